What follows belongs to an exercise in optimizing a design on an open flow for small area, a short achievable clock period and few clock cycles per item; a production flow would make more cautious choices. The RTL was checked by simulation tests, not by an equivalence proof against the original design. Order is by start time. A run may have started before the one above it ended, and the first run may already hold edits. Not every run is shown, and edits may drop behaviour that the tests do not exercise. Power is estimated from default activity; no workload was simulated.

<file path="flow/run.sh">
#!/bin/bash
# synth_recipe.tcl (not shown) runs the flow's synth.tcl, then flattens the netlist and writes it again
# the make line also repeats each setting of config.mk as NAME=value (left out here)
make -C /OpenROAD-flow-scripts/flow DESIGN_CONFIG=/design/flow/config.mk WORK_HOME=/design/flow/orfs CLKGATE_MAP_FILE= SYNTH_SCRIPT=/design/flow/synth_recipe.tcl finish
</file>
<file path="flow/constraint.sdc">
create_clock -name core_clock -period 8.5 [get_ports {clk}]
set_input_delay 1.7000 -clock core_clock [delete_from_list [all_inputs] [get_ports {clk}]]
set_output_delay 1.7000 -clock core_clock [all_outputs]
set_load 0.01 [all_outputs]
</file>
<file path="flow/design.v">
package roqt_pkg;
	localparam int ID_W           = 5;
	localparam int IN_COORD_W     = 16;
	localparam int IN_SIZE_W      = 15;
	localparam int MAX_RECTS_DEF  = 32;
	localparam int COORD_BITS_DEF = 16;
	localparam logic [1:0] REQ_REGISTER = 2'd0;
	localparam logic [1:0] REQ_UPDATE   = 2'd1;
	localparam logic [1:0] REQ_QUERY    = 2'd2;
	localparam logic [1:0] ST_OK    = 2'd0;
	localparam logic [1:0] ST_FULL  = 2'd1;
	localparam logic [1:0] ST_UNREG = 2'd2;
endpackage
import roqt_pkg::*;
module rect_overlap_query_table #(
	parameter int MAX_RECTS  = roqt_pkg::MAX_RECTS_DEF,
	parameter int COORD_BITS = roqt_pkg::COORD_BITS_DEF
) (
	input  logic               clk,
	input  logic               arst_n,
	input  logic               req_valid,
	output logic               req_ready,
	input  logic [1:0]         req_type,
	input  logic [4:0]         req_entry_id,
	input  logic signed [15:0] req_pos_x,
	input  logic signed [15:0] req_pos_y,
	input  logic [14:0]        req_width,
	input  logic [14:0]        req_height,
	input  logic               req_active,
	output logic               resp_valid,
	input  logic               resp_ready,
	output logic [1:0]         resp_kind,
	output logic [4:0]         resp_result_id,
	output logic               resp_hit_valid,
	output logic [1:0]         resp_status,
	output logic               resp_last
);
	localparam int N = 32;
	logic [N-1:0][15:0] e_x, e_y;    
	logic [N-1:0][16:0] e_r, e_t;    
	logic [N-1:0]       e_act;       
	logic [N-1:0] used_q;            
	logic [5:0]   count_q;
	logic         a_vld;
	logic [1:0]   a_type;
	logic [4:0]   a_id;
	logic [N-1:0] a_sel;
	logic [15:0]  a_x, a_y;
	logic [16:0]  a_r, a_t;
	logic         a_act;
	logic accept;
	assign accept = req_valid && req_ready;
	always_ff @(posedge clk or negedge arst_n) begin
		if (!arst_n) a_vld <= 1'b0;
		else         a_vld <= accept && (req_type != 2'd3);
	end
	always_ff @(posedge clk) begin
		a_type <= req_type;
		a_id   <= req_entry_id;
		a_sel  <= N'(1) << req_entry_id;
		a_x    <= {~req_pos_x[15], req_pos_x[14:0]};
		a_y    <= {~req_pos_y[15], req_pos_y[14:0]};
		a_r    <= {1'b0, ~req_pos_x[15], req_pos_x[14:0]} + {2'b00, req_width};
		a_t    <= {1'b0, ~req_pos_y[15], req_pos_y[14:0]} + {2'b00, req_height};
		a_act  <= req_active;
	end
	logic a_reg, a_upd, a_qry, a_full, a_idok, a_inc;
	logic [N-1:0] a_cnt_sel, a_we;
	logic [1:0]   a_stat;
	logic [4:0]   a_rid;
	assign a_reg     = (a_type == REQ_REGISTER);
	assign a_upd     = (a_type == REQ_UPDATE);
	assign a_qry     = (a_type == REQ_QUERY);
	assign a_full    = used_q[N-1];
	assign a_idok    = |(a_sel & used_q);
	assign a_inc     = a_vld && a_reg && !a_full;
	assign a_cnt_sel = ~used_q & {used_q[N-2:0], 1'b1};
	assign a_we      = ({N{a_vld && a_reg}} & a_cnt_sel) |
		({N{a_vld && a_upd}} & a_sel & used_q);
	assign a_stat    = a_reg ? (a_full ? ST_FULL : ST_OK) : (a_idok ? ST_OK : ST_UNREG);
	assign a_rid     = a_reg ? (a_full ? 5'd0 : count_q[4:0]) : (a_idok ? a_id : 5'd0);
	always_ff @(posedge clk or negedge arst_n) begin
		if (!arst_n) begin
			count_q <= '0;
			used_q  <= '0;
		end else if (a_inc) begin
			count_q <= count_q + 6'd1;
			used_q  <= {used_q[N-2:0], 1'b1};
		end
	end
	genvar gi;
	generate
		for (gi = 0; gi < N; gi++) begin : g_ent
			always_ff @(posedge clk) begin
				if (a_we[gi]) begin
					e_x[gi]   <= a_x;
					e_y[gi]   <= a_y;
					e_r[gi]   <= a_r;
					e_t[gi]   <= a_t;
					e_act[gi] <= a_act;
				end
			end
		end
	endgenerate
	logic [15:0]  s_x, s_y;
	logic [16:0]  s_r, s_t;
	always_comb begin
		s_x = '0; s_y = '0; s_r = '0; s_t = '0;
		for (int i = 0; i < N; i++) begin
			s_x = s_x | ({16{a_sel[i]}} & e_x[i]);
			s_y = s_y | ({16{a_sel[i]}} & e_y[i]);
			s_r = s_r | ({17{a_sel[i]}} & e_r[i]);
			s_t = s_t | ({17{a_sel[i]}} & e_t[i]);
		end
	end
	logic         b_vld;
	logic [1:0]   b_kind, b_stat;
	logic [4:0]   b_id;
	logic [4:0]   b_q;
	logic         b_qok;
	logic [15:0]  b_x, b_y;
	logic [16:0]  b_r, b_t;
	always_ff @(posedge clk or negedge arst_n) begin
		if (!arst_n) b_vld <= 1'b0;
		else         b_vld <= a_vld;
	end
	always_ff @(posedge clk) begin
		b_kind <= a_type;
		b_stat <= a_stat;
		b_id   <= a_rid;
		b_q    <= a_id;
		b_qok  <= a_qry && a_idok;
		b_x    <= s_x;
		b_y    <= s_y;
		b_r    <= s_r;
		b_t    <= s_t;
	end
	function automatic logic le17(input logic [16:0] a, input logic [16:0] b);
		logic [31:0] g, l;
		g = '0;
		l = '0;
		g[16:0] = a & ~b;
		l[16:0] = ~a & b;
		for (int w = 1; w < 32; w = w * 2) begin
			for (int i = 0; i < 32; i = i + 2 * w) begin
				g[i] = g[i + w] | (~l[i + w] & g[i]);
				l[i] = l[i + w] | (~g[i + w] & l[i]);
			end
		end
		le17 = ~g[0];
	endfunction
	logic [N-1:0] b_hit;
	always_comb begin
		for (int i = 0; i < N; i++) begin
			b_hit[i] = used_q[i] && e_act[i] && (b_q != 5'(i)) &&
				le17({1'b0, b_x}, e_r[i]) && le17({1'b0, e_x[i]}, b_r) &&
				le17({1'b0, b_y}, e_t[i]) && le17({1'b0, e_y[i]}, b_t);
		end
	end
	localparam int RW = 2 + 2 + 5 + 1 + N;
	logic [RW-1:0] push_data;
	logic          push;
	assign push      = b_vld;
	assign push_data = {b_kind, b_stat, b_id, b_qok, b_hit};
	logic [2:0][RW-1:0] f_data;
	logic [1:0] f_wr, f_rd, f_cnt;
	logic          cur_vld;
	logic [1:0]    cur_kind, cur_stat;
	logic [4:0]    cur_id;
	logic          cur_qok;
	logic [N-1:0]  cur_h;
	logic          out_vld;
	logic [1:0]    out_kind, out_stat;
	logic [4:0]    out_id;
	logic          out_hit, out_last;
	logic free, emit, take_req, avail, take;
	logic [RW-1:0] head;
	logic [N-1:0]  h_rest, h_below;
	logic          h_any, h_two;
	logic          it_hit, it_last;
	logic [4:0]    it_id, h_low;
	always_comb begin
		logic [N-1:0] p;
		p = cur_h;
		for (int w = 1; w < N; w = w * 2) begin
			for (int i = N - 1; i >= w; i--) p[i] = p[i] | p[i - w];
		end
		h_below = ~{p[N-2:0], 1'b0};
	end
	assign h_rest = cur_h & ~h_below;
	always_comb begin
		logic [N-1:0] lowbit;
		lowbit = cur_h & h_below;
		for (int k = 0; k < 5; k++) begin
			h_low[k] = 1'b0;
			for (int i = 0; i < N; i++) begin
				if (((i >> k) & 1) == 1) h_low[k] = h_low[k] | lowbit[i];
			end
		end
	end
	always_comb begin
		logic [N-1:0] an, tw;
		an = cur_h;
		tw = '0;
		for (int w = 1; w < N; w = w * 2) begin
			for (int i = 0; i < N; i = i + 2 * w) begin
				tw[i] = tw[i] | tw[i + w] | (an[i] & an[i + w]);
				an[i] = an[i] | an[i + w];
			end
		end
		h_any = an[0];
		h_two = tw[0];
	end
	assign it_hit  = cur_qok && h_any;
	assign it_id   = cur_qok ? h_low : cur_id;
	assign it_last = !cur_qok || !h_two;
	assign free     = !out_vld || resp_ready;
	assign emit     = cur_vld && free;
	assign take_req = !cur_vld || (emit && it_last);
	assign avail    = (f_cnt != 2'd0) || push;
	assign take     = take_req && avail;
	assign head     = (f_cnt != 2'd0) ? f_data[f_rd] : push_data;
	always_ff @(posedge clk) begin
		if (push) f_data[f_wr] <= push_data;
	end
	always_ff @(posedge clk or negedge arst_n) begin
		if (!arst_n) begin
			f_wr    <= 2'd0;
			f_rd    <= 2'd0;
			f_cnt   <= 2'd0;
			cur_vld <= 1'b0;
			out_vld <= 1'b0;
		end else begin
			if (push) f_wr <= (f_wr == 2'd2) ? 2'd0 : f_wr + 2'd1;
			if (take) f_rd <= (f_rd == 2'd2) ? 2'd0 : f_rd + 2'd1;
			f_cnt <= f_cnt + {1'b0, push} - {1'b0, take};
			if (take_req) cur_vld <= avail;
			if (emit) out_vld <= 1'b1;
			else if (resp_ready) out_vld <= 1'b0;
		end
	end
	always_ff @(posedge clk) begin
		if (take) begin
			{cur_kind, cur_stat, cur_id, cur_qok, cur_h} <= head;
		end else if (emit) begin
			cur_h <= h_rest;
		end
		if (emit) begin
			out_kind <= cur_kind;
			out_stat <= cur_stat;
			out_id   <= it_id;
			out_hit  <= it_hit;
			out_last <= it_last;
		end
	end
	logic [2:0] inflight_n;
	logic       rdy_q;
	assign inflight_n = {2'b00, accept && (req_type != 2'd3)} + {2'b00, a_vld} +
		{1'b0, f_cnt + {1'b0, push} - {1'b0, take}} +
		{2'b00, take_req ? avail : cur_vld};
	always_ff @(posedge clk or negedge arst_n) begin
		if (!arst_n) rdy_q <= 1'b1;
		else         rdy_q <= (inflight_n <= 3'd3);
	end
	assign req_ready      = rdy_q;
	assign resp_valid     = out_vld;
	assign resp_kind      = out_kind;
	assign resp_result_id = out_id;
	assign resp_hit_valid = out_hit;
	assign resp_status    = out_stat;
	assign resp_last      = out_last;
endmodule
</file>
<file path="flow/config.mk">
export PLATFORM = sky130hd
export DESIGN_NAME = rect_overlap_query_table
export DESIGN_NICKNAME = rect_overlap_query_table
export VERILOG_FILES = /design/flow/design.v
export SDC_FILE = /design/flow/constraint.sdc
export NUM_CORES = 4
export LEC_CHECK = 0
export CAP_MARGIN = 20
export CELL_PAD_IN_SITES_DETAIL_PLACEMENT = 1
export CELL_PAD_IN_SITES_GLOBAL_PLACEMENT = 1
export CORE_MARGIN = 2
export CORE_UTILIZATION = 30
export PLACE_DENSITY = 0.5
export SETUP_SLACK_MARGIN = 4.6
export SLEW_MARGIN = 20
</file>
==> metrics.md, run 1 <==
| Metric | Value |
|---|---|
| Max Clock Skew | `just over 60 ps` |
| Hold_ws | `roughly 360 ps` |
| Final net count | `11,617` |
| Area share of and/or/nand/nor cells after synthesis | `11.7%` |
| Hold buffer count at CTS | `0` |
| Proportion of synthesized chip area in sequential cells | `57.3%` |
| Top flip-flop cell by instance count after synthesis | `sky130_fd_sc_hd__edfxtp_1` |
| Initial antenna violation count | `71` |
| Cell family contributing the most delay on the critical path | `compound AO/OA/AOI/OAI gates` |
| Overall die height | `663 um` |
| Clock insertion delay at the later pin of the skew report | `~1100 ps` |
| Library cell appearing most often on the critical path | `sky130_fd_sc_hd__maj3_2` |
| Power Density | `254 nW/um^2` |
| Final count of negative-setup-slack endpoints | `0` |
| Synthesized instance count | `11,023` |
| Static Leakage | `51.6 nW` |
| Number of search-and-repair iterations in the first detailed-routing pass | `10` |
| Via count | `between 100k and 150k` |
| Post-route setup slack | `4270 ps` |
| Total of max-cap violations | `0` |
| Count of nets left with antenna violations after detail routing | `0` |
| Share of post-route cells with drive strength above 1 | `18.0%` |
| Wire length of the first global-routing pass | `between 1,000,000 and 1,500,000 um` |
| Number of enable flip-flop cells after synthesis | `2,323` |
| Total placed instance area | `roughly 140,000 um^2` |
| Synthesized cell area | `130,000 um^2` |
| Net switching power of the design | `14.1 mW` |
| Adder-cell share of the synthesized area | `7.63%` |
| I/O pin count | `87` |
| DRC violation count after routing | `0` |
| TritonCTS clock tree | `done` |
| Max-slew violation total from the final report | `0` |
| Origin of the worst setup path | `b_y[1]` |
| Tightest Pin Transition | `1280 ps` |
| Maximum clock frequency | `237 MHz` |
| CTS clk-pin slew, worst paths | `60 ps` |
| Worst Path Class, Setup | `register to register` |
| Worst setup slack after placement | `roughly 2400 ps` |
| Warning count from the yosys run | `1` |
| Clock sink count | `around 2,600` |
| Share of synthesized registers carrying an async set or reset | `1.88%` |
| Pin count of the biggest net entering global routing | `61` |
| Final critical-path share of the clock period | `between 40 and 50%` |
| Cells along the critical path | `buf_8 -> clkinvlp_4 -> buf_12 -> maj3_2 -> maj3_2 -> a2111oi_4 -> buf_4 -> o211ai_1 -> o2111a_2 -> nor3b_4 -> mux2i_2 -> nand2_2 -> o21ai_2 -> o221ai_1` |
| Critical Path Fanout Max | `8` |
| Run status | `finished clean` |
| Relative contribution of combinational cells to total power | `26.3%` |
| Die ar. | `440,000 um^2` |
| Required time of the critical path | `9230 ps` |
| Worst stage delay on the critical path | `around 510 ps` |
| Final design area excluding fillers | `approximately 160,000 um^2` |
| Worst min-delay path startpoint | `a_id[1]` |
| Vias in the first global route | `110,968` |
| Fraction of synthesized area in multiplexers | `0.904%` |
| Switching Share | `34.4%` |
| Number of inserted filler cells in the final layout | `about 46,000` |
| DRC marker count from the first detailed-route iteration | `18,850` |
| Post-Route WL | `807,000 um` |
| Hold Crit Endpoint | `b_q[1]` |
| Unrepaired setup endpoints after global routing | `true` |
| Proportion of power drawn by flip-flops and latches | `37.7%` |
| Die width | `663 um` |
| Number of H-tree branching levels | `5` |
| Placeable core region | `434,000 um^2` |
| Area growth, synth to finish | `23.5%` |
| Synthesized area per cell | `11.8 um^2` |
| Syn nets | `11,140` |
| Hold path cells | `0` |
| Detailed Place HPWL | `545,000 um` |
| Placer's final routability congestion estimate | `0.977` |
| Fraction of the mapped netlist area in compound gates | `a little under a fifth` |
| Routed wire per std cell | `~46 um` |
| CP startpoint kind | `register` |
| Number of buffers created by CTS | `~320` |
| Slew Limit Headroom | `14.0%` |
| Most common cell after layout, fill and taps aside | `sky130_fd_sc_hd__edfxtp_1` |
| Standard cell with the maximum stage delay on the critical path | `sky130_fd_sc_hd__o211ai_1` |
| Logic depth of the worst register-to-register path | `14` |
| Number of buffer and inverter stages on the critical path | `4` |
| Cell internal pwr | `26.7 mW` |
| Total negative slack for setup checks | `0 ps` |
| Hold WC Path Type | `register to register` |
| Effective utilization at floorplan | `30.1%` |
| Register-to-register setup slack | `4270 ps` |
| Top library cells by usage in the layout, fill and taps aside | `sky130_fd_sc_hd__edfxtp_1 (2,323), sky130_fd_sc_hd__a22oi_1 (870), sky130_fd_sc_hd__maj3_1 (869)` |
| Number of cell rows | `242` |
| Largest family of logic cells by synthesized area | `compound AO/OA/AOI/OAI gates` |
| Count of different cell masters after synthesis | `108` |
| Buffer levels on the longest clock path | `4` |
| Vias per inst | `6.59` |
| Buffer type at the clock tree root | `sky130_fd_sc_hd__clkbuf_16` |
| Final global-route overflow total | `0` |
| Endpoint class of the critical path | `register` |
| Number of buffer cells added on primary ports | `86` |
| Startpoint of the worst register-to-register path | `b_y[1]` |
| FF-to-FF End | `f_data[88]` |
| Clock group share of total power | `36.0%` |
| Overall routing resource usage | `35.1%` |
| Crit path arrival time | `4960 ps` |
| Number of hold violations in the final report | `0` |
| Xor/xnor share of the synthesized area | `0.195%` |
| Final worst path period need | `4230 ps` |
| Worst vdd rail ir drop | `0.281 mV` |
| Synth Register Bits | `2,558` |
layout make-up:
cell class / instances / area, um^2 / share of cell area (%)
timing repair inverter: 3 / 20.0 / 0.0124
antenna: 64 / 160 / 0.0995
clock buffer: 412 / 8700 / 5.41
inverter: 387 / 1690 / 1.05
multi-input combinational: 7354 / 55900 / 34.8
sequential: 2558 / 75000 / 46.6
timing repair buffer: 877 / 10000 / 6.24
clock inverter: 176 / 2210 / 1.37
tap: 5734 / 7170 / 4.46
cells in the mapped netlist (47+ instances only):
cell	count	share of area (%)
sky130_fd_sc_hd__o2bb2ai_1	80	0.54
sky130_fd_sc_hd__buf_2	87	0.33
sky130_fd_sc_hd__inv_1	356	1.0
sky130_fd_sc_hd__a2111oi_0	60	0.40
sky130_fd_sc_hd__a22oi_1	875	5.0
sky130_fd_sc_hd__maj3_1	924	7.1
sky130_fd_sc_hd__or4_1	73	0.42
sky130_fd_sc_hd__clkbuf_1	456	1.3
sky130_fd_sc_hd__a31oi_1	86	0.41
sky130_fd_sc_hd__o221ai_1	98	0.66
sky130_fd_sc_hd__nand4_1	175	0.84
sky130_fd_sc_hd__a221oi_1	210	1.4
sky130_fd_sc_hd__edfxtp_1	2323	54
sky130_fd_sc_hd__nor3_1	107	0.41
sky130_fd_sc_hd__nor2_1	423	1.2
sky130_fd_sc_hd__dfxtp_1	187	2.9
sky130_fd_sc_hd__nor2b_1	505	2.4
sky130_fd_sc_hd__o2111ai_1	59	0.40
sky130_fd_sc_hd__dfrtp_1	47	0.90
sky130_fd_sc_hd__buf_1	172	0.50
sky130_fd_sc_hd__nand2b_1	529	2.5
sky130_fd_sc_hd__nand2_1	510	1.5
sky130_fd_sc_hd__a22o_1	194	1.3
sky130_fd_sc_hd__a211oi_1	97	0.56
sky130_fd_sc_hd__o211ai_1	136	0.78
sky130_fd_sc_hd__o21ai_0	413	1.6
sky130_fd_sc_hd__a21oi_1	408	1.6
sky130_fd_sc_hd__o22ai_1	188	0.90
sky130_fd_sc_hd__nand3_1	246	0.94
sky130_fd_sc_hd__mux2i_1	66	0.51
per-layer routing:
metal | vias up | track usage, % | routed length [um]
met2 | 8369 | 50.5 | 334000
met1 | 60813 | 46.9 | 321000
met5 | - | 0 | 258
met3 | 1924 | 10.3 | 96500
li1 | 44690 | - | -
met4 | 38 | 20.1 | 55500
power by group through the flow:
stage,Combinational (mW),Sequential (mW),Clock [mW]
floorplan,4.36,15.4,0
global placement,8.37,15.6,0
detailed placement,8.44,15.6,0
CTS,9.95,15.4,14.8
global route,11.0,15.4,15.2
finish,10.7,15.4,14.7
repair_timing:
| item | CTS | global route |
|---|---|---|
| gates cloned | 56 | 10 |
| setup buffers | 200 | 100 |
| pin swaps | 193 | 158 |
| setup endpoints to repair | 309 | 319 |
| gates resized for setup | 1019 | 286 |
how the worst max path moves through the flow:
stage,endpoint,slack [ps],depth (start not counted)
after floorplan,rdy_q,4440,18
after global placement,f_data[0],2200,12
after detailed placement,f_data[17],2450,13
after CTS,f_data[23],4410,14
after global routing,f_data[12],4300,14
final,f_data[88],4270,14
kinds of logic (layout without fill, tap and decap cells):
| logic type | after synthesis | after routing |
|---|---|---|
| XOR/XNOR | 29 | 29 |
| AO/OA/AOI/OAI | 3408 | 3408 |
| other | 0 | 64 |
| AND/OR/NAND/NOR | 2826 | 2828 |
| flip-flops | 2558 | 2558 |
| adder cells (fa/ha/maj) | 978 | 978 |
| buffers and inverters | 1113 | 1855 |
| multiplexers | 111 | 111 |
worst reg2reg max path: cells and delay by family, from the launching register on:
family,cells,cell delay [ps]
AO/OA/AOI/OAI,5,1670
adder cells (fa/ha/maj),2,680
buffers and inverters,4,620
AND/OR/NAND/NOR,2,360
flip-flops,1,340
multiplexers,1,270
metrics by stage:
stage	utilization [%]	total power [mW]	instances
finish	37.1	40.8	17565
global route	37.1	41.6	17505
CTS	36.6	40.1	17390
detailed placement	32.3	24.0	16546
global placement	32.2	24.0	16535
floorplan	-	19.8	11023
sequential cells by signal, indices dropped and copies added, names as in the netlist, 16 cells and up:
signal / count
e_y: 512
e_x: 512
a_y: 16
a_sel: 32
b_r: 17
b_t: 17
cur_h: 32
b_y: 16
a_t: 17
e_r: 544
a_x: 16
f_data: 126
e_t: 544
e_act: 32
a_r: 17
b_x: 16
used_q: 32
Testbench counts, summed over its fixed seeds: cycles 7,107, items 4,800.
==> run 2: changes to the inputs <==
--- a/flow/design.v
+++ b/flow/design.v
@@ -50,6 +50,21 @@
 	logic         a_act;
 	logic accept;
 	assign accept = req_valid && req_ready;
+	function automatic logic [16:0] add16(input logic [15:0] a, input logic [15:0] b);
+		logic [15:0] g, p, gg, pp, c;
+		g  = a & b;
+		p  = a ^ b;
+		gg = g;
+		pp = p;
+		for (int w = 1; w < 16; w = w * 2) begin
+			for (int i = 15; i >= w; i--) begin
+				gg[i] = gg[i] | (pp[i] & gg[i - w]);
+				pp[i] = pp[i] & pp[i - w];
+			end
+		end
+		c = {gg[14:0], 1'b0};
+		add16 = {gg[15], p ^ c};
+	endfunction
 	always_ff @(posedge clk or negedge arst_n) begin
 		if (!arst_n) a_vld <= 1'b0;
 		else         a_vld <= accept && (req_type != 2'd3);
@@ -60,12 +75,12 @@
 		a_sel  <= N'(1) << req_entry_id;
 		a_x    <= {~req_pos_x[15], req_pos_x[14:0]};
 		a_y    <= {~req_pos_y[15], req_pos_y[14:0]};
-		a_r    <= {1'b0, ~req_pos_x[15], req_pos_x[14:0]} + {2'b00, req_width};
-		a_t    <= {1'b0, ~req_pos_y[15], req_pos_y[14:0]} + {2'b00, req_height};
+		a_r    <= add16({~req_pos_x[15], req_pos_x[14:0]}, {1'b0, req_width});
+		a_t    <= add16({~req_pos_y[15], req_pos_y[14:0]}, {1'b0, req_height});
 		a_act  <= req_active;
 	end
 	logic a_reg, a_upd, a_qry, a_full, a_idok, a_inc;
-	logic [N-1:0] a_cnt_sel, a_we;
+	logic [N-1:0] a_we, used_n, cnt_sel_n, we_n;
 	logic [1:0]   a_stat;
 	logic [4:0]   a_rid;
 	assign a_reg     = (a_type == REQ_REGISTER);
@@ -74,9 +89,14 @@
 	assign a_full    = used_q[N-1];
 	assign a_idok    = |(a_sel & used_q);
 	assign a_inc     = a_vld && a_reg && !a_full;
-	assign a_cnt_sel = ~used_q & {used_q[N-2:0], 1'b1};
-	assign a_we      = ({N{a_vld && a_reg}} & a_cnt_sel) |
-		({N{a_vld && a_upd}} & a_sel & used_q);
+	assign used_n    = a_inc ? {used_q[N-2:0], 1'b1} : used_q;
+	assign cnt_sel_n = ~used_n & {used_n[N-2:0], 1'b1};
+	assign we_n      = ({N{accept && (req_type == REQ_REGISTER)}} & cnt_sel_n) |
+		({N{accept && (req_type == REQ_UPDATE)}} & (N'(1) << req_entry_id) & used_n);
+	always_ff @(posedge clk or negedge arst_n) begin
+		if (!arst_n) a_we <= '0;
+		else         a_we <= we_n;
+	end
 	assign a_stat    = a_reg ? (a_full ? ST_FULL : ST_OK) : (a_idok ? ST_OK : ST_UNREG);
 	assign a_rid     = a_reg ? (a_full ? 5'd0 : count_q[4:0]) : (a_idok ? a_id : 5'd0);
 	always_ff @(posedge clk or negedge arst_n) begin
@@ -157,13 +177,30 @@
 				le17({1'b0, b_y}, e_t[i]) && le17({1'b0, e_y[i]}, b_t);
 		end
 	end
+	logic         c_vld;
+	logic [1:0]   c_kind, c_stat;
+	logic [4:0]   c_id;
+	logic         c_qok;
+	logic [N-1:0] c_hit;
+	always_ff @(posedge clk or negedge arst_n) begin
+		if (!arst_n) c_vld <= 1'b0;
+		else         c_vld <= b_vld;
+	end
+	always_ff @(posedge clk) begin
+		c_kind <= b_kind;
+		c_stat <= b_stat;
+		c_id   <= b_id;
+		c_qok  <= b_qok;
+		c_hit  <= b_hit;
+	end
 	localparam int RW = 2 + 2 + 5 + 1 + N;
 	logic [RW-1:0] push_data;
 	logic          push;
-	assign push      = b_vld;
-	assign push_data = {b_kind, b_stat, b_id, b_qok, b_hit};
-	logic [2:0][RW-1:0] f_data;
-	logic [1:0] f_wr, f_rd, f_cnt;
+	assign push      = c_vld;
+	assign push_data = {c_kind, c_stat, c_id, c_qok, c_hit};
+	logic [3:0][RW-1:0] f_data;
+	logic [1:0] f_wr, f_rd;
+	logic [2:0] f_cnt;
 	logic          cur_vld;
 	logic [1:0]    cur_kind, cur_stat;
 	logic [4:0]    cur_id;
@@ -217,23 +254,28 @@
 	assign free     = !out_vld || resp_ready;
 	assign emit     = cur_vld && free;
 	assign take_req = !cur_vld || (emit && it_last);
-	assign avail    = (f_cnt != 2'd0) || push;
+	assign avail    = (f_cnt != 3'd0) || push;
 	assign take     = take_req && avail;
-	assign head     = (f_cnt != 2'd0) ? f_data[f_rd] : push_data;
-	always_ff @(posedge clk) begin
-		if (push) f_data[f_wr] <= push_data;
-	end
+	assign head     = (f_cnt != 3'd0) ? f_data[f_rd] : push_data;
+	genvar gf;
+	generate
+		for (gf = 0; gf < 4; gf++) begin : g_fifo
+			always_ff @(posedge clk) begin
+				if (push && (f_wr == 2'(gf))) f_data[gf] <= push_data;
+			end
+		end
+	endgenerate
 	always_ff @(posedge clk or negedge arst_n) begin
 		if (!arst_n) begin
 			f_wr    <= 2'd0;
 			f_rd    <= 2'd0;
-			f_cnt   <= 2'd0;
+			f_cnt   <= 3'd0;
 			cur_vld <= 1'b0;
 			out_vld <= 1'b0;
 		end else begin
-			if (push) f_wr <= (f_wr == 2'd2) ? 2'd0 : f_wr + 2'd1;
-			if (take) f_rd <= (f_rd == 2'd2) ? 2'd0 : f_rd + 2'd1;
-			f_cnt <= f_cnt + {1'b0, push} - {1'b0, take};
+			if (push) f_wr <= f_wr + 2'd1;
+			if (take) f_rd <= f_rd + 2'd1;
+			f_cnt <= f_cnt + {2'b00, push} - {2'b00, take};
 			if (take_req) cur_vld <= avail;
 			if (emit) out_vld <= 1'b1;
 			else if (resp_ready) out_vld <= 1'b0;
@@ -253,14 +295,20 @@
 			out_last <= it_last;
 		end
 	end
-	logic [2:0] inflight_n;
+	logic       arrive, depart;
+	logic [2:0] occ_q;
 	logic       rdy_q;
-	assign inflight_n = {2'b00, accept && (req_type != 2'd3)} + {2'b00, a_vld} +
-		{1'b0, f_cnt + {1'b0, push} - {1'b0, take}} +
-		{2'b00, take_req ? avail : cur_vld};
-	always_ff @(posedge clk or negedge arst_n) begin
-		if (!arst_n) rdy_q <= 1'b1;
-		else         rdy_q <= (inflight_n <= 3'd3);
+	assign arrive = accept && (req_type != 2'd3);
+	assign depart = emit && it_last;
+	always_ff @(posedge clk or negedge arst_n) begin
+		if (!arst_n) begin
+			occ_q <= 3'd0;
+			rdy_q <= 1'b1;
+		end else begin
+			occ_q <= occ_q + {2'b00, arrive} - {2'b00, depart};
+			rdy_q <= (occ_q <= 3'd3) || ((occ_q == 3'd4) && (!arrive || depart)) ||
+				((occ_q == 3'd5) && depart);
+		end
 	end
 	assign req_ready      = rdy_q;
 	assign resp_valid     = out_vld;
--- a/flow/config.mk
+++ b/flow/config.mk
@@ -11,5 +11,5 @@
 export CORE_MARGIN = 2
 export CORE_UTILIZATION = 30
 export PLACE_DENSITY = 0.5
-export SETUP_SLACK_MARGIN = 4.6
+export SETUP_SLACK_MARGIN = 4.8
 export SLEW_MARGIN = 20
==> run 2 against run 1 <==
  * Still clean
  * Sequential share of layout area up 6.1 points
  * Clock skew rose by 19 ps
  * Combinational power shrank 31%
  * Final cell count is 7.0% lower
  * Largest cell class unchanged
  * Highest routed layer unchanged
==> metrics.md, run 2 <==
| Metric | Value |
|---|---|
| Number of H-tree branching levels | `5 (unchanged)` |
| Cells taking the most area after synthesis | `sky130_fd_sc_hd__edfxtp_1 (56%), sky130_fd_sc_hd__a22oi_1 (5.3%), sky130_fd_sc_hd__maj3_1 (4.6%)` |
| Slew Limit Headroom | `13.7% (-0.32 points)` |
| Vias in the first global route | `102,616 (-7.5%)` |
| Last element of the critical path | `c_hit[22]` |
| Required time of the critical path | `9340 ps (+110 ps)` |
| Power Density | `255 nW/um^2 (+0.50%)` |
| Origin of the worst setup path | `b_y[14]` |
| Synthesized cell area | `126,000 um^2 (-3.2%)` |
| Routed wire per std cell | `44.7 um (-2.7%)` |
| Synthesized instance count | `10,350 (-6.1%)` |
| Buffer levels on the longest clock path | `4 (unchanged)` |
| Share of post-route cells with drive strength above 1 | `13.7% (-4.3 points)` |
| Run status | `finished clean` |
| Final count of negative-setup-slack endpoints | `0 (unchanged)` |
| Overall routing resource usage | `33.0% (-2.1 points)` |
| Via count | `106,838 (-7.8%)` |
| Critical Path Fanout Max | `50 (+42)` |
| Register-to-register setup slack | `4730 ps (+450 ps)` |
| Synth Register Bits | `2,679 (+4.7%)` |
| Synthesized area per cell | `12.2 um^2 (+3.1%)` |
| Worst vdd rail ir drop | `0.272 mV (-3.2%)` |
| Final net count | `10,627 (-8.5%)` |
| Synth cell count leaders | `sky130_fd_sc_hd__edfxtp_1 (2,365), sky130_fd_sc_hd__a22oi_1 (884), sky130_fd_sc_hd__a21oi_1 (782), sky130_fd_sc_hd__o21ai_0 (756), sky130_fd_sc_hd__maj3_1 (580)` |
| Number of inserted filler cells in the final layout | `44,281 (-2.8%)` |
| Overall die height | `652 um (-1.6%)` |
| Most common cell after layout, fill and taps aside | `sky130_fd_sc_hd__edfxtp_1` |
| Placeable core region | `419,000 um^2 (-3.3%)` |
| Largest registers | `e_r x544, e_t x544` |
| Count of different cell masters after synthesis | `97 (-10%)` |
| Effective utilization at floorplan | `30.1% (about the same)` |
| Final worst path period need | `3770 ps (-452 ps)` |
| Unrepaired setup endpoints after global routing | `true` |
| Number of hold violations in the final report | `0 (unchanged)` |
| Clock sink count | `2,679 (+4.7%)` |
| Number of enable flip-flop cells after synthesis | `2,365 (+1.8%)` |
| Total negative slack for setup checks | `0 ps (unchanged)` |
| Wire length of the first global-routing pass | `963,000 um (-8.9%)` |
| Library cell with the highest instance count after synthesis | `sky130_fd_sc_hd__edfxtp_1` |
| Worst Path Class, Setup | `register to register` |
| Die ar. | `426,000 um^2 (-3.2%)` |
| Clock insertion delay at the later pin of the skew report | `1040 ps (-20 ps)` |
| TritonCTS clock tree | `done` |
| Number of search-and-repair iterations in the first detailed-routing pass | `7 (-3)` |
| Post-layout util | `35.3% (-1.8 points)` |
| Logic depth of the worst register-to-register path | `7 (-7)` |
| Max Clock Skew | `80.5 ps (+18.9 ps)` |
| Final global-route overflow total | `0 (unchanged)` |
| Placer's final routability congestion estimate | `1.02 (+4.4%)` |
| Yosys top cell by area | `sky130_fd_sc_hd__edfxtp_1` |
| Vias per inst | `6.54 (-0.85%)` |
| Crit path arrival time | `4610 ps (-350 ps)` |
| Count of nets left with antenna violations after detail routing | `0 (unchanged)` |
| CP startpoint kind | `register` |
| DRC marker count from the first detailed-route iteration | `17,727 (-6.0%)` |
| Proportion of synthesized chip area in sequential cells | `61.6% (+4.3 points)` |
| Initial antenna violation count | `53 (-25%)` |
| CTS clk-pin slew, worst paths | `60 ps (about the same)` |
| Startpoint of the worst register-to-register path | `b_y[14]` |
| I/O pin count | `87 (unchanged)` |
| Hold WC Path Type | `register to register` |
| Static Leakage | `47.7 nW (-7.6%)` |
| Top library cells by usage in the layout, fill and taps aside | `sky130_fd_sc_hd__edfxtp_1 (2,365), sky130_fd_sc_hd__a22oi_1 (881), sky130_fd_sc_hd__a21oi_1 (757)` |
| Number of buffers created by CTS | `329 (+3.1%)` |
| Top flip-flop cell by instance count after synthesis | `sky130_fd_sc_hd__edfxtp_1` |
| Share of synthesized registers carrying an async set or reset | `3.17% (+1.3 points)` |
| Detailed Place HPWL | `494,000 um (-9.3%)` |
| Area growth, synth to finish | `17.3%` |
| Tightest Pin Transition | `1290 ps (+6.59 ps)` |
| Proportion of netlist area held by the largest area contributor | `56.3% (+2.8 points)` |
| Number of buffer cells added on primary ports | `86 (unchanged)` |
| Warning count from the yosys run | `1 (unchanged)` |
| Max-slew violation total from the final report | `0 (unchanged)` |
| Maximum clock frequency | `265 MHz (+12%)` |
| Syn nets | `10,468 (-6.0%)` |
| DRC violation count after routing | `0 (unchanged)` |
| Die width | `652 um (-1.6%)` |
| Buffer type at the clock tree root | `sky130_fd_sc_hd__clkbuf_16` |
| Endpoint class of the critical path | `register` |
| Final critical-path share of the clock period | `44.4% (-5.3 points)` |
| Post-Route WL | `730,000 um (-9.5%)` |
| Number of cell rows | `238 (-1.7%)` |
| FF-to-FF End | `c_hit[22]` |
| Pin count of the biggest net entering global routing | `72 (+18%)` |
| Total power | `37.7 mW (-7.6%)` |
| Total of max-cap violations | `0 (unchanged)` |
-- run 2: cell count changes after synthesis, moves of 53 or more --
cell,before,now
sky130_fd_sc_hd__nand2_1,510,457
sky130_fd_sc_hd__o21ai_0,413,756
sky130_fd_sc_hd__a21oi_1,408,782
sky130_fd_sc_hd__o2bb2ai_1,80,24
sky130_fd_sc_hd__nand2b_1,529,139
sky130_fd_sc_hd__buf_2,87,32
sky130_fd_sc_hd__nor2_1,423,534
sky130_fd_sc_hd__maj3_1,924,580
sky130_fd_sc_hd__o211ai_1,136,57
sky130_fd_sc_hd__nor2b_1,505,98
-- run 2: final cells by class --
cell class | count | area, um^2 | area share [%]
multi-input cells | 6584 | 45800 | 30.9
diodes | 35 | 87.6 | 0.0592
repair inverters | 1 | 7.51 | 0.00507
repair buffers | 524 | 4870 | 3.29
clock buffers | 437 | 8940 | 6.04
clock inverters | 170 | 1830 | 1.24
inverters | 390 | 1570 | 1.06
well taps | 5520 | 6910 | 4.67
flip-flops and latches | 2679 | 78100 | 52.7
-- run 2: layer usage --
layer	GRT usage (%)	vias to the layer above	share of wire [%]
met5	0	-	0.015
met4	19.4	16	7.0
met3	7.73	1500	11
met2	47.4	7199	41
met1	45.3	56489	41
li1	-	41634	-
-- run 2: worst max-delay path, cell delays in order (launching register included) --
cell                       delay, ps
sky130_fd_sc_hd__dfxtp_1         310
sky130_fd_sc_hd__buf_4           330
sky130_fd_sc_hd__clkinv_1        260
sky130_fd_sc_hd__buf_6           330
sky130_fd_sc_hd__a221oi_2        680
sky130_fd_sc_hd__o221ai_1        400
sky130_fd_sc_hd__o41ai_4        1170
sky130_fd_sc_hd__a211oi_1         90
-- run 2: stage by stage --
stage | cell area [um^2] | setup slack [ps] | instances | hold slack, ps
after floorplan | 126000 | 4750 | 10350 | 310
after global placement | 134000 | 2860 | 15623 | 313
after detailed placement | 135000 | 2990 | 15628 | 313
after CTS | 147000 | 4690 | 16276 | 321
after global routing | 148000 | 4770 | 16313 | 333
final | 148000 | 4730 | 16340 | 317
-- run 2: power breakdown --
group	internal [mW]	leakage, nW	switching [mW]
logic	2.22	18.0	5.13
clock network	8.33	5.28	6.20
registers	15.1	24.4	0.736
total	25.7	47.7	12.1
-- run 2: logic make-up (layout without fill, tap and decap cells) --
family	Yosys count	in the layout	share of synthesized area, %
AO/OA/AOI/OAI	3853	3853	20.6
flip-flops	2679	2679	61.6
AND/OR/NAND/NOR	1893	1893	7.30
buffers and inverters	1087	1522	3.29
adder cells (fa/ha/maj)	666	666	5.44
multiplexers	142	142	1.59
XOR/XNOR	30	30	0.208
other	0	35	0
-- run 2: worst min path at each step --
stage | end | start | cells after the start | slack (ps)
CTS | c_id[1] | b_id[1] | 0 | 320
global placement | c_qok | b_qok | 0 | 310
detailed placement | c_id[3] | b_id[3] | 0 | 310
global route | c_id[4] | b_id[4] | 0 | 330
floorplan | c_id[0] | b_id[0] | 0 | 310
finish | c_id[1] | b_id[1] | 0 | 320
-- run 2: what timing repair did --
action                                  CTS  global route
hold buffers                              0             0
setup buffers                            34            26
resized for setup                       288           180
endpoints found under the setup margin  105            47
pin swaps                                38            53
cloned                                    7             3
Testbench counts for the RTL of run 2, summed over its fixed seeds: cycles 7,107, items 4,800.
==> run 3: changes to the inputs <==
--- a/flow/config.mk
+++ b/flow/config.mk
@@ -10,6 +10,8 @@
 export CELL_PAD_IN_SITES_GLOBAL_PLACEMENT = 1
 export CORE_MARGIN = 2
 export CORE_UTILIZATION = 30
+export CTS_CLUSTER_DIAMETER = 70
+export CTS_CLUSTER_SIZE = 30
 export PLACE_DENSITY = 0.5
-export SETUP_SLACK_MARGIN = 4.8
+export SETUP_SLACK_MARGIN = 5.0
 export SLEW_MARGIN = 20
==> run 3 against run 2 <==
  * Worst setup slack gained 35 ps
  * Synthesized cell count did not move
  * First-iteration DRC count is 5.6% lower
  * Via count shrank 0.68%
  * Sequential cell count did not move
==> metrics.md, run 3 <==
| Metric | Value |
|---|---|
| Clock group share of total power | `34.2% (-4.3 points)` |
| Hold_ws | `334 ps (+17.0 ps)` |
| Syn nets | `10,468 (unchanged)` |
| Total power | `35.8 mW (-5.1%)` |
| Proportion of netlist area held by the largest area contributor | `56.3% (unchanged)` |
| Worst Path Class, Setup | `register to register` |
| Vias per inst | `6.54 (about the same)` |
| Placeable core region | `419,000 um^2 (unchanged)` |
| Detailed Place HPWL | `502,000 um (+1.5%)` |
| Buffer levels on the longest clock path | `4 (unchanged)` |
| Die width | `652 um (unchanged)` |
| Cell internal pwr | `23.3 mW (-9.2%)` |
| Vias in the first global route | `101,225 (-1.4%)` |
| Synthesized area per cell | `12.2 um^2 (unchanged)` |
| Overall die height | `652 um (unchanged)` |
| Library cell appearing most often on the critical path | `sky130_fd_sc_hd__buf_4` |
| Wire length of the first global-routing pass | `967,000 um (+0.49%)` |
| DRC violation count after routing | `0 (unchanged)` |
| Final critical-path share of the clock period | `44.0% (-0.41 points)` |
| CTS clk-pin slew, worst paths | `90 ps (+30 ps)` |
| I/O pin count | `87 (unchanged)` |
| Endpoint class of the critical path | `register` |
| Total placed instance area | `135,000 um^2 (about the same)` |
| TritonCTS clock tree | `done` |
| Final count of negative-setup-slack endpoints | `0 (unchanged)` |
| Number of hold violations in the final report | `0 (unchanged)` |
| Final design area excluding fillers | `147,000 um^2 (-0.40%)` |
| Number of non-filler instances in the completed layout | `16,232 (-0.66%)` |
| Number of buffer cells added on primary ports | `86 (unchanged)` |
| Top Usage Layer GRT | `met2` |
| Top library cells by usage in the layout, fill and taps aside | `sky130_fd_sc_hd__edfxtp_1 (2,365), sky130_fd_sc_hd__a22oi_1 (876), sky130_fd_sc_hd__a21oi_1 (742)` |
| Net switching power of the design | `12.5 mW (+3.6%)` |
| Total of max-cap violations | `0 (unchanged)` |
| Area growth, synth to finish | `16.9%` |
| Number of buffer and inverter stages on the critical path | `4 (+1)` |
| Warning count from the yosys run | `1 (unchanged)` |
| Placer's final routability congestion estimate | `1.01 (-0.54%)` |
| Via count | `106,108 (-0.68%)` |
| Count of nets left with antenna violations after detail routing | `0 (unchanged)` |
| Static Leakage | `47.1 nW (-1.1%)` |
| Met2 Resource Use GR | `48.2% (+0.83 points)` |
| Number of search-and-repair iterations in the first detailed-routing pass | `9 (+2)` |
| Number of cell rows | `238 (unchanged)` |
| Critical Path Fanout Max | `35 (-30%)` |
| Required time of the critical path | `9450 ps (+110 ps)` |
| # placed instances | `15,617 (-0.070%)` |
| Synthesized cell area | `126,000 um^2 (unchanged)` |
| Share of post-route cells with drive strength above 1 | `15.4% (+1.7 points)` |
| Synth Register Bits | `2,679 (unchanged)` |
| Cell family contributing the most delay on the critical path | `compound AO/OA/AOI/OAI gates` |
| Standard cell with the maximum stage delay on the critical path | `sky130_fd_sc_hd__a221o_1` |
| Share of synthesized registers carrying an async set or reset | `3.17% (unchanged)` |
| Switching Share | `34.9% (+2.9 points)` |
| Initial antenna violation count | `52 (-1.9%)` |
| Buffer type at the clock tree root | `sky130_fd_sc_hd__clkbuf_16` |
| Fraction of the mapped netlist area in compound gates | `20.6% (unchanged)` |
| Hold buffer count at CTS | `0 (unchanged)` |
| Max Clock Skew | `81.1 ps (+0.686 ps)` |
| DRC marker count from the first detailed-route iteration | `16,730 (-5.6%)` |
| Clock insertion delay at the later pin of the skew report | `1080 ps (+40 ps)` |
| Worst vdd rail ir drop | `0.386 mV (+42%)` |
| Post-route setup slack | `4760 ps (+35.1 ps)` |
| Largest registers | `e_r x544, e_t x544` |
| Number of H-tree branching levels | `4 (-1)` |
| Total negative slack for setup checks | `0 ps (unchanged)` |
| Met1 Usage GRT | `45.8% (+0.50 points)` |
| Register-to-register setup slack | `4760 ps (+40 ps)` |
| Adder-cell share of the synthesized area | `5.44% (unchanged)` |
| Number of enable flip-flop cells after synthesis | `2,365 (unchanged)` |
| Crit path arrival time | `4690 ps (+80 ps)` |
| Maximum clock frequency | `267 MHz (+0.94%)` |
| Final net count | `10,605 (-0.21%)` |
| Power Density | `243 nW/um^2 (-4.7%)` |
| Tightest Pin Transition | `1290 ps (-1.44 ps)` |
| Synth cell count leaders | `sky130_fd_sc_hd__edfxtp_1 (2,365), sky130_fd_sc_hd__a22oi_1 (884), sky130_fd_sc_hd__a21oi_1 (782), sky130_fd_sc_hd__o21ai_0 (756), sky130_fd_sc_hd__maj3_1 (580)` |
| Max-slew violation total from the final report | `0 (unchanged)` |
| Yosys top cell by area | `sky130_fd_sc_hd__edfxtp_1` |
| Xor/xnor share of the synthesized area | `0.208% (unchanged)` |
| Most common cell after layout, fill and taps aside | `sky130_fd_sc_hd__edfxtp_1` |
| Worst setup slack after placement | `2970 ps (-23.8 ps)` |
| Hold WC Path Type | `register to register` |
| Effective utilization at floorplan | `30.1% (unchanged)` |
| Library cell with the highest instance count after synthesis | `sky130_fd_sc_hd__edfxtp_1` |
| Count of different cell masters after synthesis | `97 (unchanged)` |
| Top flip-flop cell by instance count after synthesis | `sky130_fd_sc_hd__edfxtp_1` |
| Worst stage delay on the critical path | `480 ps (-690 ps)` |
| CP startpoint kind | `register` |
| Cells along the critical path | `buf_4 -> clkinvlp_4 -> buf_8 -> nor2_1 -> o21ai_1 -> o21ai_0 -> a221o_1 -> a311oi_2 -> o221ai_2 -> a211oi_4 -> o41ai_2 -> buf_4 -> a211oi_1` |
| Synthesized instance count | `10,350 (unchanged)` |
| Pin count of the biggest net entering global routing | `65 (-9.7%)` |
| Post-layout util | `35.2% (-0.14 points)` |
| Overall routing resource usage | `33.4% (+0.33 points)` |
| Proportion of synthesized chip area in sequential cells | `61.6% (unchanged)` |
| Final worst path period need | `3740 ps (-35.1 ps)` |
| Run status | `finished clean` |
| Cells taking the most area after synthesis | `sky130_fd_sc_hd__edfxtp_1 (56%), sky130_fd_sc_hd__a22oi_1 (5.3%), sky130_fd_sc_hd__maj3_1 (4.6%)` |
| Relative contribution of combinational cells to total power | `21.6% (+2.1 points)` |
| Fraction of synthesized area in multiplexers | `1.59% (unchanged)` |
| Slew Limit Headroom | `14.2% (+0.50 points)` |
| Routed wire per std cell | `45.3 um (+1.4%)` |
| Unrepaired setup endpoints after global routing | `true` |
| Final global-route overflow total | `0 (unchanged)` |
| Proportion of power drawn by flip-flops and latches | `44.2% (+2.2 points)` |
| Global-route met3 utilization | `7.58% (-0.15 points)` |
| Die ar. | `426,000 um^2 (unchanged)` |
| Largest family of logic cells by synthesized area | `compound AO/OA/AOI/OAI gates` |
| Number of buffers created by CTS | `234 (-29%)` |
| Post-Route WL | `736,000 um (+0.77%)` |
| Area share of and/or/nand/nor cells after synthesis | `7.30% (unchanged)` |
| Clock sink count | `2,679 (unchanged)` |
## run 3: cell counts after synthesis
No cell type changed its count.
## run 3: final timing paths
check,depth (start not counted),end,from
setup reg to reg,13,c_hit[22],b_y[12]
max in group asynchronous,2,a_we[10],arst_n
hold / removal,0,c_id[3],b_id[3]
setup / recovery,13,c_hit[22],b_y[12]
min in group asynchronous,1,f_rd[0],arst_n
hold reg to reg,0,c_id[3],b_id[3]
## run 3: layer usage
metal	share of wire (%)	vias to the layer above
met2	42	6986
met1	41	56161
met5	0.029	-
met4	6.8	32
met3	10	1394
li1	-	41535
## run 3: kinds of logic after synthesis
| group | Yosys count |
|---|---|
| compound gates | 3853 |
| flops | 2679 |
| simple gates | 1893 |
| buf+inv | 1087 |
| fa+ha+maj | 666 |
| mux | 142 |
| xor+xnor | 30 |
## run 3: area by class of cell
| class | count | area (um^2) |
|---|---|---|
| multi-input cells | 6584 | 46600 |
| well taps | 5520 | 6910 |
| inverters | 390 | 1630 |
| diodes | 21 | 52.6 |
| repair inverters | 1 | 5.00 |
| fillers | 44208 | 272000 |
| flip-flops and latches | 2679 | 78100 |
| clock buffers | 241 | 5930 |
| repair buffers | 597 | 5610 |
| clock inverters | 199 | 2550 |
## run 3: power groups by stage
stage | clock, mW | sequential (mW) | combinational [mW]
floorplan | 0 | 15.8 | 3.47
global placement | 0 | 16.2 | 6.47
detailed placement | 0 | 16.2 | 6.55
CTS | 12.4 | 15.8 | 7.28
global route | 12.8 | 15.9 | 7.94
finish | 12.3 | 15.8 | 7.72
## run 3: what timing repair did
item,in CTS,in global routing
pin swaps,76,105
resized for setup,507,225
endpoints found under the setup margin,140,81
setup buffers,97,44
gates cloned,5,8
==> run 4: changes to the inputs <==
--- a/flow/config.mk
+++ b/flow/config.mk
@@ -12,6 +12,6 @@
 export CORE_UTILIZATION = 30
 export CTS_CLUSTER_DIAMETER = 70
 export CTS_CLUSTER_SIZE = 30
-export PLACE_DENSITY = 0.5
+export PLACE_DENSITY = 0.6
 export SETUP_SLACK_MARGIN = 5.0
 export SLEW_MARGIN = 20
==> run 4 against run 3 <==
  * Largest cell class unchanged
  * Sequential cell count did not move
  * Still clean
  * Core utilization shrank 0.22 points
  * Non-clock buffer count is 1 higher
  * Highest routed layer unchanged
  * Final area fell by 0.63%
==> metrics.md, run 4 <==
| Metric | Value |
|---|---|
| Run status | `finished clean` |
| Syn nets | `10,468 (unchanged)` |
| Tightest Pin Transition | `1280 ps (-11.4 ps)` |
| Number of hold violations in the final report | `0 (unchanged)` |
| # placed instances | `15,587 (-0.19%)` |
| Proportion of synthesized chip area in sequential cells | `61.6% (unchanged)` |
| Power Density | `240 nW/um^2 (-1.4%)` |
| Die width | `652 um (unchanged)` |
| Hold WC Path Type | `register to register` |
| Number of non-filler instances in the completed layout | `16,200 (-0.20%)` |
| Cell family contributing the most delay on the critical path | `compound AO/OA/AOI/OAI gates` |
| Number of cell rows | `238 (unchanged)` |
| Number of H-tree branching levels | `4 (unchanged)` |
| Initial antenna violation count | `58 (+12%)` |
| Critical Path Fanout Max | `42 (+20%)` |
| Number of buffer cells added on primary ports | `86 (unchanged)` |
| Placeable core region | `419,000 um^2 (unchanged)` |
| Final critical-path share of the clock period | `43.0% (-1.0 points)` |
| Worst Path Class, Setup | `register to register` |
| Via count | `107,216 (+1.0%)` |
| Unrepaired setup endpoints after global routing | `true` |
| Most common cell after layout, fill and taps aside | `sky130_fd_sc_hd__edfxtp_1` |
| Clock insertion delay at the later pin of the skew report | `1010 ps (-70 ps)` |
| Maximum clock frequency | `274 MHz (+2.4%)` |
| Max-slew violation total from the final report | `0 (unchanged)` |
| Slew Limit Headroom | `14.9% (+0.76 points)` |
| Count of nets left with antenna violations after detail routing | `0 (unchanged)` |
| Synth cell count leaders | `sky130_fd_sc_hd__edfxtp_1 (2,365), sky130_fd_sc_hd__a22oi_1 (884), sky130_fd_sc_hd__a21oi_1 (782), sky130_fd_sc_hd__o21ai_0 (756), sky130_fd_sc_hd__maj3_1 (580)` |
| Cells taking the most area after synthesis | `sky130_fd_sc_hd__edfxtp_1 (56%), sky130_fd_sc_hd__a22oi_1 (5.3%), sky130_fd_sc_hd__maj3_1 (4.6%)` |
| DRC violation count after routing | `0 (unchanged)` |
| Buffer type at the clock tree root | `sky130_fd_sc_hd__clkbuf_16` |
| Final net count | `10,588 (-0.16%)` |
| Number of inserted filler cells in the final layout | `44,411 (+0.46%)` |
| Number of buffer and inverter stages on the critical path | `3 (-1)` |
| Overall die height | `652 um (unchanged)` |
| Max Clock Skew | `94.7 ps (+13.5 ps)` |
| Largest registers | `e_r x544, e_t x544` |
| Vias in the first global route | `102,114 (+0.88%)` |
| Hold buffer count at CTS | `0 (unchanged)` |
| Wire length of the first global-routing pass | `930,000 um (-3.8%)` |
| I/O pin count | `87 (unchanged)` |
| Library cell with the highest instance count after synthesis | `sky130_fd_sc_hd__edfxtp_1` |
| Die ar. | `426,000 um^2 (unchanged)` |
| Top library cells by usage in the layout, fill and taps aside | `sky130_fd_sc_hd__edfxtp_1 (2,365), sky130_fd_sc_hd__a22oi_1 (883), sky130_fd_sc_hd__a21oi_1 (749)` |
| Static Leakage | `46.7 nW (-0.84%)` |
| Cells along the critical path | `buf_4 -> inv_1 -> buf_4 -> a21oi_1 -> nor2_1 -> maj3_1 -> maj3_1 -> o21ai_1 -> o2111ai_1 -> nand4b_1 -> nor4b_2` |
| Synth Register Bits | `2,679 (unchanged)` |
| Placer's final routability congestion estimate | `1.03 (+1.1%)` |
| Total negative slack for setup checks | `0 ps (unchanged)` |
| Pin count of the biggest net entering global routing | `70 (+7.7%)` |
| Vias per inst | `6.62 (+1.2%)` |
| Required time of the critical path | `9360 ps (-90 ps)` |
| Synthesized instance count | `10,350 (unchanged)` |
| Worst vdd rail ir drop | `0.386 mV (about the same)` |
| Number of search-and-repair iterations in the first detailed-routing pass | `6 (-3)` |
| TritonCTS clock tree | `done` |
| Routed wire per std cell | `43.2 um (-4.7%)` |
| Count of different cell masters after synthesis | `97 (unchanged)` |
| Share of post-route cells with drive strength above 1 | `14.8% (-0.64 points)` |
| Number of enable flip-flop cells after synthesis | `2,365 (unchanged)` |
| Worst stage delay on the critical path | `530 ps (+50 ps)` |
| Share of synthesized registers carrying an async set or reset | `3.17% (unchanged)` |
| Detailed Place HPWL | `472,000 um (-6.0%)` |
| Buffer levels on the longest clock path | `4 (unchanged)` |
| Crit path arrival time | `4510 ps (-180 ps)` |
| Yosys top cell by area | `sky130_fd_sc_hd__edfxtp_1` |
| DRC marker count from the first detailed-route iteration | `18,595 (+11%)` |
| Overall routing resource usage | `31.6% (-1.8 points)` |
| Area growth, synth to finish | `16.1%` |
| CTS clk-pin slew, worst paths | `100 ps (about the same)` |
| Warning count from the yosys run | `1 (unchanged)` |
| Proportion of netlist area held by the largest area contributor | `56.3% (unchanged)` |
| Effective utilization at floorplan | `30.1% (unchanged)` |
| Clock sink count | `2,679 (unchanged)` |
| Final worst path period need | `3650 ps (-88.0 ps)` |
| Total of max-cap violations | `0 (unchanged)` |
| Synthesized cell area | `126,000 um^2 (unchanged)` |
| CP startpoint kind | `register` |
| Final global-route overflow total | `0 (unchanged)` |
| Standard cell with the maximum stage delay on the critical path | `sky130_fd_sc_hd__o21ai_1` |
| Endpoint class of the critical path | `register` |
| Post-Route WL | `700,000 um (-4.9%)` |
| Final count of negative-setup-slack endpoints | `0 (unchanged)` |
| Number of buffers created by CTS | `212 (-9.4%)` |
| Synthesized area per cell | `12.2 um^2 (unchanged)` |
| Top flip-flop cell by instance count after synthesis | `sky130_fd_sc_hd__edfxtp_1` |
run 4: final cells by class:
cell class,count,area [um^2],area share (%)
multi-input cells,6585,46300,31.6
inverters,390,1650,1.13
repair inverters,4,25.0,0.0171
clock inverters,166,2320,1.59
flip-flops and latches,2679,78100,53.3
diodes,29,72.6,0.0495
repair buffers,598,5600,3.82
clock buffers,229,5500,3.76
well taps,5520,6910,4.71
run 4: what timing repair did:
action | CTS | global route
pin swaps | 68 | 80
setup buffers | 104 | 66
hold endpoints to repair | 0 | 0
gates cloned | 15 | 2
setup endpoints to repair | 104 | 84
gates resized for setup | 448 | 212
run 4: report_power, final:
| group | internal, mW | switching [mW] |
|---|---|---|
| sequential | 15.1 | 0.792 |
| combinational | 2.47 | 5.12 |
| clock | 5.49 | 6.12 |
| total | 23.0 | 12.0 |
run 4: cells by family after synthesis:
| kind of cell | count (synthesis) | synth area share [%] |
|---|---|---|
| AO/OA/AOI/OAI | 3853 | 20.6 |
| flip-flops | 2679 | 61.6 |
| AND/OR/NAND/NOR | 1893 | 7.30 |
| buffers and inverters | 1087 | 3.29 |
| adder cells (fa/ha/maj) | 666 | 5.44 |
| multiplexers | 142 | 1.59 |
| XOR/XNOR | 30 | 0.208 |
run 4: final timing paths:
path,start,to,slack (ps),cells after the start
min in group asynchronous,arst_n,occ_q[0],550,1
setup / recovery,b_x[7],c_hit[16],4850,11
hold reg to reg,b_id[2],c_id[2],340,0
setup reg to reg,b_x[7],c_hit[16],4850,11
max in group asynchronous,arst_n,a_we[9],6550,2
hold / removal,b_id[2],c_id[2],340,0
run 4: metal layers:
layer	GRT usage [%]	share of wire, %
met2	45.2	41
met4	20.9	8.0
met5	0.260	0.050
met3	7.73	12
met1	42.2	39
run 4: stage by stage:
| step | power [mW] | area [um^2] | worst slack, ps | utilization, % | hold slack, ps |
|---|---|---|---|---|---|
| 6_report | 35.1 | 147000 | 4850 | 34.9 | 338 |
| 5_1_grt | 35.7 | 146000 | 4880 | 34.9 | 346 |
| 3_3_place_gp | 22.4 | 134000 | 2650 | 32.0 | 314 |
| 4_1_cts | 34.6 | 145000 | 4870 | 34.6 | 338 |
| 3_5_place_dp | 22.5 | 134000 | 3110 | 32.0 | 313 |
| 2_1_floorplan | 19.3 | 126000 | 4880 | - | 310 |
==> run 5: changes to the inputs <==
--- a/flow/design.v
+++ b/flow/design.v
@@ -169,19 +169,20 @@
 		end
 		le17 = ~g[0];
 	endfunction
-	logic [N-1:0] b_hit;
+	logic [N-1:0] b_c0, b_c1, b_c2, b_c3;
 	always_comb begin
 		for (int i = 0; i < N; i++) begin
-			b_hit[i] = used_q[i] && e_act[i] && (b_q != 5'(i)) &&
-				le17({1'b0, b_x}, e_r[i]) && le17({1'b0, e_x[i]}, b_r) &&
-				le17({1'b0, b_y}, e_t[i]) && le17({1'b0, e_y[i]}, b_t);
+			b_c0[i] = used_q[i] && e_act[i] && (b_q != 5'(i)) && le17({1'b0, b_x}, e_r[i]);
+			b_c1[i] = le17({1'b0, e_x[i]}, b_r);
+			b_c2[i] = le17({1'b0, b_y}, e_t[i]);
+			b_c3[i] = le17({1'b0, e_y[i]}, b_t);
 		end
 	end
 	logic         c_vld;
 	logic [1:0]   c_kind, c_stat;
 	logic [4:0]   c_id;
 	logic         c_qok;
-	logic [N-1:0] c_hit;
+	logic [N-1:0] c_c0, c_c1, c_c2, c_c3, c_hit;
 	always_ff @(posedge clk or negedge arst_n) begin
 		if (!arst_n) c_vld <= 1'b0;
 		else         c_vld <= b_vld;
@@ -191,8 +192,12 @@
 		c_stat <= b_stat;
 		c_id   <= b_id;
 		c_qok  <= b_qok;
-		c_hit  <= b_hit;
+		c_c0   <= b_c0;
+		c_c1   <= b_c1;
+		c_c2   <= b_c2;
+		c_c3   <= b_c3;
 	end
+	assign c_hit = c_c0 & c_c1 & c_c2 & c_c3;
 	localparam int RW = 2 + 2 + 5 + 1 + N;
 	logic [RW-1:0] push_data;
 	logic          push;
--- a/flow/config.mk
+++ b/flow/config.mk
@@ -10,8 +10,6 @@
 export CELL_PAD_IN_SITES_GLOBAL_PLACEMENT = 1
 export CORE_MARGIN = 2
 export CORE_UTILIZATION = 30
-export CTS_CLUSTER_DIAMETER = 70
-export CTS_CLUSTER_SIZE = 30
-export PLACE_DENSITY = 0.6
+export PLACE_DENSITY = 0.5
 export SETUP_SLACK_MARGIN = 5.0
 export SLEW_MARGIN = 20
==> run 5 against run 4 <==
  * Combinational power shrank 12%
  * Synthesized cell count grew 2.2%
  * Die area rose by 2.1%
  * Wire length decreased by 5.4%
  * Power grew 9.4%
  * Largest cell class unchanged
  * Critical path type unchanged
  * Fmax is 3.1% higher
  * Largest power group unchanged
  * Worst hold slack worse by 11 ps
  * Global-route usage is 2.3 points lower
==> metrics.md, run 5 <==
| Metric | Value |
|---|---|
| Run status | `finished clean` |
| Hold WC Path Type | `register to register` |
| Warning count from the yosys run | `1 (unchanged)` |
| Area growth, synth to finish | `17.2%` |
| Total of max-cap violations | `0 (unchanged)` |
| Die width | `659 um (+1.0%)` |
| Crit path arrival time | `4450 ps (-60 ps)` |
| Vias in the first global route | `99,606 (-2.5%)` |
| Worst Path Class, Setup | `register to register` |
| Cell family contributing the most delay on the critical path | `compound AO/OA/AOI/OAI gates` |
| Max-slew violation total from the final report | `0 (unchanged)` |
| Final critical-path share of the clock period | `41.7% (-1.3 points)` |
| Tightest Pin Transition | `1210 ps (-67.8 ps)` |
| Number of buffers created by CTS | `335 (+58%)` |
| Post-Route WL | `662,000 um (-5.4%)` |
| Overall die height | `659 um (+1.0%)` |
| Final worst path period need | `3540 ps (-108 ps)` |
| Number of hold violations in the final report | `0 (unchanged)` |
| Final net count | `10,763 (+1.7%)` |
| Cells along the critical path | `buf_12 -> clkinvlp_4 -> a21boi_0 -> a2111oi_4 -> a2111oi_1 -> a2111o_1 -> nand2_1 -> maj3_1 -> a21oi_1 -> nor3_1 -> o21bai_1` |
| Required time of the critical path | `9400 ps (+40 ps)` |
| Endpoint class of the critical path | `register` |
| Effective utilization at floorplan | `30.1% (+0.056 points)` |
| Count of nets left with antenna violations after detail routing | `0 (unchanged)` |
| Critical Path Fanout Max | `10 (-76%)` |
| Pin count of the biggest net entering global routing | `72 (+2.9%)` |
| Synth Register Bits | `2,775 (+3.6%)` |
| Yosys top cell by area | `sky130_fd_sc_hd__edfxtp_1` |
| Max Clock Skew | `59.1 ps (-35.6 ps)` |
| CP startpoint kind | `register` |
| Number of buffer cells added on primary ports | `86 (unchanged)` |
| Initial antenna violation count | `70 (+21%)` |
| Proportion of netlist area held by the largest area contributor | `55.1% (-1.2 points)` |
| Number of cell rows | `240 (+0.84%)` |
| Power Density | `254 nW/um^2 (+6.2%)` |
| Routed wire per std cell | `39.5 um (-8.5%)` |
| Placer's final routability congestion estimate | `0.907 (-12%)` |
| Synth cell count leaders | `sky130_fd_sc_hd__edfxtp_1 (2,365), sky130_fd_sc_hd__a22oi_1 (825), sky130_fd_sc_hd__a21oi_1 (750), sky130_fd_sc_hd__o21ai_0 (643), sky130_fd_sc_hd__nor2_1 (610)` |
| Overall routing resource usage | `29.3% (-2.3 points)` |
| Number of H-tree branching levels | `5 (+1)` |
| Final global-route overflow total | `0 (unchanged)` |
| Number of buffer and inverter stages on the critical path | `2 (-1)` |
| Final count of negative-setup-slack endpoints | `0 (unchanged)` |
| Total negative slack for setup checks | `0 ps (unchanged)` |
| Hold buffer count at CTS | `0 (unchanged)` |
| CTS clk-pin slew, worst paths | `60 ps (-40 ps)` |
| Clock sink count | `2,775 (+3.6%)` |
| Library cell with the highest instance count after synthesis | `sky130_fd_sc_hd__edfxtp_1` |
| Number of inserted filler cells in the final layout | `45,144 (+1.7%)` |
| Buffer type at the clock tree root | `sky130_fd_sc_hd__clkbuf_16` |
| Proportion of synthesized chip area in sequential cells | `61.8% (+0.22 points)` |
| DRC marker count from the first detailed-route iteration | `15,448 (-17%)` |
| Synthesized instance count | `10,574 (+2.2%)` |
| Cells taking the most area after synthesis | `sky130_fd_sc_hd__edfxtp_1 (55%), sky130_fd_sc_hd__dfxtp_1 (5.1%), sky130_fd_sc_hd__a22oi_1 (4.8%)` |
| Multi-input gate area in the final layout | `46,600 um^2 (+0.71%)` |
| Synthesized area per cell | `12.2 um^2 (about the same)` |
| Most common cell after layout, fill and taps aside | `sky130_fd_sc_hd__edfxtp_1` |
| Unrepaired setup endpoints after global routing | `true` |
| TritonCTS clock tree | `done` |
| DRC violation count after routing | `0 (unchanged)` |
| Die ar. | `435,000 um^2 (+2.1%)` |
| Count of different cell masters after synthesis | `88 (-9.3%)` |
| Placeable core region | `427,000 um^2 (+1.9%)` |
| Worst stage delay on the critical path | `640 ps (+110 ps)` |
| Buffer levels on the longest clock path | `4 (unchanged)` |
| Number of search-and-repair iterations in the first detailed-routing pass | `8 (+2)` |
| Area occupied by registers | `80,000 um^2 (+2.4%)` |
| Slew Limit Headroom | `19.4% (+4.5 points)` |
| Hold_ws | `326 ps (-11.5 ps)` |
| Top library cells by usage in the layout, fill and taps aside | `sky130_fd_sc_hd__edfxtp_1 (2,365), sky130_fd_sc_hd__a22oi_1 (825), sky130_fd_sc_hd__a21oi_1 (733)` |
| Maximum clock frequency | `282 MHz (+3.1%)` |
| Largest registers | `e_r x544, e_t x544` |
| I/O pin count | `87 (unchanged)` |
| Worst vdd rail ir drop | `0.163 mV (-58%)` |
| Standard cell with the maximum stage delay on the critical path | `sky130_fd_sc_hd__a2111oi_1` |
| Vias per inst | `6.21 (-6.1%)` |
| Clock insertion delay at the later pin of the skew report | `990 ps (-20 ps)` |
| Static Leakage | `49.4 nW (+5.7%)` |
| Syn nets | `10,692 (+2.1%)` |
| Share of synthesized registers carrying an async set or reset | `3.06% (-0.11 points)` |
| Number of enable flip-flop cells after synthesis | `2,365 (unchanged)` |
| Share of post-route cells with drive strength above 1 | `13.2% (-1.6 points)` |
| Top flip-flop cell by instance count after synthesis | `sky130_fd_sc_hd__edfxtp_1` |
| Synthesized cell area | `129,000 um^2 (+2.1%)` |
| Wire length of the first global-routing pass | `888,000 um (-4.6%)` |
| Detailed Place HPWL | `438,000 um (-7.1%)` |
| Via count | `104,081 (-2.9%)` |
-- run 5: stage by stage --
step | power, mW | util [%] | cells | cell area [um^2] | setup WS (ps)
after detailed placement | 23.0 | 32.0 | 15929 | 137000 | 3150
final | 38.4 | 35.3 | 16754 | 151000 | 4960
after floorplan | 20.0 | - | 10574 | 129000 | 4800
after global placement | 22.9 | 32.0 | 15928 | 137000 | 3110
after CTS | 38.2 | 35.0 | 16594 | 149000 | 4850
after global routing | 39.4 | 35.3 | 16737 | 151000 | 4900
-- run 5: worst register-to-register path: stages (launching register included) --
cell,delay (ps)
sky130_fd_sc_hd__dfxtp_4,440
sky130_fd_sc_hd__buf_12,150
sky130_fd_sc_hd__clkinvlp_4,260
sky130_fd_sc_hd__a21boi_0,500
sky130_fd_sc_hd__a2111oi_4,150
sky130_fd_sc_hd__a2111oi_1,640
sky130_fd_sc_hd__a2111o_1,240
sky130_fd_sc_hd__nand2_1,160
sky130_fd_sc_hd__maj3_1,540
sky130_fd_sc_hd__a21oi_1,200
sky130_fd_sc_hd__nor3_1,80
sky130_fd_sc_hd__o21bai_1,120
-- run 5: cells by family after synthesis --
group / synth area share (%)
adder cells (fa/ha/maj): 5.19
buffers and inverters: 3.30
flip-flops: 61.8
AND/OR/NAND/NOR: 7.49
XOR/XNOR: 0.224
multiplexers: 1.64
AO/OA/AOI/OAI: 20.3
-- run 5: area by class of cell --
| cell class | instances | area share (%) |
|---|---|---|
| Timing Repair Buffer | 423 | 2.64 |
| Tap cell | 5687 | 4.72 |
| Multi-Input combinational cell | 6676 | 30.9 |
| Antenna cell | 139 | 0.230 |
| Inverter | 432 | 1.10 |
| Clock buffer | 450 | 6.27 |
| Timing Repair inverter | 2 | 0.00829 |
| Sequential cell | 2775 | 53.0 |
| Clock inverter | 170 | 1.14 |
-- run 5: final timing paths --
path	cells after the start	slack [ps]	endpoint	from
max in group asynchronous	2	6570	a_we[10]	arst_n
min in group asynchronous	1	620	out_vld	arst_n
hold / removal	0	330	c_qok	b_qok
hold reg to reg	0	330	c_qok	b_qok
setup / recovery	11	4960	c_c1[31]	b_r[0]
setup reg to reg	11	4960	c_c1[31]	b_r[0]
-- run 5: repair_timing --
item                                    in CTS  in global routing
gates resized for setup                    339                225
endpoints found under the setup margin     226                115
pin swaps                                   64                 90
gates cloned                                 8                  2
setup buffers                               37                 18
-- run 5: metal layers --
layer,share of wire (%),GRT usage [%],up-vias
li1,-,-,42169
met1,45,43.6,55026
met2,42,42.4,5967
met3,9.0,4.74,913
met4,3.9,11.1,6
met5,0.0050,0,-
-- run 5: report_power, final --
group / switching [mW] / internal [mW]
Sequential: 1.03 / 15.7
Combinational: 4.46 / 2.21
Clock: 6.35 / 8.69
Testbench counts for the RTL of run 5, summed over its fixed seeds: cycles 7,107, items 4,800.
==> run 6: changes to the inputs <==
--- a/flow/config.mk
+++ b/flow/config.mk
@@ -10,6 +10,8 @@
 export CELL_PAD_IN_SITES_GLOBAL_PLACEMENT = 1
 export CORE_MARGIN = 2
 export CORE_UTILIZATION = 30
-export PLACE_DENSITY = 0.5
+export CTS_CLUSTER_DIAMETER = 70
+export CTS_CLUSTER_SIZE = 30
+export PLACE_DENSITY = 0.6
 export SETUP_SLACK_MARGIN = 5.0
 export SLEW_MARGIN = 20
==> run 6 against run 5 <==
  * Clock skew rose by 29 ps
  * Fmax fell by 0.61%
  * Clock power fell by 21%
  * Non-clock buffer count fell by 1
  * Die area did not move
  * Worst setup slack got worse by 22 ps
  * Highest routed layer unchanged
==> metrics.md, run 6 <==
| Metric | Value |
|---|---|
| Count of nets left with antenna violations after detail routing | `0 (unchanged)` |
| Register-to-register setup slack | `4930 ps (-20 ps)` |
| Proportion of netlist area held by the largest area contributor | `55.1% (unchanged)` |
| Number of buffers created by CTS | `216 (-36%)` |
| Worst stage delay on the critical path | `690 ps (+50 ps)` |
| CP startpoint kind | `register` |
| Via count | `104,369 (+0.28%)` |
| Static Leakage | `47.7 nW (-3.4%)` |
| Number of non-filler instances in the completed layout | `16,543 (-1.3%)` |
| Cells taking the most area after synthesis | `sky130_fd_sc_hd__edfxtp_1 (55%), sky130_fd_sc_hd__dfxtp_1 (5.1%), sky130_fd_sc_hd__a22oi_1 (4.8%)` |
| Final net count | `10,652 (-1.0%)` |
| Hold buffer count at CTS | `0 (unchanged)` |
| Area growth, synth to finish | `14.4%` |
| Crit path arrival time | `4470 ps (+20 ps)` |
| Hold path cells | `0 (unchanged)` |
| Cells along the critical path | `nor2_2 -> buf_12 -> a21oi_1 -> a21oi_1 -> maj3_1 -> maj3_1 -> a21oi_1 -> o21ai_0 -> a222oi_1 -> nor2_1 -> o31ai_1` |
| Number of cell rows | `240 (unchanged)` |
| Placer's final routability congestion estimate | `0.944 (+4.0%)` |
| Final critical-path share of the clock period | `41.9% (+0.25 points)` |
| Proportion of synthesized chip area in sequential cells | `61.8% (unchanged)` |
| Startpoint of the worst register-to-register path | `b_t[0]` |
| CTS clk-pin slew, worst paths | `100 ps (+40 ps)` |
| Worst vdd rail ir drop | `0.181 mV (+11%)` |
| Unrepaired setup endpoints after global routing | `true` |
| Multi-input gate area in the final layout | `46,300 um^2 (-0.80%)` |
| DRC marker count from the first detailed-route iteration | `16,971 (+9.9%)` |
| Clock insertion delay at the later pin of the skew report | `1050 ps (+60 ps)` |
| Slew Limit Headroom | `13.4% (-6.0 points)` |
| Post-Route WL | `622,000 um (-6.0%)` |
| Worst min-delay path startpoint | `b_stat[0]` |
| Top flip-flop cell by instance count after synthesis | `sky130_fd_sc_hd__edfxtp_1` |
| Placeable core region | `427,000 um^2 (unchanged)` |
| Hold_ws | `330 ps (+3.74 ps)` |
| TritonCTS clock tree | `done` |
| Power Density | `238 nW/um^2 (-6.5%)` |
| Yosys top cell by area | `sky130_fd_sc_hd__edfxtp_1` |
| Buffer levels on the longest clock path | `4 (unchanged)` |
| Routed wire per std cell | `37.6 um (-4.8%)` |
| Worst Path Class, Setup | `register to register` |
| Endpoint class of the critical path | `register` |
| Number of inserted filler cells in the final layout | `45,589 (+0.99%)` |
| Most common cell after layout, fill and taps aside | `sky130_fd_sc_hd__edfxtp_1` |
| Effective utilization at floorplan | `30.1% (unchanged)` |
| Share of post-route cells with drive strength above 1 | `11.8% (-1.4 points)` |
| Run status | `finished clean` |
| Wire length of the first global-routing pass | `847,000 um (-4.6%)` |
| Number of hold violations in the final report | `0 (unchanged)` |
| Initial antenna violation count | `67 (-4.3%)` |
| Buffer type at the clock tree root | `sky130_fd_sc_hd__clkbuf_16` |
| Die width | `659 um (unchanged)` |
| Maximum clock frequency | `280 MHz (-0.61%)` |
| Share of synthesized registers carrying an async set or reset | `3.06% (unchanged)` |
| Final global-route overflow total | `0 (unchanged)` |
| Tightest Pin Transition | `1300 ps (+90.4 ps)` |
| Vias in the first global route | `101,039 (+1.4%)` |
| Clock sink count | `2,775 (unchanged)` |
| Hold WC Path Type | `register to register` |
| Syn nets | `10,692 (unchanged)` |
| Logic depth of the worst register-to-register path | `11 (unchanged)` |
| Library cell appearing most often on the critical path | `sky130_fd_sc_hd__a21oi_1` |
| Synthesized area per cell | `12.2 um^2 (unchanged)` |
| Standard cell with the maximum stage delay on the critical path | `sky130_fd_sc_hd__a222oi_1` |
| Synthesized cell area | `129,000 um^2 (unchanged)` |
| Warning count from the yosys run | `1 (unchanged)` |
| Detailed Place HPWL | `411,000 um (-6.1%)` |
| Final worst path period need | `3570 ps (+21.6 ps)` |
| Synth Register Bits | `2,775 (unchanged)` |
| Max Clock Skew | `87.9 ps (+28.8 ps)` |
| Overall die height | `659 um (unchanged)` |
| Number of search-and-repair iterations in the first detailed-routing pass | `6 (-2)` |
| Vias per inst | `6.31 (+1.6%)` |
| Overall routing resource usage | `27.5% (-1.8 points)` |
| I/O pin count | `87 (unchanged)` |
| Largest registers | `e_r x544, e_t x544` |
| Die ar. | `435,000 um^2 (unchanged)` |
| Required time of the critical path | `9410 ps (about the same)` |
| Total of max-cap violations | `0 (unchanged)` |
| Total power | `35.0 mW (-8.8%)` |
| Library cell with the highest instance count after synthesis | `sky130_fd_sc_hd__edfxtp_1` |
| FF-to-FF End | `c_c3[19]` |
| DRC violation count after routing | `0 (unchanged)` |
| Synth cell count leaders | `sky130_fd_sc_hd__edfxtp_1 (2,365), sky130_fd_sc_hd__a22oi_1 (825), sky130_fd_sc_hd__a21oi_1 (750), sky130_fd_sc_hd__o21ai_0 (643), sky130_fd_sc_hd__nor2_1 (610)` |
| Number of H-tree branching levels | `4 (-1)` |
| Number of buffer cells added on primary ports | `86 (unchanged)` |
| Top library cells by usage in the layout, fill and taps aside | `sky130_fd_sc_hd__edfxtp_1 (2,365), sky130_fd_sc_hd__a22oi_1 (825), sky130_fd_sc_hd__a21oi_1 (740)` |
| Hold Crit Endpoint | `c_stat[0]` |
| Total negative slack for setup checks | `0 ps (unchanged)` |
| # placed instances | `15,915 (-0.088%)` |
| Max-slew violation total from the final report | `0 (unchanged)` |
| Count of different cell masters after synthesis | `88 (unchanged)` |
| Area occupied by registers | `80,000 um^2 (about the same)` |
| Final count of negative-setup-slack endpoints | `0 (unchanged)` |
| Number of enable flip-flop cells after synthesis | `2,365 (unchanged)` |
| Pin count of the biggest net entering global routing | `68 (-5.6%)` |
| Synthesized instance count | `10,574 (unchanged)` |
| Critical Path Fanout Max | `28 (+18)` |
==> run 6: cell counts after synthesis <==
Identical to the previous run, type by type.
==> run 6: how the worst max path moves through the flow <==
stage            startpoint       end  slack (ps)
2_1_floorplan  req_pos_y[1]   a_t[15]        4800
3_3_place_gp   req_pos_y[1]   a_t[15]        2950
3_5_place_dp   req_pos_y[1]   a_t[15]        3050
4_1_cts              b_t[3]  c_c3[29]        4990
5_1_grt              b_t[0]  c_c3[19]        4810
6_report             b_t[0]  c_c3[19]        4930
==> run 6: logic make-up (layout without fill, tap and decap cells) <==
| logic type | after synthesis | in the layout | share of synthesized area (%) |
|---|---|---|---|
| XOR/XNOR | 33 | 33 | 0.224 |
| AO/OA/AOI/OAI | 3830 | 3830 | 20.3 |
| buffers and inverters | 1123 | 1268 | 3.30 |
| AND/OR/NAND/NOR | 2010 | 2013 | 7.49 |
| flip-flops | 2775 | 2775 | 61.8 |
| other | 0 | 134 | 0 |
| multiplexers | 153 | 153 | 1.64 |
| adder cells (fa/ha/maj) | 650 | 650 | 5.19 |
==> run 6: power by group <==
| part | internal [mW] | total, mW | switching [mW] |
|---|---|---|---|
| sequential | 15.6 | 16.7 | 1.04 |
| combinational | 2.17 | 6.45 | 4.28 |
| clock | 5.63 | 11.9 | 6.27 |
==> run 6: final cells by class <==
type	count	area share, %
clock buffers	233	3.85
clock inverters	173	1.63
inverters	432	1.14
repair buffers	422	2.60
flip-flops and latches	2775	54.3
well taps	5687	4.83
repair inverters	8	0.0323
diodes	134	0.228
multi-input cells	6679	31.4
==> run 6: stage by stage <==
stage               cell area (um^2)  utilization, %  setup slack (ps)
floorplan                     129000               -              4800
global placement              137000            31.9              2950
detailed placement            137000            32.0              3050
CTS                           146000            34.2              4990
global route                  147000            34.5              4810
finish                        147000            34.5              4930
==> run 6: per-layer routing <==
metal  part of all wire (%)  vias up  track usage [%]
li1                       -    41888                -
met1                     41    53808             38.9
met2                     42     7296             39.0
met3                     11     1351             5.83
met4                    5.9       26             15.2
met5                  0.034        -                0
==> run 6: worst max-delay path, delay by kind of cell (launching register included) <==
| family | cells | cell delay (ps) |
|---|---|---|
| AO/OA/AOI/OAI | 6 | 1630 |
| adder cells (fa/ha/maj) | 2 | 850 |
| buffers and inverters | 1 | 180 |
| flip-flops | 1 | 490 |
| AND/OR/NAND/NOR | 2 | 340 |
==> run 6: timing repair <==
item | CTS | global route
setup buffers | 43 | 29
pin swaps | 47 | 65
setup endpoints to repair | 236 | 114
gates resized for setup | 284 | 176
gates cloned | 13 | 2
==> run 7: changes to the inputs <==
--- a/flow/design.v
+++ b/flow/design.v
@@ -138,8 +138,8 @@
 	logic [4:0]   b_id;
 	logic [4:0]   b_q;
 	logic         b_qok;
-	logic [15:0]  b_x, b_y;
-	logic [16:0]  b_r, b_t;
+	logic [15:0]  b_x, b_y, b_nx, b_ny;    
+	logic [16:0]  b_r, b_t, b_nr, b_nt;
 	always_ff @(posedge clk or negedge arst_n) begin
 		if (!arst_n) b_vld <= 1'b0;
 		else         b_vld <= a_vld;
@@ -154,13 +154,18 @@
 		b_y    <= s_y;
 		b_r    <= s_r;
 		b_t    <= s_t;
+		b_nx   <= ~s_x;
+		b_ny   <= ~s_y;
+		b_nr   <= ~s_r;
+		b_nt   <= ~s_t;
 	end
-	function automatic logic le17(input logic [16:0] a, input logic [16:0] b);
+	function automatic logic le17(input logic [16:0] a, input logic [16:0] an,
+			input logic [16:0] b, input logic [16:0] bn);
 		logic [31:0] g, l;
 		g = '0;
 		l = '0;
-		g[16:0] = a & ~b;
-		l[16:0] = ~a & b;
+		g[16:0] = a & bn;
+		l[16:0] = an & b;
 		for (int w = 1; w < 32; w = w * 2) begin
 			for (int i = 0; i < 32; i = i + 2 * w) begin
 				g[i] = g[i + w] | (~l[i + w] & g[i]);
@@ -172,10 +177,11 @@
 	logic [N-1:0] b_c0, b_c1, b_c2, b_c3;
 	always_comb begin
 		for (int i = 0; i < N; i++) begin
-			b_c0[i] = used_q[i] && e_act[i] && (b_q != 5'(i)) && le17({1'b0, b_x}, e_r[i]);
-			b_c1[i] = le17({1'b0, e_x[i]}, b_r);
-			b_c2[i] = le17({1'b0, b_y}, e_t[i]);
-			b_c3[i] = le17({1'b0, e_y[i]}, b_t);
+			b_c0[i] = used_q[i] && e_act[i] && (b_q != 5'(i)) &&
+				le17({1'b0, b_x}, {1'b1, b_nx}, e_r[i], ~e_r[i]);
+			b_c1[i] = le17({1'b0, e_x[i]}, {1'b1, ~e_x[i]}, b_r, b_nr);
+			b_c2[i] = le17({1'b0, b_y}, {1'b1, b_ny}, e_t[i], ~e_t[i]);
+			b_c3[i] = le17({1'b0, e_y[i]}, {1'b1, ~e_y[i]}, b_t, b_nt);
 		end
 	end
 	logic         c_vld;
==> run 7 against run 6 <==
  * Combinational power up 11%
  * Final area grew 1.6%
  * Fmax down 3.7%
  * Critical path depth down 3
==> metrics.md, run 7 <==
| Metric | Value |
|---|---|
| Tightest Pin Transition | `1280 ps (-14.1 ps)` |
| Number of inserted filler cells in the final layout | `47,777 (+4.8%)` |
| Hold WC Path Type | `register to register` |
| Warning count from the yosys run | `1 (unchanged)` |
| Share of synthesized registers carrying an async set or reset | `3.00% (-0.065 points)` |
| Total negative slack for setup checks | `0 ps (unchanged)` |
| Overall routing resource usage | `30.2% (+2.7 points)` |
| I/O pin count | `87 (unchanged)` |
| Synthesized area per cell | `11.5 um^2 (-5.7%)` |
| Clock group share of total power | `31.2% (-2.8 points)` |
| Synth cell count leaders | `sky130_fd_sc_hd__edfxtp_1 (2,365), sky130_fd_sc_hd__a21oi_1 (1,289), sky130_fd_sc_hd__a22oi_1 (1,132), sky130_fd_sc_hd__o21ai_0 (969), sky130_fd_sc_hd__clkbuf_1 (643)` |
| Worst vdd rail ir drop | `0.160 mV (-11%)` |
| Die ar. | `449,000 um^2 (+3.4%)` |
| Buffer levels on the longest clock path | `4 (unchanged)` |
| # placed instances | `17,074 (+7.3%)` |
| Power Density | `235 nW/um^2 (-1.0%)` |
| Crit path arrival time | `4530 ps (+60 ps)` |
| Library cell with the highest instance count after synthesis | `sky130_fd_sc_hd__edfxtp_1` |
| Fraction of synthesized area in multiplexers | `1.71% (+0.078 points)` |
| Hold_ws | `337 ps (+7.37 ps)` |
| Unrepaired setup endpoints after global routing | `false` |
| Maximum clock frequency | `270 MHz (-3.7%)` |
| Synthesized instance count | `11,587 (+9.6%)` |
| Endpoint class of the critical path | `register` |
| Total placed instance area | `141,000 um^2 (+3.2%)` |
| Required time of the critical path | `9330 ps (-80 ps)` |
| Post-route setup slack | `4800 ps (-138 ps)` |
| Adder-cell share of the synthesized area | `0.436% (-4.8 points)` |
| CTS clk-pin slew, worst paths | `110 ps (about the same)` |
| Number of hold violations in the final report | `0 (unchanged)` |
| Fraction of the mapped netlist area in compound gates | `25.2% (+4.9 points)` |
| Largest registers | `e_r x544, e_t x544` |
| Post-Route WL | `711,000 um (+14%)` |
| Number of H-tree branching levels | `4 (unchanged)` |
| Via count | `115,968 (+11%)` |
| Synth Register Bits | `2,835 (+2.2%)` |
| Synthesized cell area | `133,000 um^2 (+3.4%)` |
| Routed wire per std cell | `40.5 um (+7.8%)` |
| Largest family of logic cells by synthesized area | `compound AO/OA/AOI/OAI gates` |
| Overall die height | `670 um (+1.7%)` |
| Top flip-flop cell by instance count after synthesis | `sky130_fd_sc_hd__edfxtp_1` |
| Final global-route overflow total | `0 (unchanged)` |
| Vias in the first global route | `112,909 (+12%)` |
| Final design area excluding fillers | `150,000 um^2 (+1.6%)` |
| Placer's final routability congestion estimate | `0.967 (+2.4%)` |
| Number of non-filler instances in the completed layout | `17,546 (+6.1%)` |
| Relative contribution of combinational cells to total power | `20.4% (+2.0 points)` |
| Switching Share | `34.5% (+1.4 points)` |
| Final worst path period need | `3700 ps (+138 ps)` |
| Area growth, synth to finish | `12.4%` |
| Area share of and/or/nand/nor cells after synthesis | `8.24% (+0.75 points)` |
| Proportion of netlist area held by the largest area contributor | `53.3% (-1.8 points)` |
| Initial antenna violation count | `76 (+13%)` |
| TritonCTS clock tree | `done` |
| Placeable core region | `442,000 um^2 (+3.4%)` |
| Effective utilization at floorplan | `30.1% (about the same)` |
| Number of buffer cells added on primary ports | `86 (unchanged)` |
| Max Clock Skew | `70.0 ps (-17.9 ps)` |
| Hold buffer count at CTS | `0 (unchanged)` |
| Worst setup slack after placement | `3310 ps (+266 ps)` |
| Slew Limit Headroom | `14.4% (+0.94 points)` |
| CP startpoint kind | `register` |
| Max-slew violation total from the final report | `0 (unchanged)` |
| Clock insertion delay at the later pin of the skew report | `1010 ps (-40 ps)` |
| Run status | `finished clean` |
| Vias per inst | `6.61 (+4.8%)` |
| Clock sink count | `2,835 (+2.2%)` |
| Proportion of power drawn by flip-flops and latches | `48.4% (+0.8 points)` |
| Pin count of the biggest net entering global routing | `60 (-12%)` |
| Cells taking the most area after synthesis | `sky130_fd_sc_hd__edfxtp_1 (53%), sky130_fd_sc_hd__a22oi_1 (6.4%), sky130_fd_sc_hd__dfxtp_1 (5.8%)` |
| Final count of negative-setup-slack endpoints | `0 (unchanged)` |
| Syn nets | `11,705 (+9.5%)` |
| Number of enable flip-flop cells after synthesis | `2,365 (unchanged)` |
| DRC violation count after routing | `0 (unchanged)` |
| Most common cell after layout, fill and taps aside | `sky130_fd_sc_hd__edfxtp_1` |
| Buffer type at the clock tree root | `sky130_fd_sc_hd__clkbuf_16` |
| Wire length of the first global-routing pass | `960,000 um (+13%)` |
| Count of nets left with antenna violations after detail routing | `0 (unchanged)` |
| DRC marker count from the first detailed-route iteration | `18,920 (+11%)` |
| Total power | `35.2 mW (+0.54%)` |
| Count of different cell masters after synthesis | `94 (+6.8%)` |
| Worst Path Class, Setup | `register to register` |
| Post-layout util | `33.9% (-0.60 points)` |
| Final net count | `11,547 (+8.4%)` |
| Number of cell rows | `244 (+1.7%)` |
| Proportion of synthesized chip area in sequential cells | `60.7% (-1.1 points)` |
| Total of max-cap violations | `0 (unchanged)` |
| Top library cells by usage in the layout, fill and taps aside | `sky130_fd_sc_hd__edfxtp_1 (2,365), sky130_fd_sc_hd__a21oi_1 (1,285), sky130_fd_sc_hd__a22oi_1 (1,132)` |
| Static Leakage | `48.7 nW (+2.0%)` |
| Number of buffers created by CTS | `189 (-13%)` |
| Net switching power of the design | `12.1 mW (+4.7%)` |
| Final critical-path share of the clock period | `43.6% (+1.6 points)` |
| Yosys top cell by area | `sky130_fd_sc_hd__edfxtp_1` |
| Critical Path Fanout Max | `33 (+18%)` |
| Share of post-route cells with drive strength above 1 | `9.92% (-1.8 points)` |
| Xor/xnor share of the synthesized area | `0.210% (-0.014 points)` |
| Number of search-and-repair iterations in the first detailed-routing pass | `10 (+4)` |
| Cell internal pwr | `23.1 mW (-1.5%)` |
| Die width | `670 um (+1.7%)` |
| Detailed Place HPWL | `477,000 um (+16%)` |
==> run 7: cell count changes in the layout (fill, tap and decap cells not counted), sizes merged, moves of 122 or more <==
cell	delta
a22oi	+307
maj3	-606
o21ai	+287
nor2b	+223
o22ai	+253
nand3	-136
nor3	+134
a21oi	+539
a21o	+122
==> run 7: worst paths after layout <==
kind | startpoint | endpoint | slack [ps] | cells after the start
worst max-delay path | b_y[8] | c_c2[19] | 4800 | 8
worst min-delay path | b_id[3] | c_id[3] | 340 | 0
worst max register to register | b_y[8] | c_c2[19] | 4800 | 8
worst min register to register | b_id[3] | c_id[3] | 340 | 0
max in group asynchronous | arst_n | a_we[2] | 6510 | 2
min in group asynchronous | arst_n | f_rd[0] | 690 | 1
==> run 7: worst max-delay path, cell delays in order (launching register included) <==
cell and delay, ps:
sky130_fd_sc_hd__dfxtp_1 330, sky130_fd_sc_hd__buf_4 390, sky130_fd_sc_hd__nand2b_1 520, sky130_fd_sc_hd__buf_4 410, sky130_fd_sc_hd__o21ai_0 200, sky130_fd_sc_hd__o21ai_0 440, sky130_fd_sc_hd__a21o_1 330, sky130_fd_sc_hd__a31oi_1 830
sky130_fd_sc_hd__a21oi_1 90
==> run 7: cells by family after synthesis <==
logic type / Yosys count
AND/OR/NAND/NOR: 2144
AO/OA/AOI/OAI: 5169
flip-flops: 2835
adder cells (fa/ha/maj): 44
XOR/XNOR: 32
multiplexers: 170
buffers and inverters: 1193
==> run 7: what timing repair did <==
action,in CTS,in global routing
gates cloned,4,5
setup buffers,36,21
gates resized for setup,114,80
pin swaps,21,38
endpoints found under the setup margin,151,80
==> run 7: cell type report <==
class / instances / area, um^2 / area share [%]
diodes: 51 / 128 / 0.0853
clock buffers: 206 / 4930 / 3.29
clock inverters: 147 / 2030 / 1.36
inverters: 381 / 1450 / 0.967
multi-input cells: 7562 / 48700 / 32.5
flip-flops and latches: 2835 / 81200 / 54.2
well taps: 5904 / 7390 / 4.94
repair buffers: 460 / 3890 / 2.60
==> run 7: power groups by stage <==
stage                     sequential, mW  clock [mW]  combinational, mW
after floorplan                     16.8           0               3.91
after detailed placement            17.4           0               6.55
after global routing                17.1        11.4               7.45
final                               17.1        11.0               7.17
after CTS                           17.0        11.0               6.82
after global placement              17.4           0               6.42
==> run 7: layer usage <==
layer,GRT usage [%],vias to the layer above,wire [um]
met5,0,-,292
met4,19.3,42,54400
met3,6.16,2005,77500
met2,45.7,8650,309000
met1,39.4,59658,271000
li1,-,45613,-
Testbench counts for the RTL of run 7, summed over its fixed seeds: cycles 7,107, items 4,800.

[static timing again, ports no longer ideal]
Ports are ideal in the flow. The routed layouts listed here were re-timed in OpenROAD.
Step 1 assumes that a clkbuf_16 drives the clock port and a buf_2 every other input.
Step 2 times the ports against the registers' clock, not the clock port: input delays grow and output delays shrink by t, the midpoint of the rising clock arrivals with the driver on.
Slacks: ideal / step 1 / step 2; pairs: ideal / step 1.
run	shift t [ns]	setup slack, ns	worst setup path at the end
run 1	1.127	4.273 / 4.273 / 3.845	input to register
run 2	1.122	4.725 / 4.725 / 3.919	input to register
run 3	1.129	4.760 / 4.760 / 4.068	input to register
run 4	1.073	4.848 / 4.848 / 4.152	input to register
run 5	1.072	4.956 / 4.956 / 4.041	input to register
run 6	1.118	4.935 / 4.935 / 4.048	input to register
run 7	1.104	4.797 / 4.797 / 4.072	input to register
After both steps every run listed still meets setup and hold. For run 5, which loses most, drivers alone change the setup slack by 0.000 ns; drivers and shift together by -0.915 ns.
